From an optimization exercise on the open Yosys and OpenROAD flow, aimed at small area; shortcuts taken in it are not production practice.
Function was checked by simulation only, so behaviour that the tests miss may differ from the original.
The runs stand in the order in which they began. Some may have run side by side, so a run need not build on the results above it, and the first need not be the original design.
The series may have gaps, and a smaller design here may also do less where the tests do not look.

==> design.v <==
package scc_pkg;
    localparam int NUM_CH     = 3;
    localparam int WAVE_DEPTH = 32;
    localparam int WAVE_AW    = 5;
    localparam int FREQ_W     = 12;
    localparam int VOL_W      = 4;
    localparam int SAMPLE_W   = 8;
    localparam int MIX_W      = 10;
    localparam int MUL_STEPS  = 8;
    localparam logic [2:0] REG_REGION = 3'b100;
    localparam logic [7:0] FREQ_BASE = 8'h80;
    localparam logic [7:0] VOL_BASE  = 8'h8A;
    localparam logic [7:0] MUTE_ADDR = 8'h8F;
    typedef logic signed [SAMPLE_W-1:0] wave_sample_t;
    typedef logic [FREQ_W-1:0] freq_t;
    typedef logic [VOL_W-1:0] vol_t;
    typedef struct packed {
        logic [2:0]         voice;
        logic [WAVE_AW-1:0] index;
    } wave_addr_t;
    typedef struct packed {
        logic [2:0] region;
        logic       unused;
        logic [3:0] regnum;
    } reg_addr_t;
    typedef union packed {
        wave_addr_t wave;
        reg_addr_t  regs;
    } scc_addr_u;
endpackage
`timescale 1ns/1ps
import scc_pkg::*;
module scc_regs
(
    input  logic               emuclk,
    input  logic               rst_n,
    input  logic               i_cs_n,
    input  logic               i_wr_n,
    input  logic               i_rd_n,
    input  logic [7:0]         i_addr,
    input  logic [7:0]         i_data,
    input  logic [NUM_CH-1:0][SAMPLE_W-1:0] i_ram_rdata,
    output logic [7:0]         o_data,
    output logic [NUM_CH-1:0]  o_ram_we,
    output logic [WAVE_AW-1:0] o_ram_waddr,
    output scc_pkg::wave_sample_t       o_ram_wdata,
    output logic [NUM_CH-1:0][FREQ_W-1:0] o_freq,
    output logic [NUM_CH-1:0][VOL_W-1:0] o_vol,
    output logic [NUM_CH-1:0]  o_enable,
    output logic [NUM_CH-1:0]  o_freq_load
);
    scc_pkg::scc_addr_u         addr;
    logic              wr_en;
    logic              rd_en;
    logic              reg_wr;
    logic [NUM_CH-1:0] freq_lo_wr;
    logic [NUM_CH-1:0] freq_hi_wr;
    logic [NUM_CH-1:0] vol_wr;
    logic              mute_wr;
    assign addr   = i_addr;
    assign wr_en  = ~i_cs_n & ~i_wr_n;
    assign rd_en  = ~i_cs_n & ~i_rd_n;
    assign reg_wr = wr_en & (addr.regs.region == REG_REGION);
    always_comb begin
        for (int n = 0; n < NUM_CH; n++) begin
            o_ram_we[n]   = wr_en & (addr.wave.voice == 3'(n));
            freq_lo_wr[n] = reg_wr & (addr.regs.regnum == FREQ_BASE[3:0] + 4'(2 * n));
            freq_hi_wr[n] = reg_wr & (addr.regs.regnum == FREQ_BASE[3:0] + 4'(2 * n + 1));
            vol_wr[n]     = reg_wr & (addr.regs.regnum == VOL_BASE[3:0] + 4'(n));
        end
    end
    assign mute_wr     = reg_wr & (addr.regs.regnum == MUTE_ADDR[3:0]);
    assign o_ram_waddr = addr.wave.index;
    assign o_ram_wdata = i_data;
    always_comb begin
        o_data = '0;
        for (int n = 0; n < NUM_CH; n++) begin
            if (rd_en && addr.wave.voice == 3'(n)) begin
                o_data = i_ram_rdata[n];
            end
        end
    end
    always_ff @(posedge emuclk or negedge rst_n) begin
        if (!rst_n) begin
            for (int n = 0; n < NUM_CH; n++) begin
                o_freq[n] <= '0;
                o_vol[n]  <= '0;
            end
            o_enable    <= '0;
            o_freq_load <= '0;
        end else begin
            for (int n = 0; n < NUM_CH; n++) begin
                if (freq_lo_wr[n]) begin
                    o_freq[n][7:0] <= i_data;
                end
                if (freq_hi_wr[n]) begin
                    o_freq[n][FREQ_W-1:8] <= i_data[3:0];
                end
                if (vol_wr[n]) begin
                    o_vol[n] <= i_data[VOL_W-1:0];
                end
            end
            o_freq_load <= freq_lo_wr | freq_hi_wr;
            if (mute_wr) begin
                o_enable <= i_data[NUM_CH-1:0];
            end
        end
    end
endmodule
`timescale 1ns/1ps
import scc_pkg::*;
module scc_wave_ram
(
    input  logic               emuclk,
    input  logic               rst_n,
    input  logic               i_we,
    input  logic [WAVE_AW-1:0] i_waddr,
    input  scc_pkg::wave_sample_t       i_wdata,
    input  logic [WAVE_AW-1:0] i_play_addr,
    output scc_pkg::wave_sample_t       o_play_data,
    output scc_pkg::wave_sample_t       o_cpu_data
);
    scc_pkg::wave_sample_t mem [WAVE_DEPTH];
    always_ff @(posedge emuclk or negedge rst_n) begin
        if (!rst_n) begin
            for (int n = 0; n < WAVE_DEPTH; n++) begin
                mem[n] <= '0;
            end
        end else if (i_we) begin
            mem[i_waddr] <= i_wdata;
        end
    end
    assign o_play_data = mem[i_play_addr];
    assign o_cpu_data = mem[i_waddr];
endmodule
`timescale 1ns/1ps
import scc_pkg::*;
module scc_voice
(
    input  logic               emuclk,
    input  logic               rst_n,
    input  scc_pkg::freq_t              i_freq,
    input  logic               i_freq_load,
    input  scc_pkg::vol_t               i_vol,
    input  logic               i_enable,
    input  scc_pkg::wave_sample_t       i_wave,
    output logic [WAVE_AW-1:0] o_play_addr,
    output scc_pkg::wave_sample_t       o_sample
);
    scc_pkg::freq_t                            cnt;
    logic                             tick;
    scc_pkg::vol_t                             vol_lat;
    logic                             wave_pend;
    logic                             busy;
    logic [2:0]                       step;
    logic                             last_step;
    logic [SAMPLE_W-1:0]              wave_sh;
    logic signed [SAMPLE_W+VOL_W-1:0] addend;
    logic signed [SAMPLE_W+VOL_W-1:0] acc;
    logic signed [SAMPLE_W+VOL_W-1:0] acc_next;
    assign tick = (cnt == '0) && !i_freq_load;
    assign last_step = (step == 3'(MUL_STEPS - 1));
    always_ff @(posedge emuclk or negedge rst_n) begin
        if (!rst_n) begin
            cnt         <= '0;
            o_play_addr <= '0;
            vol_lat     <= '0;
            wave_pend   <= 1'b0;
            busy        <= 1'b0;
            step        <= '0;
            o_sample    <= '0;
        end else begin
            if (i_freq_load || tick) begin
                cnt <= i_freq;
            end else begin
                cnt <= cnt - 1'b1;
            end
            if (tick) begin
                o_play_addr <= o_play_addr + 1'b1;
                vol_lat     <= i_vol;
            end
            wave_pend <= tick;
            if (tick) begin
                busy <= 1'b0;
            end else if (wave_pend) begin
                busy <= 1'b1;
                step <= '0;
            end else if (busy) begin
                step <= step + 1'b1;
                if (last_step) begin
                    busy <= 1'b0;
                end
            end
            if (!i_enable) begin
                o_sample <= '0;
            end else if (busy && last_step) begin
                o_sample <= acc_next[SAMPLE_W+VOL_W-1:VOL_W];
            end
        end
    end
    always_comb begin
        acc_next = acc;
        if (wave_sh[0]) begin
            if (last_step) begin
                acc_next = acc - addend;
            end else begin
                acc_next = acc + addend;
            end
        end
    end
    always_ff @(posedge emuclk) begin
        if (wave_pend) begin
            wave_sh <= i_wave;
            addend  <= {{SAMPLE_W{1'b0}}, vol_lat};
            acc     <= '0;
        end else if (busy) begin
            wave_sh <= wave_sh >> 1;
            addend  <= addend <<< 1;
            acc     <= acc_next;
        end
    end
endmodule
`timescale 1ns/1ps
import scc_pkg::*;
module scc_mixer
(
    input  logic                    emuclk,
    input  logic                    rst_n,
    input  logic [NUM_CH-1:0][SAMPLE_W-1:0] i_samples,
    output logic signed [MIX_W-1:0] o_sound
);
    logic signed [MIX_W-1:0] sum;
    always_comb begin
        sum = '0;
        for (int n = 0; n < NUM_CH; n++) begin
            sum = sum + MIX_W'($signed(i_samples[n]));
        end
    end
    always_ff @(posedge emuclk or negedge rst_n) begin
        if (!rst_n) begin
            o_sound <= '0;
        end else begin
            o_sound <= sum;
        end
    end
endmodule
`timescale 1ns/1ps
import scc_pkg::*;
module scc_top
(
    input  logic                    emuclk,
    input  logic                    rst_n,
    input  logic                    i_cs_n,
    input  logic                    i_wr_n,
    input  logic                    i_rd_n,
    input  logic [7:0]              i_addr,
    input  logic [7:0]              i_data,
    output logic [7:0]              o_data,
    output logic signed [MIX_W-1:0] o_sound
);
    logic [NUM_CH-1:0]  ram_we;
    logic [WAVE_AW-1:0] ram_waddr;
    scc_pkg::wave_sample_t       ram_wdata;
    logic [NUM_CH-1:0][SAMPLE_W-1:0] ram_rdata;
    logic [NUM_CH-1:0][FREQ_W-1:0] freq;
    logic [NUM_CH-1:0][VOL_W-1:0] vol;
    logic [NUM_CH-1:0]  enable;
    logic [NUM_CH-1:0]  freq_load;
    logic [NUM_CH-1:0][WAVE_AW-1:0] play_addr;
    logic [NUM_CH-1:0][SAMPLE_W-1:0] play_data;
    logic [NUM_CH-1:0][SAMPLE_W-1:0] samples;
    scc_regs u_regs (
        .emuclk      (emuclk),
        .rst_n       (rst_n),
        .i_cs_n      (i_cs_n),
        .i_wr_n      (i_wr_n),
        .i_rd_n      (i_rd_n),
        .i_addr      (i_addr),
        .i_data      (i_data),
        .i_ram_rdata (ram_rdata),
        .o_data      (o_data),
        .o_ram_we    (ram_we),
        .o_ram_waddr (ram_waddr),
        .o_ram_wdata (ram_wdata),
        .o_freq      (freq),
        .o_vol       (vol),
        .o_enable    (enable),
        .o_freq_load (freq_load)
    );
    for (genvar n = 0; n < NUM_CH; n++) begin : g_voice
        scc_wave_ram u_ram (
            .emuclk      (emuclk),
            .rst_n       (rst_n),
            .i_we        (ram_we[n]),
            .i_waddr     (ram_waddr),
            .i_wdata     (ram_wdata),
            .i_play_addr (play_addr[n]),
            .o_play_data (play_data[n]),
            .o_cpu_data  (ram_rdata[n])
        );
        scc_voice u_voice (
            .emuclk      (emuclk),
            .rst_n       (rst_n),
            .i_freq      (freq[n]),
            .i_freq_load (freq_load[n]),
            .i_vol       (vol[n]),
            .i_enable    (enable[n]),
            .i_wave      (play_data[n]),
            .o_play_addr (play_addr[n]),
            .o_sample    (samples[n])
        );
    end
    scc_mixer u_mixer (
        .emuclk    (emuclk),
        .rst_n     (rst_n),
        .i_samples (samples),
        .o_sound   (o_sound)
    );
endmodule
==> run.sh <==
#!/bin/bash
# synth_recipe.tcl (not shown) runs the flow's synth.tcl, then flattens the netlist and writes it again
# the make line also repeats each setting of config.mk as NAME=value (left out here)
make -C /OpenROAD-flow-scripts/flow DESIGN_CONFIG=/design/flow/config.mk WORK_HOME=/design/flow/orfs CLKGATE_MAP_FILE= SYNTH_SCRIPT=/design/flow/synth_recipe.tcl finish
==> config.mk <==
export PLATFORM = sky130hd
export DESIGN_NAME = scc_top
export DESIGN_NICKNAME = scc_top
export VERILOG_FILES = /design/flow/design.v
export SDC_FILE = /design/flow/constraint.sdc
export NUM_CORES = 4
export LEC_CHECK = 0
export CAP_MARGIN = 20
export CORE_MARGIN = 2
export CORE_UTILIZATION = 40
export SLEW_MARGIN = 20
==> constraint.sdc <==
create_clock -name core_clock -period 15.0 [get_ports {emuclk}]
set_input_delay 3.0000 -clock core_clock [delete_from_list [all_inputs] [get_ports {emuclk}]]
set_output_delay 3.0000 -clock core_clock [all_outputs]
set_load 0.01 [all_outputs]
==> impl_metrics.ini, run 1 <==
[synthesis]
async_flop_share = 0.907
ys_types = 95
ys_seq_area_frac = 0.484
syn_area_um2 = 53000
yosysWarnings = 5
ys.flop_type = dfrtp_1
synth_edf_count = 36
synth-seq-cells = 1030
synthCells = 4683
avgSynthCellArea_um2 = 11.3

[route]
dr.pass1.iters = 10
wirelength_mm = 250
drt_drc_violations_left = 0
routed_via_density = 6.79
wire_per_inst_um = 38.7
detail-route-antenna-nets = 0
drtIter0Drc = 6761
vias = 43889

[critical_path]
critPathRequiredTime_ns = 12.00
crit_arrival_ns = 7.83
start_kind = input pin
critPathKind = input pin to output port
cp_max_fo = 29
critical_path.top_delay_family = simple AND/OR/NAND/NOR gates
reg2reg_depth = 10
regToRegEndpoint = g_voice[2].u_voice.wave_sh[3]
cpPeakStageDelay_ns = 0.80
crit_chain = clkdlybuf4s50_1 -> buf_4 -> nand2b_1 -> nor2_4 -> buf_4 -> a22o_1 -> a221oi_1 -> nand3_1 -> nor4_1 -> o221ai_1 -> clkdlybuf4s50_1
critPathSlowestCell = nor4_1
regToRegSetupSlack_ns = 10.70
end_kind = output port
rr_startpoint = g_voice[2].u_voice.o_play_addr[0]
timing.critical_path.buf_inv = 4

[sta]
min_period_ns = 10.83
hold_viol = 0
final-setup-viol-count = 0
slew_violations = 0
grt_setup_unrepaired = no
fmax_mhz = 92.3
relSlewSlack = 0.200
skew_ns = 0.0394
finalCritPeriodShare = 0.722
worst_pin_slew_ns = 1.20
fin_tns_setup_ns = 0

[min_path]
hold_path_end = g_voice[2].u_voice.vol_lat[3]
min_path_type = register to register
min_path_cells = 2
hold_start = u_regs.o_vol[11]

[die]
fp.dieW_um = 368
core_area_um2 = 131000
io_pins = 39
dieArea_um2 = 136000
std_cell_rows = 133
initial_utilization = 0.403
fp.dieH_um = 368

[layout]
n_fill_cell = 12227
final_net_count = 4716
area.growth.synth_to_final_pct = 11.3
drive_gt1_frac = 0.264

[placed_design]
dp_hpwl_mm = 180
port_buffers = 38
place_congestion = 1.06

[global_route]
grt_max_degree = 153
grt_overflow_total = 0
grt_pass1_vias = 42758
antenna_found_initial = 13
grt.total_usage = 0.363
grt_pass1_wl_mm = 347

[cts]
postCtsSetupRepairBufs = 0
clk_pin_slew_worst_paths_ns = 0.06
clk_latency_ns = 0.77
h-tree-depth = 3
cts_tree = built
post_cts_resized = 0
clock_sinks = 1030
root_buffer = clkbuf_16
cts_hold_repair.buffers = 0
cts_made_buffers = 112
clockBufferDepth = 3

[run_status]
run_status = complete, no violations

[job]
drv_cap = 0
## per-stage QoR
| step | instances | hold slack [ns] | area, um^2 | worst slack, ns | util |
|---|---|---|---|---|---|
| 2_1_floorplan | 4683 | 0.433 | 53000 | 7.21 | - |
| 3_3_place_gp | 6253 | 0.446 | 55300 | 4.48 | 0.420 |
| 3_5_place_dp | 6253 | 0.450 | 55300 | 4.44 | 0.420 |
| 4_1_cts | 6458 | 0.465 | 59000 | 4.43 | 0.449 |
| 5_1_grt | 6459 | 0.486 | 59000 | 4.24 | 0.449 |
| 6_report | 6464 | 0.463 | 59000 | 4.17 | 0.449 |
## tightest hold or removal path, stage by stage, from the launching register on
cell	delay, ns
dfrtp_1	0.34
nand2_1	0.05
nand2_1	0.04
## cells in the mapped netlist, types with 12 or more instances
cell type,count,area share
dfrtp_1,934,0.44
mux2_2,857,0.18
nand2_1,347,0.025
a22oi_1,330,0.047
clkbuf_1,243,0.017
nor2_1,207,0.015
a21oi_1,122,0.012
a22o_1,106,0.018
a221oi_1,102,0.017
o21ai_0,98,0.0092
nand3_1,91,0.0086
nor3_1,87,0.0082
nand4_1,81,0.0096
buf_2,79,0.0075
inv_1,77,0.0054
mux2i_1,72,0.014
ha_1,71,0.017
xnor2_1,71,0.012
dfxtp_1,60,0.023
a222oi_1,47,0.0089
nor2b_1,42,0.0050
a32oi_1,38,0.0063
edfxtp_1,36,0.020
a31oi_1,31,0.0037
and3_1,31,0.0037
a32o_1,26,0.0049
and2_1,23,0.0027
nor4_1,23,0.0027
o31ai_1,18,0.0025
xor2_1,18,0.0030
a211oi_1,16,0.0023
o221ai_1,16,0.0026
and4b_1,15,0.0028
buf_1,14,0.00099
or3_1,14,0.0017
and4_1,13,0.0021
nand2b_1,13,0.0015
o2111ai_1,13,0.0021
o21a_1,13,0.0018
fa_1,12,0.0045
## cell families after synthesis
group,share of synthesized area
flops,0.484
buf+inv,0.0335
mux,0.196
fa+ha+maj,0.0213
compound gates,0.149
xor+xnor,0.0152
simple gates,0.101
## cell usage in the layout, fill, tap and decap left out, types with 15 or more instances in the layout
| master | synthesis | routed |
|---|---|---|
| and4b_1 | 15 | 15 |
| o31ai_1 | 18 | 18 |
| o221ai_1 | 16 | 16 |
| buf_4 | 6 | 132 |
| clkbuf_1 | 243 | 24 |
| a21oi_1 | 122 | 122 |
| and3_1 | 31 | 31 |
| a22oi_1 | 330 | 330 |
| ha_1 | 71 | 71 |
| and2_1 | 23 | 24 |
| dfrtp_1 | 934 | 933 |
| xor2_1 | 18 | 18 |
| a222oi_1 | 47 | 47 |
| nor4_1 | 23 | 22 |
| a31oi_1 | 31 | 31 |
| edfxtp_1 | 36 | 36 |
| clkbuf_8 | 2 | 22 |
| nor2b_1 | 42 | 41 |
| nand3_1 | 91 | 91 |
| clkinv_2 | 0 | 22 |
| nor3_1 | 87 | 83 |
| xnor2_1 | 71 | 71 |
| dfxtp_1 | 60 | 60 |
| clkbuf_16 | 0 | 114 |
| a32o_1 | 26 | 26 |
| a221oi_1 | 102 | 102 |
| nor2_1 | 207 | 188 |
| nand4_1 | 81 | 81 |
| a22o_1 | 106 | 106 |
| inv_1 | 77 | 77 |
| mux2i_1 | 72 | 72 |
| a32oi_1 | 38 | 38 |
| mux2_2 | 857 | 857 |
| o21ai_0 | 98 | 98 |
| a211oi_1 | 16 | 16 |
| nand2_1 | 347 | 347 |
| clkdlybuf4s50_1 | 0 | 27 |
## metal layers
metal  up-vias  GRT usage  wire length [um]
met5         -    0.00463               181
met1     22395      0.485            101000
met4        16      0.222             19500
li1      17631          -                 -
met3       914     0.0958             25300
met2      2933      0.524            104000
## sequential cells by signal, indices dropped and copies added, names as in the netlist
register and flops:
u_regs.o_vol 12, g_voice.u_voice.cnt 36, g_voice.u_voice.busy 3, g_voice.u_voice.acc 36, g_voice.u_ram.mem 768, u_regs.o_enable 3
u_regs.o_freq 36, g_voice.u_voice.wave_sh 24, g_voice.u_voice.step 9, g_voice.u_voice.vol_lat 12, u_regs.o_freq_load 3, g_voice.u_voice.o_sample 24
u_mixer.o_sound 10, g_voice.u_voice.wave_pend 3, g_voice.u_voice.o_play_addr 15, g_voice.u_voice.addend 36
## final cells by class
type                            instances  area (um^2)  area share
Timing Repair Buffer                  164         1320      0.0223
Tap cell                             1755         2200      0.0372
Antenna cell                            6         15.0    0.000254
Clock inverter                         45          510     0.00865
Clock buffer                          160         3250      0.0550
Sequential cell                      1030        25700       0.435
Multi-Input combinational cell       3226        25800       0.437
Inverter                               78          293     0.00496
## how the worst max path moves through the flow
stage	slack (ns)	endpoint	depth (start not counted)	start
finish	4.17	o_data[5]	11	i_addr[0]
global route	4.24	o_data[5]	11	i_addr[0]
CTS	4.43	o_data[5]	11	i_addr[0]
detailed placement	4.44	o_data[5]	11	i_addr[0]
global placement	4.48	o_data[5]	11	i_addr[0]
floorplan	7.21	o_data[2]	9	i_addr[4]
Power of run 1 is not shown: the default activity estimate is doubtful for this run.
==> inputs of run 2 (changes only) <==
==> design.v (replaced) <==
package scc_pkg;
    localparam int NUM_CH     = 3;
    localparam int WAVE_DEPTH = 32;
    localparam int WAVE_AW    = 5;
    localparam int FREQ_W     = 12;
    localparam int VOL_W      = 4;
    localparam int SAMPLE_W   = 8;
    localparam int MIX_W      = 10;
    localparam int MUL_STEPS  = 8;
    localparam logic [2:0] REG_REGION = 3'b100;
    localparam logic [7:0] FREQ_BASE = 8'h80;
    localparam logic [7:0] VOL_BASE  = 8'h8A;
    localparam logic [7:0] MUTE_ADDR = 8'h8F;
    typedef logic signed [SAMPLE_W-1:0] wave_sample_t;
    typedef logic [FREQ_W-1:0] freq_t;
    typedef logic [VOL_W-1:0] vol_t;
    typedef struct packed {
        logic [2:0]         voice;
        logic [WAVE_AW-1:0] index;
    } wave_addr_t;
    typedef struct packed {
        logic [2:0] region;
        logic       unused;
        logic [3:0] regnum;
    } reg_addr_t;
    typedef union packed {
        wave_addr_t wave;
        reg_addr_t  regs;
    } scc_addr_u;
endpackage
`timescale 1ns/1ps
import scc_pkg::*;
module scc_regs
(
    input  logic               emuclk,
    input  logic               rst_n,
    input  logic               i_cs_n,
    input  logic               i_wr_n,
    input  logic               i_rd_n,
    input  logic [7:0]         i_addr,
    input  logic [7:0]         i_data,
    input  logic [NUM_CH-1:0][SAMPLE_W-1:0] i_ram_rdata,
    output logic [7:0]         o_data,
    output logic               o_clr,
    output logic [NUM_CH-1:0]  o_ram_we,
    output logic [NUM_CH-1:0][FREQ_W-1:0] o_freq,
    output logic [NUM_CH-1:0][VOL_W-1:0] o_vol,
    output logic [NUM_CH-1:0]  o_enable,
    output logic [NUM_CH-1:0]  o_freq_load
);
    logic              wr_en;
    logic              rd_en;
    logic              reg_wr;
    logic [NUM_CH-1:0] freq_lo_wr;
    logic [NUM_CH-1:0] freq_hi_wr;
    logic [NUM_CH-1:0] vol_wr;
    logic              mute_wr;
    logic [3:0]        r;
    assign wr_en  = ~i_cs_n & ~i_wr_n;
    assign rd_en  = ~i_cs_n & ~i_rd_n & ~o_clr;
    assign reg_wr = wr_en & (i_addr[7:5] == REG_REGION);
    assign r      = i_addr[3:0];
    always_comb begin
        for (int n = 0; n < NUM_CH; n++) begin
            o_ram_we[n]   = wr_en & (i_addr[7:5] == 3'(n));
            freq_lo_wr[n] = reg_wr & (r == 4'(2 * n));
            freq_hi_wr[n] = reg_wr & (r == 4'(2 * n + 1));
            vol_wr[n]     = reg_wr & (r == 4'(10 + n));
        end
    end
    assign mute_wr = reg_wr & (r == 4'hF);
    always_comb begin
        o_data = '0;
        for (int n = 0; n < NUM_CH; n++) begin
            if (rd_en && i_addr[7:5] == 3'(n)) begin
                o_data = i_ram_rdata[n];
            end
        end
    end
    always_ff @(posedge emuclk or negedge rst_n) begin
        if (!rst_n) begin
            o_clr <= 1'b1;
        end else begin
            o_clr <= 1'b0;
        end
    end
    always_ff @(posedge emuclk) begin
        for (int n = 0; n < NUM_CH; n++) begin
            o_freq[n][7:0] <= ({8{freq_lo_wr[n]}} & i_data)
                            | ({8{!freq_lo_wr[n] && !o_clr}} & o_freq[n][7:0]);
            o_freq[n][FREQ_W-1:8] <= ({4{freq_hi_wr[n]}} & i_data[3:0])
                                   | ({4{!freq_hi_wr[n] && !o_clr}} & o_freq[n][FREQ_W-1:8]);
            o_vol[n] <= ({VOL_W{vol_wr[n]}} & i_data[VOL_W-1:0])
                      | ({VOL_W{!vol_wr[n] && !o_clr}} & o_vol[n]);
        end
        o_enable <= ({NUM_CH{mute_wr}} & i_data[NUM_CH-1:0])
                  | ({NUM_CH{!mute_wr && !o_clr}} & o_enable);
        o_freq_load <= freq_lo_wr | freq_hi_wr;
    end
endmodule
`timescale 1ns/1ps
import scc_pkg::*;
module scc_wave_ram
(
    input  logic               emuclk,
    input  logic               i_clr,
    input  logic               i_we,
    input  logic [WAVE_AW-1:0] i_waddr,
    input  logic [SAMPLE_W-1:0] i_wdata,
    input  logic [WAVE_AW-1:0] i_play_addr,
    output logic [SAMPLE_W-1:0] o_play_data,
    output logic [SAMPLE_W-1:0] o_cpu_data
);
    logic [SAMPLE_W-1:0] mem [WAVE_DEPTH];
    logic [WAVE_DEPTH-1:0] we;
    logic [WAVE_DEPTH-1:0] hold;
    always_comb begin
        for (int k = 0; k < WAVE_DEPTH; k++) begin
            we[k]   = i_we && (i_waddr == WAVE_AW'(k));
            hold[k] = !we[k] && !i_clr;
        end
    end
    always_ff @(posedge emuclk) begin
        for (int k = 0; k < WAVE_DEPTH; k++) begin
            mem[k] <= ({SAMPLE_W{we[k]}} & i_wdata) | ({SAMPLE_W{hold[k]}} & mem[k]);
        end
    end
    assign o_play_data = mem[i_play_addr];
    assign o_cpu_data  = mem[i_waddr];
endmodule
`timescale 1ns/1ps
import scc_pkg::*;
module scc_voice
(
    input  logic                emuclk,
    input  logic                rst_n,
    input  logic                i_clr,
    input  logic [FREQ_W-1:0]   i_freq,
    input  logic                i_freq_load,
    input  logic [VOL_W-1:0]    i_vol,
    input  logic                i_enable,
    input  logic [SAMPLE_W-1:0] i_wave,
    output logic [WAVE_AW-1:0]  o_play_addr,
    output logic [SAMPLE_W-1:0] o_sample
);
    logic [FREQ_W-1:0]   cnt;
    logic                tick;
    logic [VOL_W-1:0]    vol_lat;
    logic                wave_pend;
    logic                busy;
    logic [2:0]          step;
    logic                last_step;
    logic                fire;
    logic                zero;
    logic [SAMPLE_W-1:0] wave_sh;    
    logic [VOL_W-1:0]    acc;        
    logic [VOL_W:0]      addend;
    logic [VOL_W:0]      sum;
    logic [FREQ_W-1:0]   cnt_next;
    assign tick      = i_clr || ((cnt == '0) && !i_freq_load);
    assign last_step = (step == 3'(MUL_STEPS - 1));
    assign fire      = busy && last_step;
    assign zero      = i_clr || !i_enable;
    always_ff @(posedge emuclk or negedge rst_n) begin
        if (!rst_n) begin
            o_play_addr <= '0;
        end else if (tick) begin
            o_play_addr <= o_play_addr + 1'b1;
        end
    end
    always_comb begin
        if (i_clr) begin
            cnt_next = '0;
        end else if (i_freq_load || tick) begin
            cnt_next = i_freq;
        end else begin
            cnt_next = cnt - 1'b1;
        end
    end
    assign addend = wave_sh[0] ? (last_step ? -{1'b0, vol_lat} : {1'b0, vol_lat}) : '0;
    assign sum    = {1'b0, acc} + addend;
    always_ff @(posedge emuclk) begin
        cnt       <= cnt_next;
        wave_pend <= tick;
        busy      <= !tick && (wave_pend || (busy && !last_step));
        vol_lat   <= ({VOL_W{tick && !i_clr}} & i_vol) | ({VOL_W{!tick}} & vol_lat);
        o_sample  <= ({SAMPLE_W{fire && !zero}} & {sum, wave_sh[SAMPLE_W-1:SAMPLE_W-3]})
                   | ({SAMPLE_W{!fire && !zero}} & o_sample);
        if (wave_pend) begin
            step    <= '0;
            wave_sh <= i_wave;
            acc     <= '0;
        end else begin
            step    <= step + 1'b1;
            wave_sh <= {sum[0], wave_sh[SAMPLE_W-1:1]};
            acc     <= sum[VOL_W:1];
        end
    end
endmodule
`timescale 1ns/1ps
import scc_pkg::*;
module scc_mixer
(
    input  logic                    emuclk,
    input  logic                    rst_n,
    input  logic                    i_clr,
    input  logic [NUM_CH-1:0][SAMPLE_W-1:0] i_samples,
    output logic signed [MIX_W-1:0] o_sound
);
    logic signed [MIX_W-1:0] sum;
    always_comb begin
        sum = '0;
        for (int n = 0; n < NUM_CH; n++) begin
            sum = sum + MIX_W'($signed(i_samples[n]));
        end
    end
    always_ff @(posedge emuclk or negedge rst_n) begin
        if (!rst_n) begin
            o_sound <= '0;
        end else begin
            o_sound <= sum & {MIX_W{!i_clr}};
        end
    end
endmodule
`timescale 1ns/1ps
import scc_pkg::*;
module scc_top
(
    input  logic                    emuclk,
    input  logic                    rst_n,
    input  logic                    i_cs_n,
    input  logic                    i_wr_n,
    input  logic                    i_rd_n,
    input  logic [7:0]              i_addr,
    input  logic [7:0]              i_data,
    output logic [7:0]              o_data,
    output logic signed [MIX_W-1:0] o_sound
);
    logic                            clr;
    logic [NUM_CH-1:0]               ram_we;
    logic [NUM_CH-1:0][SAMPLE_W-1:0] ram_rdata;
    logic [NUM_CH-1:0][FREQ_W-1:0]   freq;
    logic [NUM_CH-1:0][VOL_W-1:0]    vol;
    logic [NUM_CH-1:0]               enable;
    logic [NUM_CH-1:0]               freq_load;
    logic [NUM_CH-1:0][WAVE_AW-1:0]  play_addr;
    logic [NUM_CH-1:0][SAMPLE_W-1:0] play_data;
    logic [NUM_CH-1:0][SAMPLE_W-1:0] samples;
    scc_regs u_regs (
        .emuclk      (emuclk),
        .rst_n       (rst_n),
        .i_cs_n      (i_cs_n),
        .i_wr_n      (i_wr_n),
        .i_rd_n      (i_rd_n),
        .i_addr      (i_addr),
        .i_data      (i_data),
        .i_ram_rdata (ram_rdata),
        .o_data      (o_data),
        .o_clr       (clr),
        .o_ram_we    (ram_we),
        .o_freq      (freq),
        .o_vol       (vol),
        .o_enable    (enable),
        .o_freq_load (freq_load)
    );
    for (genvar n = 0; n < NUM_CH; n++) begin : g_voice
        scc_wave_ram u_ram (
            .emuclk      (emuclk),
            .i_clr       (clr),
            .i_we        (ram_we[n]),
            .i_waddr     (i_addr[WAVE_AW-1:0]),
            .i_wdata     (i_data),
            .i_play_addr (play_addr[n]),
            .o_play_data (play_data[n]),
            .o_cpu_data  (ram_rdata[n])
        );
        scc_voice u_voice (
            .emuclk      (emuclk),
            .rst_n       (rst_n),
            .i_clr       (clr),
            .i_freq      (freq[n]),
            .i_freq_load (freq_load[n]),
            .i_vol       (vol[n]),
            .i_enable    (enable[n]),
            .i_wave      (play_data[n]),
            .o_play_addr (play_addr[n]),
            .o_sample    (samples[n])
        );
    end
    scc_mixer u_mixer (
        .emuclk    (emuclk),
        .rst_n     (rst_n),
        .i_clr     (clr),
        .i_samples (samples),
        .o_sound   (o_sound)
    );
endmodule
==> flow/run.sh (new file) <==
#!/bin/bash
# Standard layout (standard.sh) with two changes:
#  - synthesis maps the logic with an area-oriented ABC script (flow/abc_area.script)
#    in place of ORFS's; everything else in synthesis is synth_recipe.tcl unchanged;
#  - clock tree synthesis runs without dummy loads, with the options in CTS_ARGS below.
set -euo pipefail
export MY_WORK_DIR=$(pwd)
export MY_FLOW_DIR=$MY_WORK_DIR/flow
CTS="-sink_clustering_enable -repair_clock_nets -dont_use_dummy_load -sink_clustering_size 20 -sink_clustering_max_diameter 100"
bash standard.sh "SYNTH_SCRIPT=$MY_FLOW_DIR/synth.tcl" "CTS_ARGS=$CTS" "${STOP_AT:-finish}" > "$MY_WORK_DIR/flow_make.log" 2>&1
==> flow/abc_area.script (new file) <==
strash
&get -n
&dch -f
&nf -a -R 1000
&put
topo
==> flow/synth.tcl (new file) <==
# The standard synthesis (synth_recipe.tcl) with only the ABC mapping script replaced.
proc abc {args} {
  set i [lsearch -exact $args -script]
  if { $i >= 0 } { lset args [expr {$i + 1}] $::env(MY_FLOW_DIR)/abc_area.script }
  yosys abc {*}$args
}
source $::env(MY_WORK_DIR)/synth_recipe.tcl
==> standard.sh (new file) <==
#!/bin/bash
# synth_recipe.tcl (not shown) runs the flow's synth.tcl, then flattens the netlist and writes it again
# the make line also repeats each setting of config.mk as NAME=value (left out here)
make -C /OpenROAD-flow-scripts/flow DESIGN_CONFIG=/design/flow/config.mk WORK_HOME=/design/flow/orfs CLKGATE_MAP_FILE= SYNTH_SCRIPT=/design/flow/synth_recipe.tcl "${@:-finish}"
--- a/config.mk
+++ b/config.mk
@@ -7,2 +7,3 @@
 export LEC_CHECK = 0
+export ABC_AREA = 1
 export CAP_MARGIN = 20
removed: run.sh
==> run 2 against run 1 <==
  * Still clean
  * Setup slack better by 0.18 ns
  * Synthesized cell count down 19%
  * Cell count down 19%
  * Sequential share of layout area up 1.5 points
  * Wire length down 28%
  * Critical endpoint is now o_data[1]
  * Largest cell class unchanged
==> impl_metrics.ini, run 2 <==
[run_status]
run_status = complete, no violations

[synthesis]
yosysWarnings = 5
ys_types = 45
synth-seq-cells = 971
synthCells = 3789
ys.flop_type = dfxtp_1
ys_top_cells_by_area = dfxtp_1 48%, a22o_1 22%, a22oi_1 4.4%
synth.largest_area_cell = dfxtp_1
avgSynthCellArea_um2 = 10.5
synth_top_area_share = 0.477
syn_area_um2 = 39700
ys_seq_area_frac = 0.493
yosysMostFrequentCell = a22o_1
async_flop_share = 0.0268
synth_edf_count = 0
synth_common_cells = 974 x a22o_1, 945 x dfxtp_1, 396 x nor2_1

[sta]
worst_pin_slew_ns = 1.24
skew_ns = 0.0458
fmax_mhz = 93.8
hold_slack_ns = 0.426
relSlewSlack = 0.175
hold_viol = 0
final-setup-viol-count = 0
grt_setup_unrepaired = no
finalCritPeriodShare = 0.711
fin_tns_setup_ns = 0
slew_violations = 0
min_period_ns = 10.66

[route]
vias = 38233
wirelength_mm = 180
drt_drc_violations_left = 0
drtIter0Drc = 7149
detail-route-antenna-nets = 0
routed_via_density = 7.30
dr.pass1.iters = 13
wire_per_inst_um = 34.5

[layout]
largest_reg_flops = 768
drive_gt1_frac = 0.0368
final_core_util = 0.443
final_net_count = 4025
mostFrequentLayoutCell = a22o_1
final_cells = 5236
largest-register = g_voice.u_ram.mem
area.growth.synth_to_final_pct = 9.84
mostFrequentLayoutCells = 974 x a22o_1, 945 x dfxtp_1, 389 x nor2_1, 230 x a22oi_1, 176 x nand2_1
reg_top3 = g_voice.u_ram.mem (768), g_voice.u_voice.cnt (36), u_regs.o_freq (36)

[min_path]
hold_path_end = g_voice[0].u_voice.step[0]
min_path_type = register to register
min_path_cells = 1
hold_start = g_voice[0].u_voice.step[0]

[critical_path]
regToRegEndpoint = g_voice[2].u_voice.wave_sh[5]
end_kind = output port
critPathSlowestCell = clkdlybuf4s50_1
crit_top_cell = clkdlybuf4s50_1
reg2reg_depth = 8
start_kind = input pin
critPathRequiredTime_ns = 12.00
crit_arrival_ns = 7.66
regToRegSetupSlack_ns = 10.71
rr_startpoint = g_voice[2].u_voice.o_play_addr[4]
critPathKind = input pin to output port
cpPeakStageDelay_ns = 0.73
crit_chain = clkdlybuf4s50_1 -> or2_0 -> nor3_2 -> buf_4 -> a22o_1 -> a221oi_1 -> nand4_1 -> a211oi_1 -> o22ai_1 -> o21bai_1 -> clkdlybuf4s50_1
cp_max_fo = 19

[job]
drv_cap = 0

[global_route]
antenna_found_initial = 16
grt_max_degree = 91
grt_pass1_wl_mm = 257
grt.total_usage = 0.341
grt_overflow_total = 0
grt_pass1_vias = 34043

[cts]
root_buffer = clkbuf_16
clk_latency_ns = 0.69
postCtsSetupRepairBufs = 0
clk_pin_slew_worst_paths_ns = 0.08
clock_sinks = 971
clockBufferDepth = 3
cts_made_buffers = 56
h-tree-depth = 2
post_cts_resized = 0
cts_hold_repair.buffers = 0
cts_tree = built

[placed_design]
dp_hpwl_mm = 129
place_congestion = 1.09
port_buffers = 38
dp_cells = 5168

[die]
std_cell_rows = 115
fp.dieH_um = 319
initial_utilization = 0.404
io_pins = 39
core_area_um2 = 98300
dieArea_um2 = 102000
fp.dieW_um = 319
run 2: cell types whose count changed after synthesis, moves of 59 or more:
cell      change
nand2_1     -169
a222oi_1     +87
clkbuf_1    -243
nor2_1      +189
a21oi_1      -59
dfrtp_1     -909
mux2i_1      -72
dfxtp_1     +885
a22o_1      +868
mux2_2      -857
buf_2        -79
a22oi_1     -100
inv_1        -77
run 2: cell families after synthesis:
family | share of synthesized area
other cells | 0.0000945
flops | 0.493
buf+inv | 0.00483
mux | 0.000284
fa+ha+maj | 0.0228
compound gates | 0.355
xor+xnor | 0.00972
simple gates | 0.114
run 2: critical path: cells and delay by family:
family	cells	cell delay, ns
AOI/OAI and AO/OA	5	2.00
buffers and inverters	3	1.58
and+or+nand+nor	3	1.03
run 2: worst max path at each step:
stage                     startpoint        end  slack [ns]  cells past startpoint
after detailed placement   i_addr[2]  o_data[4]        4.66                     10
after global placement     i_addr[2]  o_data[4]        4.69                     10
after global routing       i_addr[1]  o_data[2]        4.41                     11
after CTS                  i_addr[2]  o_data[4]        4.66                     10
after floorplan            i_addr[0]  o_data[3]        6.44                      8
final                      i_addr[1]  o_data[1]        4.34                     11
run 2: cell type report:
type                    count  area (um^2)
repair buffers             92          768
fillers                  9456        54700
inverters                  51          191
clock buffers              56         1400
diodes                     12         30.0
well taps                1287         1610
multi-input cells        2767        20000
flip-flops and latches    971        19600
run 2: routing by layer:
layer | GRT usage | wire, um | vias up
li1 | - | - | 16053
met5 | 0 | 139 | -
met4 | 0.155 | 10500 | 20
met3 | 0.0960 | 23600 | 616
met1 | 0.477 | 73200 | 18638
met2 | 0.485 | 73000 | 2906
run 2: metrics by stage:
step,setup WS (ns),cell area [um^2]
2_1_floorplan,6.44,39700
3_3_place_gp,4.69,42100
3_5_place_dp,4.66,42100
4_1_cts,4.66,43500
5_1_grt,4.41,43500
6_report,4.34,43600
Power of run 2 is not shown: the default activity estimate is doubtful for this run.
==> inputs of run 3 (changes only) <==
--- a/design.v
+++ b/design.v
@@ -44,2 +44,3 @@
     output logic               o_clr,
+    output logic               o_phase,
     output logic [NUM_CH-1:0]  o_ram_we,
@@ -75,3 +76,3 @@
             if (rd_en && i_addr[7:5] == 3'(n)) begin
-                o_data = i_ram_rdata[n];
+                o_data = i_ram_rdata[n] ^ {8{o_phase}};
             end
@@ -86,2 +87,9 @@
     end
+    always_ff @(posedge emuclk or negedge rst_n) begin
+        if (!rst_n) begin
+            o_phase <= 1'b0;
+        end else begin
+            o_phase <= o_clr || !o_phase;
+        end
+    end
     always_ff @(posedge emuclk) begin
@@ -104,18 +112,36 @@
 (
-    input  logic               emuclk,
-    input  logic               i_clr,
-    input  logic               i_we,
-    input  logic [WAVE_AW-1:0] i_waddr,
-    input  logic [SAMPLE_W-1:0] i_wdata,
-    input  logic [WAVE_AW-1:0] i_play_addr,
-    output logic [SAMPLE_W-1:0] o_play_data,
-    output logic [SAMPLE_W-1:0] o_cpu_data
+    input  logic                emuclk,
+    input  logic                i_clr,
+    input  logic                i_we,
+    input  logic [WAVE_AW-1:0]  i_index,        
+    input  logic [SAMPLE_W-1:0] i_wdata_ph,     
+    input  logic [WAVE_AW-1:0]  i_pos,          
+    input  logic                i_tick,         
+    output logic [SAMPLE_W-1:0] o_play_raw,
+    output logic [SAMPLE_W-1:0] o_cpu_raw
 );
-    logic [SAMPLE_W-1:0] mem [WAVE_DEPTH];
-    logic [WAVE_DEPTH-1:0] we;
+    logic [SAMPLE_W-1:0]   mem [WAVE_DEPTH];
+    logic [WAVE_AW-1:0]    rslot;    
+    logic [WAVE_AW-1:0]    wslot;    
+    logic [WAVE_DEPTH-1:0] wr;
+    logic [WAVE_DEPTH-1:0] rot;
     logic [WAVE_DEPTH-1:0] hold;
+    assign rslot = i_index - i_pos;
+    assign wslot = rslot - WAVE_AW'(i_tick);
     always_comb begin
-        for (int k = 0; k < WAVE_DEPTH; k++) begin
-            we[k]   = i_we && (i_waddr == WAVE_AW'(k));
-            hold[k] = !we[k] && !i_clr;
+        for (int s = 0; s < WAVE_DEPTH; s++) begin
+            wr[s]   = i_we && (wslot == WAVE_AW'(s));
+            rot[s]  = !wr[s] && !i_clr && i_tick;
+            hold[s] = !wr[s] && !i_clr && !i_tick;
+        end
+    end
+    logic [SAMPLE_W-1:0] mem_next [WAVE_DEPTH];
+    for (genvar s = 0; s < WAVE_DEPTH; s++) begin : g_slot
+        for (genvar b = 0; b < SAMPLE_W; b++) begin : g_bit
+            scc_aoi222 u_next (
+                .a1 (wr[s]),   .a2 (i_wdata_ph[b]),
+                .b1 (rot[s]),  .b2 (mem[(s + 1) % WAVE_DEPTH][b]),
+                .c1 (hold[s]), .c2 (mem[s][b]),
+                .y  (mem_next[s][b])
+            );
         end
@@ -123,8 +149,20 @@
     always_ff @(posedge emuclk) begin
-        for (int k = 0; k < WAVE_DEPTH; k++) begin
-            mem[k] <= ({SAMPLE_W{we[k]}} & i_wdata) | ({SAMPLE_W{hold[k]}} & mem[k]);
+        for (int s = 0; s < WAVE_DEPTH; s++) begin
+            mem[s] <= mem_next[s];
         end
     end
-    assign o_play_data = mem[i_play_addr];
-    assign o_cpu_data  = mem[i_waddr];
+    assign o_play_raw = mem[0];
+    assign o_cpu_raw  = mem[rslot];
+endmodule
+module scc_aoi222
+(
+    input  logic a1,
+    input  logic a2,
+    input  logic b1,
+    input  logic b2,
+    input  logic c1,
+    input  logic c2,
+    output logic y
+);
+    assign y = ~((a1 & a2) | (b1 & b2) | (c1 & c2));
 endmodule
@@ -143,2 +181,3 @@
     output logic [WAVE_AW-1:0]  o_play_addr,
+    output logic                o_tick,
     output logic [SAMPLE_W-1:0] o_sample
@@ -162,2 +201,3 @@
     assign fire      = busy && last_step;
+    assign o_tick    = tick;
     assign zero      = i_clr || !i_enable;
@@ -239,2 +279,5 @@
     logic                            clr;
+    logic                            phase;
+    logic [SAMPLE_W-1:0]             wdata_ph;
+    logic [NUM_CH-1:0][SAMPLE_W-1:0] play_raw;
     logic [NUM_CH-1:0]               ram_we;
@@ -246,2 +289,3 @@
     logic [NUM_CH-1:0][WAVE_AW-1:0]  play_addr;
+    logic [NUM_CH-1:0]               tick;
     logic [NUM_CH-1:0][SAMPLE_W-1:0] play_data;
@@ -259,2 +303,3 @@
         .o_clr       (clr),
+        .o_phase     (phase),
         .o_ram_we    (ram_we),
@@ -265,3 +310,5 @@
     );
+    assign wdata_ph = i_data ^ {SAMPLE_W{phase}};
     for (genvar n = 0; n < NUM_CH; n++) begin : g_voice
+        assign play_data[n] = play_raw[n] ^ {SAMPLE_W{phase}};
         scc_wave_ram u_ram (
@@ -270,7 +317,8 @@
             .i_we        (ram_we[n]),
-            .i_waddr     (i_addr[WAVE_AW-1:0]),
-            .i_wdata     (i_data),
-            .i_play_addr (play_addr[n]),
-            .o_play_data (play_data[n]),
-            .o_cpu_data  (ram_rdata[n])
+            .i_index     (i_addr[WAVE_AW-1:0]),
+            .i_wdata_ph  (wdata_ph),
+            .i_pos       (play_addr[n]),
+            .i_tick      (tick[n]),
+            .o_play_raw  (play_raw[n]),
+            .o_cpu_raw   (ram_rdata[n])
         );
@@ -286,2 +334,3 @@
             .o_play_addr (play_addr[n]),
+            .o_tick      (tick[n]),
             .o_sample    (samples[n])
--- a/flow/run.sh
+++ b/flow/run.sh
@@ -9,2 +9,2 @@
 CTS="-sink_clustering_enable -repair_clock_nets -dont_use_dummy_load -sink_clustering_size 20 -sink_clustering_max_diameter 100"
-bash standard.sh "SYNTH_SCRIPT=$MY_FLOW_DIR/synth.tcl" "CTS_ARGS=$CTS" "${STOP_AT:-finish}" > "$MY_WORK_DIR/flow_make.log" 2>&1
+bash standard.sh "SYNTH_SCRIPT=$MY_FLOW_DIR/synth.tcl" "CTS_ARGS=$CTS" ${STOP_AT:-finish} > "$MY_WORK_DIR/flow_make.log" 2>&1
==> flow/cellmap.v (new file) <==
// Maps the design's per-bit AND-OR-invert modules onto the matching library cell.
module scc_aoi222 (input a1, input a2, input b1, input b2, input c1, input c2, output y);
    sky130_fd_sc_hd__a222oi_1 _TECHMAP_REPLACE_ (
        .A1(a1), .A2(a2), .B1(b1), .B2(b2), .C1(c1), .C2(c2), .Y(y));
endmodule
--- a/flow/synth.tcl
+++ b/flow/synth.tcl
@@ -1,2 +1,14 @@
-# The standard synthesis (synth_recipe.tcl) with only the ABC mapping script replaced.
+# The standard synthesis (synth_recipe.tcl) with two changes: right after the design's
+# hierarchy is first elaborated, its scc_aoi222 modules are mapped onto the library's
+# a222oi cell (flow/cellmap.v); and ABC maps the rest of the logic with an area-oriented
+# script (flow/abc_area.script) in place of ORFS's.
+set ::my_cells_mapped 0
+proc hierarchy {args} {
+  yosys hierarchy {*}$args
+  if { !$::my_cells_mapped } {
+    set ::my_cells_mapped 1
+    yosys techmap -map $::env(MY_FLOW_DIR)/cellmap.v t:scc_aoi222
+    yosys hierarchy {*}$args
+  }
+}
 proc abc {args} {
==> run 3 against run 2 <==
  * Non-clock buffer count fell by 14
  * Setup slack got worse by 1.4 ns
  * Flip-flop and latch count rose by 1
==> impl_metrics.ini, run 3 <==
[route]
detail-route-antenna-nets = 0
drtIter0Drc = 8758
routed_via_density = 7.17
vias = 35036
wire_per_inst_um = 26.7
wirelength_mm = 130
dr.pass1.iters = 17
drt_drc_violations_left = 0

[sta]
skew_ns = 0.0289
hold_viol = 0
fmax_mhz = 82.9
finalCritPeriodShare = 0.804
fin_tns_setup_ns = 0
final-setup-viol-count = 0
relSlewSlack = 0.221
slew_violations = 0
min_period_ns = 12.06
grt_setup_unrepaired = no
worst_pin_slew_ns = 1.17

[cts]
root_buffer = clkbuf_16
cts_made_buffers = 55
clock_sinks = 972
clk_latency_ns = 0.65
clk_pin_slew_worst_paths_ns = 0.08
post_cts_resized = 0
cts_hold_repair.buffers = 0
postCtsSetupRepairBufs = 0
clockBufferDepth = 3
cts_tree = built
h-tree-depth = 2

[global_route]
grt_pass1_wl_mm = 200
grt.total_usage = 0.254
grt_pass1_vias = 32430
grt_max_degree = 81
antenna_found_initial = 4
grt_overflow_total = 0

[job]
drv_cap = 0

[layout]
register_area_um2 = 19600
multiInputGateArea_um2 = 18600
drive_gt1_frac = 0.0293
reg_top3 = g_voice.u_ram.mem (768), g_voice.u_voice.cnt (36), u_regs.o_freq (36)
n_fill_cell = 9015
area.growth.synth_to_final_pct = 9.94
largest_reg_flops = 768
final_net_count = 3715
mostFrequentLayoutCells = 945 x dfxtp_1, 809 x a222oi_1, 474 x nor2_1, 188 x a22o_1, 144 x nand2_1
largest-register = g_voice.u_ram.mem
final_core_util = 0.443
mostFrequentLayoutCell = dfxtp_1

[synthesis]
async_flop_share = 0.0278
ys_types = 46
syn_area_um2 = 38200
avgSynthCellArea_um2 = 11.0
synth_top_area_share = 0.495
synth.largest_area_cell = dfxtp_1
synth_common_cells = 945 x dfxtp_1, 809 x a222oi_1, 474 x nor2_1
ys.flop_type = dfxtp_1
ys_seq_area_frac = 0.512
synthCells = 3488
synth-seq-cells = 972
ys_top_cells_by_area = dfxtp_1 49%, a222oi_1 21%, nor2_1 4.7%
synth_edf_count = 0
yosysMostFrequentCell = dfxtp_1
yosysWarnings = 7

[die]
fp.dieW_um = 313
initial_utilization = 0.403
io_pins = 39
core_area_um2 = 94900
fp.dieH_um = 313
dieArea_um2 = 98100
std_cell_rows = 113

[critical_path]
start_kind = input pin
end_kind = output port
crit_top_cell = a21oi_1
critPathKind = input pin to output port
critPathRequiredTime_ns = 12.00
critPathSlowestCell = clkdlybuf4s50_1
crit_chain = clkdlybuf4s50_1 -> clkinv_1 -> ha_1 -> clkinv_1 -> fa_1 -> a21o_1 -> a21oi_1 -> xor2_1 -> nor3_1 -> a22o_1 -> a221oi_1 -> nand4_1 -> a2111oi_0 -> nand4_1 -> a21oi_1 -> xnor2_1 -> a21oi_1 -> o21ai_0 -> clkdlybuf4s50_1
cp_max_fo = 8
crit_arrival_ns = 9.06
cpPeakStageDelay_ns = 0.58

[min_path]
min_path_type = register to register

[placed_design]
place_congestion = 1.02
port_buffers = 38
dp_hpwl_mm = 90.1

[run_status]
run_status = complete, no violations
-- run 3: cells by family after synthesis --
| logic type | share of synthesized area |
|---|---|
| AO/OA/AOI/OAI | 0.324 |
| XOR/XNOR | 0.0309 |
| adder cells (fa/ha/maj) | 0.0262 |
| buffers and inverters | 0.00471 |
| flip-flops | 0.512 |
| multiplexers | 0.000785 |
| other | 0.0000980 |
| AND/OR/NAND/NOR | 0.101 |
-- run 3: per-stage QoR --
step                cells  worst slack [ns]  area, um^2  hold slack, ns
floorplan            3488              5.63       38200           0.390
global placement     4830              3.08       40700           0.402
detailed placement   4830              2.99       40700           0.412
CTS                  4885              2.95       42000           0.424
global route         4886              2.65       42000           0.441
finish               4888              2.94       42000           0.423
-- run 3: worst paths after layout --
path	slack, ns	endpoint	startpoint	cells after the start
setup / recovery	2.94	o_data[2]	i_addr[0]	19
hold / removal	0.42	g_voice[2].u_voice.step[0]	g_voice[2].u_voice.step[0]	1
setup reg to reg	9.74	g_voice[2].u_ram.mem[24][6]	g_voice[2].u_voice.cnt[0]	14
hold reg to reg	0.42	g_voice[2].u_voice.step[0]	g_voice[2].u_voice.step[0]	1
max in group asynchronous	11.90	u_regs.o_clr	rst_n	2
min in group asynchronous	2.75	u_mixer.o_sound[2]	rst_n	2
-- run 3: area by class of cell --
cell class                 count  area share
sequential                   972       0.466
multi-input combinational   2468       0.443
tap                         1265      0.0376
clock buffer                  55      0.0327
timing repair buffer          78      0.0161
inverter                      48     0.00428
antenna                        2    0.000119
-- run 3: worst max-delay path, delay by kind of cell --
kind / cells / cell delay (ns)
and+or+nand+nor: 3 / 0.69
adders and majority gates: 2 / 0.61
xor gates and xnor gates: 2 / 0.70
AOI/OAI and AO/OA: 8 / 2.54
buffers and inverters: 4 / 1.50
-- run 3: routing by layer --
metal,vias to the layer above,global-route usage,wire (um)
met1,17238,0.372,56500
li1,15576,-,-
met3,228,0.0374,12900
met2,1990,0.390,57400
met5,-,0,22
met4,4,0.0668,3440
Power of run 3 is not shown: the default activity estimate is doubtful for this run.
==> inputs of run 4 (changes only) <==
--- a/design.v
+++ b/design.v
@@ -41,3 +41,4 @@
     input  logic [7:0]         i_data,
-    input  logic [NUM_CH-1:0][SAMPLE_W-1:0] i_ram_rdata,
+    input  logic [NUM_CH-1:0][WAVE_DEPTH-1:0] i_ram_rsel,
+    input  logic [NUM_CH-1:0][WAVE_DEPTH-1:0][SAMPLE_W-1:0] i_ram_mem,
     output logic [7:0]         o_data,
@@ -46,2 +47,3 @@
     output logic [NUM_CH-1:0]  o_ram_we,
+    output logic [NUM_CH-1:0]  o_ram_rd,
     output logic [NUM_CH-1:0][FREQ_W-1:0] o_freq,
@@ -66,2 +68,3 @@
             o_ram_we[n]   = wr_en & (i_addr[7:5] == 3'(n));
+            o_ram_rd[n]   = rd_en & (i_addr[7:5] == 3'(n));
             freq_lo_wr[n] = reg_wr & (r == 4'(2 * n));
@@ -72,10 +75,22 @@
     assign mute_wr = reg_wr & (r == 4'hF);
-    always_comb begin
-        o_data = '0;
-        for (int n = 0; n < NUM_CH; n++) begin
-            if (rd_en && i_addr[7:5] == 3'(n)) begin
-                o_data = i_ram_rdata[n] ^ {8{o_phase}};
+    localparam int GROUPS = (WAVE_DEPTH + 2) / 3;
+    logic [SAMPLE_W-1:0][NUM_CH*GROUPS-1:0] rd_n;
+    logic [SAMPLE_W-1:0]                    rd_raw;
+    for (genvar b = 0; b < SAMPLE_W; b++) begin : g_rbit
+        for (genvar n = 0; n < NUM_CH; n++) begin : g_rvoice
+            for (genvar g = 0; g < GROUPS; g++) begin : g_rgroup
+                localparam int S0 = 3 * g;
+                localparam int S1 = 3 * g + 1;
+                localparam int S2 = (3 * g + 2 < WAVE_DEPTH) ? 3 * g + 2 : 3 * g + 1;
+                scc_aoi222 u_rd (
+                    .a1 (i_ram_rsel[n][S0]), .a2 (i_ram_mem[n][S0][b]),
+                    .b1 (i_ram_rsel[n][S1]), .b2 (i_ram_mem[n][S1][b]),
+                    .c1 ((S2 != S1) && i_ram_rsel[n][S2]), .c2 (i_ram_mem[n][S2][b]),
+                    .y  (rd_n[b][n * GROUPS + g])
+                );
             end
         end
+        assign rd_raw[b] = ~&rd_n[b];
     end
+    assign o_data = rd_raw ^ {8{o_phase && (o_ram_rd != '0)}};
     always_ff @(posedge emuclk or negedge rst_n) begin
@@ -115,4 +130,6 @@
     input  logic                i_we,
+    input  logic                i_rd,           
     input  logic [WAVE_AW-1:0]  i_index,        
-    input  logic [SAMPLE_W-1:0] i_wdata_ph,     
+    input  logic [SAMPLE_W-1:0] i_wdata,
+    input  logic                i_phase,
     input  logic [WAVE_AW-1:0]  i_pos,          
@@ -120,3 +137,4 @@
     output logic [SAMPLE_W-1:0] o_play_raw,
-    output logic [SAMPLE_W-1:0] o_cpu_raw
+    output logic [WAVE_DEPTH-1:0] o_rsel,       
+    output logic [WAVE_DEPTH-1:0][SAMPLE_W-1:0] o_mem
 );
@@ -128,9 +146,29 @@
     logic [WAVE_DEPTH-1:0] hold;
+    logic [SAMPLE_W-1:0]   wdata_ph;    
+    for (genvar b = 0; b < SAMPLE_W; b++) begin : g_wdata
+        scc_xor2 u_ph (.a (i_wdata[b]), .b (i_phase), .y (wdata_ph[b]));
+    end
     assign rslot = i_index - i_pos;
     assign wslot = rslot - WAVE_AW'(i_tick);
+    logic [3:0] wa_n, ra_n;
+    logic [7:0] wb_n, rb_n;
+    logic       rot_n, hold_n;
+    always_comb begin
+        for (int a = 0; a < 4; a++) begin
+            wa_n[a] = !(i_we && wslot[1:0] == 2'(a));
+            ra_n[a] = !(i_rd && rslot[1:0] == 2'(a));
+        end
+        for (int b = 0; b < 8; b++) begin
+            wb_n[b] = !(wslot[4:2] == 3'(b));
+            rb_n[b] = !(rslot[4:2] == 3'(b));
+        end
+    end
+    assign rot_n  = !i_tick || i_clr;
+    assign hold_n = i_tick || i_clr;
     always_comb begin
         for (int s = 0; s < WAVE_DEPTH; s++) begin
-            wr[s]   = i_we && (wslot == WAVE_AW'(s));
-            rot[s]  = !wr[s] && !i_clr && i_tick;
-            hold[s] = !wr[s] && !i_clr && !i_tick;
+            wr[s]     = !(wa_n[s % 4] || wb_n[s / 4]);
+            o_rsel[s] = !(ra_n[s % 4] || rb_n[s / 4]);
+            rot[s]    = !(rot_n || wr[s]);
+            hold[s]   = !(hold_n || wr[s]);
         end
@@ -141,3 +179,3 @@
             scc_aoi222 u_next (
-                .a1 (wr[s]),   .a2 (i_wdata_ph[b]),
+                .a1 (wr[s]),   .a2 (wdata_ph[b]),
                 .b1 (rot[s]),  .b2 (mem[(s + 1) % WAVE_DEPTH][b]),
@@ -154,3 +192,7 @@
     assign o_play_raw = mem[0];
-    assign o_cpu_raw  = mem[rslot];
+    always_comb begin
+        for (int s = 0; s < WAVE_DEPTH; s++) begin
+            o_mem[s] = mem[s];
+        end
+    end
 endmodule
@@ -168,2 +210,10 @@
 endmodule
+module scc_xor2
+(
+    input  logic a,
+    input  logic b,
+    output logic y
+);
+    assign y = a ^ b;
+endmodule
 `timescale 1ns/1ps
@@ -179,3 +229,4 @@
     input  logic                i_enable,
-    input  logic [SAMPLE_W-1:0] i_wave,
+    input  logic [SAMPLE_W-1:0] i_wave_raw,     
+    input  logic                i_phase,
     output logic [WAVE_AW-1:0]  o_play_addr,
@@ -187,5 +238,4 @@
     logic [VOL_W-1:0]    vol_lat;
+    logic [3:0]          st;         
     logic                wave_pend;
-    logic                busy;
-    logic [2:0]          step;
     logic                last_step;
@@ -196,2 +246,3 @@
     logic [VOL_W:0]      addend;
+    logic                wbit;
     logic [VOL_W:0]      sum;
@@ -199,4 +250,5 @@
     assign tick      = i_clr || ((cnt == '0) && !i_freq_load);
-    assign last_step = (step == 3'(MUL_STEPS - 1));
-    assign fire      = busy && last_step;
+    assign wave_pend = (st == 4'hF);
+    assign last_step = (st == 4'(MUL_STEPS - 1));
+    assign fire      = last_step;
     assign o_tick    = tick;
@@ -219,3 +271,4 @@
     end
-    assign addend = wave_sh[0] ? (last_step ? -{1'b0, vol_lat} : {1'b0, vol_lat}) : '0;
+    assign wbit   = wave_sh[0] ^ i_phase ^ !st[0];
+    assign addend = wbit ? (last_step ? -{1'b0, vol_lat} : {1'b0, vol_lat}) : '0;
     assign sum    = {1'b0, acc} + addend;
@@ -223,4 +276,11 @@
         cnt       <= cnt_next;
-        wave_pend <= tick;
-        busy      <= !tick && (wave_pend || (busy && !last_step));
+        if (tick) begin
+            st <= 4'hF;
+        end else if (wave_pend) begin
+            st <= 4'h0;
+        end else if (st[3]) begin
+            st <= 4'h8;
+        end else begin
+            st <= st + 1'b1;
+        end
         vol_lat   <= ({VOL_W{tick && !i_clr}} & i_vol) | ({VOL_W{!tick}} & vol_lat);
@@ -229,7 +289,5 @@
         if (wave_pend) begin
-            step    <= '0;
-            wave_sh <= i_wave;
+            wave_sh <= i_wave_raw;
             acc     <= '0;
         end else begin
-            step    <= step + 1'b1;
             wave_sh <= {sum[0], wave_sh[SAMPLE_W-1:1]};
@@ -280,6 +338,7 @@
     logic                            phase;
-    logic [SAMPLE_W-1:0]             wdata_ph;
     logic [NUM_CH-1:0][SAMPLE_W-1:0] play_raw;
     logic [NUM_CH-1:0]               ram_we;
-    logic [NUM_CH-1:0][SAMPLE_W-1:0] ram_rdata;
+    logic [NUM_CH-1:0][WAVE_DEPTH-1:0] ram_rsel;
+    logic [NUM_CH-1:0][WAVE_DEPTH-1:0][SAMPLE_W-1:0] ram_mem;
+    logic [NUM_CH-1:0]               ram_rd;
     logic [NUM_CH-1:0][FREQ_W-1:0]   freq;
@@ -290,3 +349,2 @@
     logic [NUM_CH-1:0]               tick;
-    logic [NUM_CH-1:0][SAMPLE_W-1:0] play_data;
     logic [NUM_CH-1:0][SAMPLE_W-1:0] samples;
@@ -300,3 +358,4 @@
         .i_data      (i_data),
-        .i_ram_rdata (ram_rdata),
+        .i_ram_rsel  (ram_rsel),
+        .i_ram_mem   (ram_mem),
         .o_data      (o_data),
@@ -305,2 +364,3 @@
         .o_ram_we    (ram_we),
+        .o_ram_rd    (ram_rd),
         .o_freq      (freq),
@@ -310,5 +370,3 @@
     );
-    assign wdata_ph = i_data ^ {SAMPLE_W{phase}};
     for (genvar n = 0; n < NUM_CH; n++) begin : g_voice
-        assign play_data[n] = play_raw[n] ^ {SAMPLE_W{phase}};
         scc_wave_ram u_ram (
@@ -317,4 +375,6 @@
             .i_we        (ram_we[n]),
+            .i_rd        (ram_rd[n]),
             .i_index     (i_addr[WAVE_AW-1:0]),
-            .i_wdata_ph  (wdata_ph),
+            .i_wdata     (i_data),
+            .i_phase     (phase),
             .i_pos       (play_addr[n]),
@@ -322,3 +382,4 @@
             .o_play_raw  (play_raw[n]),
-            .o_cpu_raw   (ram_rdata[n])
+            .o_rsel      (ram_rsel[n]),
+            .o_mem       (ram_mem[n])
         );
@@ -332,3 +393,4 @@
             .i_enable    (enable[n]),
-            .i_wave      (play_data[n]),
+            .i_wave_raw  (play_raw[n]),
+            .i_phase     (phase),
             .o_play_addr (play_addr[n]),
==> flow/run.sh (replaced) <==
#!/bin/bash
# Standard layout (standard.sh) with these changes:
#  - synthesis (flow/synth.tcl): synth_recipe.tcl unchanged, except that the design's
#    scc_aoi222 and scc_xor2 modules are mapped onto the library cells of the same function and ABC maps the rest
#    with an area-oriented script (flow/abc_area.script);
#  - ports are buffered with the smallest buffer;
#  - the resizer may not use the largest buffers, so long nets get several small ones;
#  - clock tree synthesis runs without dummy loads and with larger sink clusters.
set -euo pipefail
export MY_WORK_DIR=$(pwd)
export MY_FLOW_DIR=$MY_WORK_DIR/flow
CTS="-sink_clustering_enable -repair_clock_nets -dont_use_dummy_load -sink_clustering_size ${MY_CTS_SIZE:-24} -sink_clustering_max_diameter 100"
DONT_USE="$(sed -n 's/^export DONT_USE_CELLS += //p; /^ *sky130/p' $FLOW_HOME/platforms/sky130hd/config.mk | tr -d '\\' | tr '\n' ' ')"
DONT_USE="$DONT_USE ${MY_DONT_USE-sky130_fd_sc_hd__buf_16 sky130_fd_sc_hd__buf_12 sky130_fd_sc_hd__buf_8 sky130_fd_sc_hd__bufbuf_16 sky130_fd_sc_hd__bufbuf_8}"
bash standard.sh "SYNTH_SCRIPT=$MY_FLOW_DIR/synth.tcl" "CTS_ARGS=$CTS" \
  "BUFFER_PORTS_ARGS=-inputs -outputs -buffer_cell sky130_fd_sc_hd__buf_1" \
  "DONT_USE_CELLS=$DONT_USE" ${MY_MAKE_EXTRA:-} \
  ${STOP_AT:-finish} > "$MY_WORK_DIR/flow_make.log" 2>&1
--- a/flow/cellmap.v
+++ b/flow/cellmap.v
@@ -5 +5,5 @@
 endmodule
+
+module scc_xor2 (input a, input b, output y);
+    sky130_fd_sc_hd__xor2_1 _TECHMAP_REPLACE_ (.A(a), .B(b), .X(y));
+endmodule
==> flow/synth.tcl (replaced) <==
# The standard synthesis (synth_recipe.tcl) with two changes: right after the design's
# hierarchy is first elaborated, its scc_aoi222 and scc_xor2 modules are mapped onto the
# library cells of the same function (flow/cellmap.v); and ABC maps the rest of the logic with an area-oriented
# script (flow/abc_area.script) in place of ORFS's.
set ::my_cells_mapped 0
proc hierarchy {args} {
  yosys hierarchy {*}$args
  if { !$::my_cells_mapped } {
    set ::my_cells_mapped 1
    yosys techmap -map $::env(MY_FLOW_DIR)/cellmap.v t:scc_aoi222 t:scc_xor2
    yosys hierarchy {*}$args
  }
}
proc abc {args} {
  set i [lsearch -exact $args -script]
  if { $i >= 0 } { lset args [expr {$i + 1}] $::env(MY_FLOW_DIR)/abc_area.script }
  yosys abc {*}$args
}
source $::env(MY_WORK_DIR)/synth_recipe.tcl
--- a/config.mk
+++ b/config.mk
@@ -9,4 +9,6 @@
 export CAP_MARGIN = 20
+export CELL_PAD_IN_SITES_DETAIL_PLACEMENT = 1
 export CORE_MARGIN = 2
 export CORE_UTILIZATION = 40
+export GPL_TIMING_DRIVEN = 0
 export SLEW_MARGIN = 20
==> run 4 against run 3 <==
  * Via count decreased by 1.7%
  * Wire length down 1.2%
  * Flip-flop and latch count fell by 3
  * Setup slack worse by 0.43 ns
==> impl_metrics.ini, run 4 <==
[sta]
worst_pin_slew_ns = 1.22
grt_setup_unrepaired = no
finalCritPeriodShare = 0.833
fmax_mhz = 80.1
hold_slack_ns = 0.454
relSlewSlack = 0.178
min_period_ns = 12.49
final-setup-viol-count = 0
fin_tns_setup_ns = 0
skew_ns = 0.0771
slew_violations = 0
hold_viol = 0

[route]
detail-route-antenna-nets = 0
routed_via_density = 7.33
dr.pass1.iters = 17
vias = 34448
wire_per_inst_um = 27.4
drtIter0Drc = 8407
wirelength_mm = 129
drt_drc_violations_left = 0

[cts]
h-tree-depth = 2
clk_latency_ns = 0.63
clockBufferDepth = 3
post_cts_resized = 0
clk_pin_slew_worst_paths_ns = 0.10
clock_sinks = 969
root_buffer = clkbuf_16
cts_made_buffers = 47
cts_hold_repair.buffers = 0
postCtsSetupRepairBufs = 0
cts_tree = built

[critical_path]
timing.critical_path.buf_inv = 4
start_kind = input pin
critPathKind = input pin to output port
crit_arrival_ns = 9.49
cp_max_fo = 12
cpPeakStageDelay_ns = 0.85
end_kind = output port
critical_path.top_delay_family = buffers and inverters
crit_chain = buf_1 -> clkinv_1 -> fa_1 -> o21ai_0 -> xnor2_1 -> clkinv_1 -> nand3_1 -> nor2_1 -> a222oi_1 -> nand4_1 -> nor4_1 -> nand3_1 -> xor2_1 -> buf_1
critPathSlowestCell = nor4_1
critPathRequiredTime_ns = 12.00

[global_route]
grt_pass1_wl_mm = 197
antenna_found_initial = 2
grt_overflow_total = 0
grt.total_usage = 0.256
grt_pass1_vias = 32505
grt_max_degree = 62

[synthesis]
yosys.area_share.simple = 0.103
ys.flop_type = dfxtp_1
synth-xor-area-share = 0.0284
synth_compound_area_frac = 0.316
synth.largest_area_cell = dfxtp_1
synth-seq-cells = 969
ys_top_cells_by_area = dfxtp_1 50%, a222oi_1 28%, nor2_1 5.6%
avgSynthCellArea_um2 = 11.3
yosysMostFrequentCell = a222oi_1
synthMuxAreaShare = 0.000536
ys_seq_area_frac = 0.523
synth_comb_area_leader = compound AO/OA/AOI/OAI gates
synthAdderAreaFrac = 0.0258
ys_types = 36
async_flop_share = 0.0279
synth_top_area_share = 0.505
synthCells = 3301
synth_common_cells = 1032 x a222oi_1, 942 x dfxtp_1, 561 x nor2_1
syn_area_um2 = 37300
yosysWarnings = 7
synth_edf_count = 0

[job]
drv_cap = 0

[run_status]
run_status = complete, no violations

[layout]
reg_top3 = g_voice.u_ram.mem (768), g_voice.u_voice.cnt (36), u_regs.o_freq (36)
largest_reg_flops = 768
mostFrequentLayoutCells = 1032 x a222oi_1, 942 x dfxtp_1, 558 x nor2_1, 91 x a22o_1, 73 x nand4_1
diodes = 0
drive_gt1_frac = 0.0369
mostFrequentLayoutCell = a222oi_1
final_net_count = 3534
largest-register = g_voice.u_ram.mem
final_core_util = 0.443
area.growth.synth_to_final_pct = 10.3

[die]
io_pins = 39
std_cell_rows = 112
initial_utilization = 0.402
fp.dieW_um = 310
dieArea_um2 = 95800
fp.dieH_um = 310
core_area_um2 = 92900

[placed_design]
port_buffers = 38
place_congestion = 0.877
dp_hpwl_mm = 93.3

[min_path]
min_path_type = register to register
[run 4: changes by cell type after synthesis, moves of 10 or more]
| cell | previous run | this run |
|---|---|---|
| a21oi_1 | 93 | 30 |
| a221oi_1 | 97 | 0 |
| a222oi_1 | 809 | 1032 |
| a22o_1 | 188 | 91 |
| a22oi_1 | 83 | 0 |
| and2_0 | 3 | 13 |
| nand2_1 | 144 | 64 |
| nand3b_1 | 0 | 13 |
| nand4_1 | 54 | 73 |
| nor2_1 | 474 | 561 |
| nor2b_1 | 21 | 6 |
| nor3_1 | 69 | 18 |
| nor4_1 | 15 | 28 |
| xnor2_1 | 84 | 62 |
[run 4: worst paths after layout]
| check | startpoint | end | slack [ns] | depth (start not counted) |
|---|---|---|---|---|
| hold reg to reg | g_voice[1].u_ram.mem[20][0] | g_voice[1].u_ram.mem[19][0] | 0.45 | 1 |
| setup reg to reg | g_voice[0].u_voice.cnt[0] | g_voice[0].u_ram.mem[31][5] | 9.56 | 13 |
| hold / removal | g_voice[1].u_ram.mem[20][0] | g_voice[1].u_ram.mem[19][0] | 0.45 | 1 |
| setup / recovery | i_addr[1] | o_data[3] | 2.51 | 14 |
| max in group asynchronous | rst_n | u_regs.o_clr | 12.27 | 2 |
| min in group asynchronous | rst_n | g_voice[0].u_voice.o_play_addr[2] | 2.20 | 1 |
[run 4: logic make-up (layout without fill, tap and decap cells)]
| group | count (synthesis) | after routing |
|---|---|---|
| mux | 2 | 2 |
| simple gates | 869 | 869 |
| other cells | 1 | 25 |
| xor+xnor | 121 | 121 |
| compound gates | 1232 | 1232 |
| buf+inv | 39 | 157 |
| flops | 969 | 969 |
| fa+ha+maj | 68 | 68 |
[run 4: metrics by stage]
step / cells / instance area, um^2 / setup slack, ns
after floorplan: 3325 / 37400 / 6.17
after global placement: 4617 / 39100 / 2.46
after detailed placement: 4649 / 40000 / 2.61
after CTS: 4696 / 41200 / 2.58
after global routing: 4697 / 41200 / 2.43
final: 4697 / 41200 / 2.51
[run 4: cell type report]
cell class,count,area (um^2)
clock buffers,47,1180
well taps,1254,1570
flip-flops and latches,969,19500
multi-input cells,2317,18200
inverters,39,150
fillers,9995,51700
repair buffers,71,508
[run 4: layer usage]
| metal | track usage | up-vias | share of wire |
|---|---|---|---|
| met1 | 0.377 | 17333 | 0.44 |
| met2 | 0.397 | 1797 | 0.44 |
| met3 | 0.0262 | 187 | 0.088 |
| met4 | 0.0694 | 4 | 0.026 |
| met5 | 0 | - | 0.00023 |
| li1 | - | 15127 | - |
Power of run 4 is not shown: the default activity estimate is doubtful for this run.
==> inputs of run 5 (changes only) <==
--- a/design.v
+++ b/design.v
@@ -81,11 +81,17 @@
             for (genvar g = 0; g < GROUPS; g++) begin : g_rgroup
-                localparam int S0 = 3 * g;
-                localparam int S1 = 3 * g + 1;
-                localparam int S2 = (3 * g + 2 < WAVE_DEPTH) ? 3 * g + 2 : 3 * g + 1;
-                scc_aoi222 u_rd (
-                    .a1 (i_ram_rsel[n][S0]), .a2 (i_ram_mem[n][S0][b]),
-                    .b1 (i_ram_rsel[n][S1]), .b2 (i_ram_mem[n][S1][b]),
-                    .c1 ((S2 != S1) && i_ram_rsel[n][S2]), .c2 (i_ram_mem[n][S2][b]),
-                    .y  (rd_n[b][n * GROUPS + g])
-                );
+                localparam int S = 3 * g;
+                if (S + 2 < WAVE_DEPTH) begin : g_three
+                    scc_aoi222 u_rd (
+                        .a1 (i_ram_rsel[n][S]),     .a2 (i_ram_mem[n][S][b]),
+                        .b1 (i_ram_rsel[n][S + 1]), .b2 (i_ram_mem[n][S + 1][b]),
+                        .c1 (i_ram_rsel[n][S + 2]), .c2 (i_ram_mem[n][S + 2][b]),
+                        .y  (rd_n[b][n * GROUPS + g])
+                    );
+                end else begin : g_two
+                    scc_aoi22 u_rd (
+                        .a1 (i_ram_rsel[n][S]),     .a2 (i_ram_mem[n][S][b]),
+                        .b1 (i_ram_rsel[n][S + 1]), .b2 (i_ram_mem[n][S + 1][b]),
+                        .y  (rd_n[b][n * GROUPS + g])
+                    );
+                end
             end
@@ -210,2 +216,12 @@
 endmodule
+module scc_aoi22
+(
+    input  logic a1,
+    input  logic a2,
+    input  logic b1,
+    input  logic b2,
+    output logic y
+);
+    assign y = ~((a1 & a2) | (b1 & b2));
+endmodule
 module scc_xor2
--- a/flow/run.sh
+++ b/flow/run.sh
@@ -3,3 +3,3 @@
 #  - synthesis (flow/synth.tcl): synth_recipe.tcl unchanged, except that the design's
-#    scc_aoi222 and scc_xor2 modules are mapped onto the library cells of the same function and ABC maps the rest
+#    scc_aoi222, scc_aoi22 and scc_xor2 modules are mapped onto the library cells of the same function and ABC maps the rest
 #    with an area-oriented script (flow/abc_area.script);
@@ -11,3 +11,3 @@
 export MY_FLOW_DIR=$MY_WORK_DIR/flow
-CTS="-sink_clustering_enable -repair_clock_nets -dont_use_dummy_load -sink_clustering_size ${MY_CTS_SIZE:-24} -sink_clustering_max_diameter 100"
+CTS="-sink_clustering_enable -repair_clock_nets -dont_use_dummy_load -sink_clustering_size ${MY_CTS_SIZE:-26} -sink_clustering_max_diameter 100"
 DONT_USE="$(sed -n 's/^export DONT_USE_CELLS += //p; /^ *sky130/p' $FLOW_HOME/platforms/sky130hd/config.mk | tr -d '\\' | tr '\n' ' ')"
--- a/flow/cellmap.v
+++ b/flow/cellmap.v
@@ -9 +9,5 @@
 endmodule
+
+module scc_aoi22 (input a1, input a2, input b1, input b2, output y);
+    sky130_fd_sc_hd__a22oi_1 _TECHMAP_REPLACE_ (.A1(a1), .A2(a2), .B1(b1), .B2(b2), .Y(y));
+endmodule
--- a/flow/synth.tcl
+++ b/flow/synth.tcl
@@ -1,3 +1,3 @@
 # The standard synthesis (synth_recipe.tcl) with two changes: right after the design's
-# hierarchy is first elaborated, its scc_aoi222 and scc_xor2 modules are mapped onto the
+# hierarchy is first elaborated, its scc_aoi222, scc_aoi22 and scc_xor2 modules are mapped onto the
 # library cells of the same function (flow/cellmap.v); and ABC maps the rest of the logic with an area-oriented
@@ -9,3 +9,3 @@
     set ::my_cells_mapped 1
-    yosys techmap -map $::env(MY_FLOW_DIR)/cellmap.v t:scc_aoi222 t:scc_xor2
+    yosys techmap -map $::env(MY_FLOW_DIR)/cellmap.v t:scc_aoi222 t:scc_aoi22 t:scc_xor2
     yosys hierarchy {*}$args
--- a/config.mk
+++ b/config.mk
@@ -8,7 +8,7 @@
 export ABC_AREA = 1
-export CAP_MARGIN = 20
+export CAP_MARGIN = 10
 export CELL_PAD_IN_SITES_DETAIL_PLACEMENT = 1
 export CORE_MARGIN = 2
-export CORE_UTILIZATION = 40
+export CORE_UTILIZATION = 55
 export GPL_TIMING_DRIVEN = 0
-export SLEW_MARGIN = 20
+export SLEW_MARGIN = 10
==> run 5 against run 4 <==
  * Still clean
  * Non-clock buffer count is 6 lower
  * Cell count is 8.8% lower
  * Synthesized cell count stayed put
  * Critical endpoint is now o_data[6]
==> impl_metrics.ini, run 5 <==
[run_status]
run_status = complete, no violations

[layout]
final_net_count = 3500
drive_gt1_frac = 0.0317
reg_top3 = g_voice.u_ram.mem (768), g_voice.u_voice.cnt (36), u_regs.o_freq (36)
largest-register = g_voice.u_ram.mem
final_cells = 4282
mostFrequentLayoutCells = 1008 x a222oi_1, 942 x dfxtp_1, 561 x nor2_1, 91 x a22o_1, 73 x nand4_1
n_fill_cell = 6909
diodes = 0
area.growth.synth_to_final_pct = 8.29
largest_reg_flops = 768
mostFrequentLayoutCell = a222oi_1

[global_route]
grt_max_degree = 62
grt.total_usage = 0.364
grt_pass1_vias = 34013
grt_overflow_total = 0
antenna_found_initial = 0
grt_pass1_wl_mm = 205

[synthesis]
ys.flop_type = dfxtp_1
synthCells = 3301
syn_area_um2 = 37300
synth.largest_area_cell = dfxtp_1
async_flop_share = 0.0279
synth_common_cells = 1008 x a222oi_1, 942 x dfxtp_1, 561 x nor2_1
avgSynthCellArea_um2 = 11.3
yosysMostFrequentCell = a222oi_1
synth_edf_count = 0
ys_types = 37
ys_top_cells_by_area = dfxtp_1 51%, a222oi_1 27%, nor2_1 5.6%
yosysWarnings = 7
ys_seq_area_frac = 0.524
synth_top_area_share = 0.506
synth-seq-cells = 969

[placed_design]
dp_cells = 4238
port_buffers = 38
place_congestion = 0.932
pre_cts_ws_ns = 2.70
dp_hpwl_mm = 96.6

[min_path]
min_path_type = register to register
hold_path_end = g_voice[0].u_ram.mem[13][3]
min_path_cells = 1
hold_start = g_voice[0].u_ram.mem[14][3]

[cts]
h-tree-depth = 2
clock_sinks = 969
root_buffer = clkbuf_16
clk_latency_ns = 0.63
cts_tree = built
clk_pin_slew_worst_paths_ns = 0.09
cts_hold_repair.buffers = 0
cts_made_buffers = 43
post_cts_resized = 0
postCtsSetupRepairBufs = 0
clockBufferDepth = 3

[die]
std_cell_rows = 95
core_area_um2 = 67200
fp.dieW_um = 264
initial_utilization = 0.555
dieArea_um2 = 69900
fp.dieH_um = 264
io_pins = 39

[route]
drt_drc_violations_left = 0
wire_per_inst_um = 31.2
vias = 35250
routed_via_density = 8.23
detail-route-antenna-nets = 0
drtIter0Drc = 8940
dr.pass1.iters = 20
wirelength_mm = 133

[critical_path]
critPathKind = input pin to output port
critPathRequiredTime_ns = 12.00
start_kind = input pin
startpoint = i_addr[1]
regToRegSetupSlack_ns = 9.03
rr_startpoint = g_voice[1].u_voice.cnt[0]
crit_arrival_ns = 9.64
reg2reg_depth = 14
cp_max_fo = 12
end_kind = output port
regToRegEndpoint = g_voice[1].u_ram.mem[12][2]

[sta]
finalCritPeriodShare = 0.843
fmax_mhz = 79.1
skew_ns = 0.0625
worst_pin_slew_ns = 1.33
hold_viol = 0
grt_setup_unrepaired = no
relSlewSlack = 0.112
hold_slack_ns = 0.467
slew_violations = 0
final-setup-viol-count = 0
finalWorstSetupSlack_ns = 2.36
fin_tns_setup_ns = 0
min_period_ns = 12.64

[job]
drv_cap = 0
[run 5: cell count changes in the layout (fill, tap and decap cells not counted)]
cell,previous run,this run
clkbuf_16,47,43
buf_1,30,33
nor4_2,4,1
buf_6,30,27
buf_4,1,0
nor4_1,24,27
a22oi_1,0,24
a222oi_1,1032,1008
conb_1,25,1
nor2_1,558,561
buf_2,10,5
nor2_2,3,0
[run 5: critical path: stages]
cell and delay, ns:
buf_1 0.63, clkinv_1 0.68, fa_1 0.68, o21ai_0 0.33, xnor2_1 0.38, clkinv_1 0.34
nand3_1 0.33, nor2_1 0.24, a222oi_1 0.79, nand4_1 0.44, nor4_1 1.08, nand3_1 0.22
xor2_1 0.29, buf_1 0.19
[run 5: final cells by class]
type / count / area [um^2] / share of cell area
clock buffers: 43 / 1080 / 0.0267
inverters: 39 / 150 / 0.00372
multi-input cells: 2293 / 18100 / 0.447
flip-flops and latches: 969 / 19500 / 0.484
well taps: 873 / 1090 / 0.0271
repair buffers: 65 / 453 / 0.0112
[run 5: cells by family (layout without fill, tap and decap cells)]
kind of cell    Yosys count  count (layout)  synth area share
fa+ha+maj                68              68            0.0258
xor+xnor                121             121            0.0284
compound gates         1232            1232             0.314
mux                       2               2          0.000537
other cells               1               1          0.000101
buf+inv                  39             147           0.00393
flops                   969             969             0.524
simple gates            869             869             0.103
[run 5: worst max-delay path by stage]
stage,end,cells after the start
2_1_floorplan,o_data[0],13
3_3_place_gp,o_data[3],14
3_5_place_dp,o_data[3],14
4_1_cts,o_data[3],14
5_1_grt,o_data[5],14
6_report,o_data[6],14
[run 5: through the flow]
stage	area, um^2	util
2_1_floorplan	37300	-
3_3_place_gp	38500	0.574
3_5_place_dp	39300	0.585
4_1_cts	40400	0.601
5_1_grt	40400	0.601
6_report	40400	0.601
[run 5: per-layer routing]
layer  vias up  track usage  part of all wire
met1     17639        0.503              0.40
met3       292       0.0529              0.11
met2      2260        0.578              0.45
met5         -            0                 0
li1      15059            -                 -
met4         0        0.142             0.041
Power of run 5 is not shown: the default activity estimate is doubtful for this run.
==> inputs of run 6 (changes only) <==
--- a/flow/run.sh
+++ b/flow/run.sh
@@ -6,3 +6,3 @@
 #  - ports are buffered with the smallest buffer;
-#  - the resizer may not use the largest buffers, so long nets get several small ones;
+#  - the resizer may not use the largest buffers or XOR gates, so long nets get several small buffers;
 #  - clock tree synthesis runs without dummy loads and with larger sink clusters.
@@ -11,5 +11,5 @@
 export MY_FLOW_DIR=$MY_WORK_DIR/flow
-CTS="-sink_clustering_enable -repair_clock_nets -dont_use_dummy_load -sink_clustering_size ${MY_CTS_SIZE:-26} -sink_clustering_max_diameter 100"
+CTS="-sink_clustering_enable -repair_clock_nets -dont_use_dummy_load -sink_clustering_size ${MY_CTS_SIZE:-28} -sink_clustering_max_diameter 100"
 DONT_USE="$(sed -n 's/^export DONT_USE_CELLS += //p; /^ *sky130/p' $FLOW_HOME/platforms/sky130hd/config.mk | tr -d '\\' | tr '\n' ' ')"
-DONT_USE="$DONT_USE ${MY_DONT_USE-sky130_fd_sc_hd__buf_16 sky130_fd_sc_hd__buf_12 sky130_fd_sc_hd__buf_8 sky130_fd_sc_hd__bufbuf_16 sky130_fd_sc_hd__bufbuf_8}"
+DONT_USE="$DONT_USE ${MY_DONT_USE-sky130_fd_sc_hd__buf_16 sky130_fd_sc_hd__buf_12 sky130_fd_sc_hd__buf_8 sky130_fd_sc_hd__bufbuf_16 sky130_fd_sc_hd__bufbuf_8 sky130_fd_sc_hd__xor2_4 sky130_fd_sc_hd__xnor2_4 sky130_fd_sc_hd__xor2_2 sky130_fd_sc_hd__xnor2_2}"
 bash standard.sh "SYNTH_SCRIPT=$MY_FLOW_DIR/synth.tcl" "CTS_ARGS=$CTS" \
==> run 6 against run 5 <==
  * Clock skew fell by 0.0062 ns
  * Wire length is 0.13% higher
  * Via count about the same
  * Highest routed layer is now met5
  * Cell count up 1.1%
==> impl_metrics.ini, run 6 <==
[route]
routed_via_density = 8.15
drtIter0Drc = 8798
dr.pass1.iters = 15
detail-route-antenna-nets = 0
wirelength_mm = 134
drt_drc_violations_left = 0
wire_per_inst_um = 30.9
vias = 35285

[sta]
final-setup-viol-count = 0
hold_viol = 0
relSlewSlack = 0.153
worst_pin_slew_ns = 1.27
finalCritPeriodShare = 0.831
slew_violations = 0
fmax_mhz = 80.2
grt_setup_unrepaired = no
fin_tns_setup_ns = 0
skew_ns = 0.0564
min_period_ns = 12.47

[layout]
mostFrequentLayoutCells = 1008 x a222oi_1, 942 x dfxtp_1, 559 x nor2_1, 91 x a22o_1, 73 x nand4_1
drive_gt1_frac = 0.0376
final_cells = 4330
mostFrequentLayoutCell = a222oi_1
fin_area_um2 = 40000
area.growth.synth_to_final_pct = 7.38
largest-register = g_voice.u_ram.mem
reg_top3 = g_voice.u_ram.mem (768), g_voice.u_voice.cnt (36), u_regs.o_freq (36)
final_net_count = 3548
largest_reg_flops = 768
n_fill_cell = 7022
diodes = 0

[critical_path]
cp_max_fo = 12
end_kind = output port
crit_arrival_ns = 9.47
critPathKind = input pin to output port
critPathRequiredTime_ns = 12.00
start_kind = input pin

[cts]
postCtsSetupRepairBufs = 0
cts_made_buffers = 40
clockBufferDepth = 3
root_buffer = clkbuf_16
clk_pin_slew_worst_paths_ns = 0.11
cts_hold_repair.buffers = 0
cts_tree = built
h-tree-depth = 2
clk_latency_ns = 0.65
clock_sinks = 969
post_cts_resized = 0

[placed_design]
dp_cells = 4289
port_buffers = 38
dp_hpwl_mm = 97.4
place_congestion = 0.932
dpl_cell_area_um2 = 39000

[die]
initial_utilization = 0.555
fp.dieH_um = 264
std_cell_rows = 95
core_area_um2 = 67200
dieArea_um2 = 69900
io_pins = 39
fp.dieW_um = 264

[global_route]
grt_overflow_total = 0
grt_pass1_vias = 34232
grt_pass1_wl_mm = 205
grt.total_usage = 0.365
antenna_found_initial = 1
grt_max_degree = 62

[synthesis]
synth_edf_count = 0
yosysWarnings = 7
avgSynthCellArea_um2 = 11.3
synth_top_area_share = 0.506
synth-seq-cells = 969
synth.largest_area_cell = dfxtp_1
async_flop_share = 0.0279
ys_seq_area_frac = 0.524
synth_common_cells = 1008 x a222oi_1, 942 x dfxtp_1, 561 x nor2_1
yosysMostFrequentCell = a222oi_1
syn_area_um2 = 37300
ys_types = 37
ys_top_cells_by_area = dfxtp_1 51%, a222oi_1 27%, nor2_1 5.6%
synthCells = 3301
ys.flop_type = dfxtp_1

[run_status]
run_status = complete, no violations

[job]
drv_cap = 0

[min_path]
min_path_type = register to register
run 6: cell counts after synthesis:
Identical to the previous run, type by type.
run 6: area by class of cell:
type                       count  area (um^2)  share of cell area
sequential                   969        19500               0.488
multi-input combinational   2293        17600               0.440
tap                          873         1090              0.0273
clock buffer                  40         1000              0.0250
timing repair buffer         116          637              0.0159
inverter                      39          150             0.00375
run 6: worst max-delay path: stages:
cell and delay [ns]:
buf_1 0.63, clkinv_1 0.64, fa_1 0.70, o21ai_0 0.27, xnor2_1 0.45, clkinv_1 0.40, nand2_1 0.28, nor2_1 0.18
a222oi_1 0.57, nand4_1 0.46, nor4_1 1.14, nand3_1 0.24, xor2_1 0.29, buf_1 0.20
run 6: kinds of logic after synthesis:
logic type,Yosys count,synth area share
other,1,0.000101
adders and majority gates,68,0.0258
AOI/OAI and AO/OA,1232,0.314
DFF,969,0.524
muxes,2,0.000537
xor gates and xnor gates,121,0.0284
buffers and inverters,39,0.00393
and+or+nand+nor,869,0.103
run 6: layer usage:
layer | track usage | part of all wire
met4 | 0.128 | 0.036
met2 | 0.584 | 0.45
met5 | 0 | 0.000067
met3 | 0.0491 | 0.10
met1 | 0.509 | 0.41
run 6: through the flow:
stage / util / setup WS, ns / hold WS [ns]
after floorplan: - / 6.18 / 0.426
after global placement: 0.574 / 2.94 / 0.440
after detailed placement: 0.581 / 2.74 / 0.455
after CTS: 0.596 / 2.72 / 0.480
after global routing: 0.596 / 2.42 / 0.495
final: 0.596 / 2.53 / 0.480
run 6: path summary, 6_finish.rpt:
path	startpoint	endpoint	slack [ns]	cells past startpoint
setup reg to reg	g_voice[1].u_voice.cnt[0]	g_voice[1].u_ram.mem[1][6]	8.96	14
hold reg to reg	g_voice[0].u_voice.wave_sh[1]	g_voice[0].u_voice.wave_sh[0]	0.48	2
setup / recovery	i_addr[1]	o_data[3]	2.53	14
max in group asynchronous	rst_n	u_regs.o_phase	12.06	1
min in group asynchronous	rst_n	g_voice[0].u_voice.o_play_addr[1]	2.42	1
hold / removal	g_voice[0].u_voice.wave_sh[1]	g_voice[0].u_voice.wave_sh[0]	0.48	2
Power of run 6 is not shown: the default activity estimate is doubtful for this run.
==> inputs of run 7 (changes only) <==
--- a/design.v
+++ b/design.v
@@ -265,3 +265,10 @@
     logic [FREQ_W-1:0]   cnt_next;
-    assign tick      = i_clr || ((cnt == '0) && !i_freq_load);
+    logic [FREQ_W:0]     cnt_zero;
+    logic                reload;
+    assign cnt_zero[0] = 1'b1;
+    for (genvar i = 0; i < FREQ_W; i++) begin : g_borrow
+        assign cnt_zero[i + 1] = cnt_zero[i] && !cnt[i];
+    end
+    assign tick      = i_clr || (cnt_zero[FREQ_W] && !i_freq_load);
+    assign reload    = i_freq_load || tick;
     assign wave_pend = (st == 4'hF);
@@ -278,11 +285,4 @@
     end
-    always_comb begin
-        if (i_clr) begin
-            cnt_next = '0;
-        end else if (i_freq_load || tick) begin
-            cnt_next = i_freq;
-        end else begin
-            cnt_next = cnt - 1'b1;
-        end
-    end
+    assign cnt_next = ({FREQ_W{reload && !i_clr}} & i_freq)
+                    | ({FREQ_W{!reload}} & (cnt ^ cnt_zero[FREQ_W-1:0]));
     assign wbit   = wave_sh[0] ^ i_phase ^ !st[0];
==> run 7 against run 6 <==
  * Critical path depth grew 3
  * Count of clock-buffer cells in the layout is the same
  * Hold slack lost 0.0089 ns
  * Maximum frequency grew 5.0%
  * Cell count is the same
  * Clock skew shrank 0.025 ns
  * Non-clock buffer count shrank 2
  * Design area shrank 0.30%
  * Highest routed layer unchanged
  * Wire length grew 0.41%
  * Area after synthesis shrank 0.25%
==> impl_metrics.ini, run 7 <==
[placed_design]
port_buffers = 38
dp_hpwl_mm = 97.8
place_congestion = 0.939
dpl_cell_area_um2 = 38900
dp_cells = 4290

[synthesis]
ys_top_cells_by_area = dfxtp_1 51%, a222oi_1 27%, nor2_1 5.3%
synth_top_area_share = 0.507
async_flop_share = 0.0279
yosysMostFrequentCell = a222oi_1
avgSynthCellArea_um2 = 11.3
ys.flop_type = dfxtp_1
ys_seq_area_frac = 0.525
synth.largest_area_cell = dfxtp_1
synth_common_cells = 1008 x a222oi_1, 942 x dfxtp_1, 527 x nor2_1
synthCells = 3303
synth-seq-cells = 969
ys_types = 40
yosysWarnings = 7
synth_edf_count = 0
syn_area_um2 = 37200

[cts]
cts_made_buffers = 40
clockBufferDepth = 3
cts_hold_repair.buffers = 0
root_buffer = clkbuf_16
post_cts_resized = 0
clock_sinks = 969
postCtsSetupRepairBufs = 0
cts_tree = built
h-tree-depth = 2
clk_pin_slew_worst_paths_ns = 0.11
clk_latency_ns = 0.64

[sta]
worst_pin_slew_ns = 1.34
fmax_mhz = 84.2
skew_ns = 0.0310
finalCritPeriodShare = 0.792
hold_slack_ns = 0.471
min_period_ns = 11.87
slew_violations = 0
grt_setup_unrepaired = no
hold_viol = 0
fin_tns_setup_ns = 0
relSlewSlack = 0.106
final-setup-viol-count = 0

[layout]
drive_gt1_frac = 0.0370
area.growth.synth_to_final_pct = 7.32
reg_top3 = g_voice.u_ram.mem (768), g_voice.u_voice.cnt (36), u_regs.o_freq (36)
fin_area_um2 = 39900
final_net_count = 3575
mostFrequentLayoutCells = 1008 x a222oi_1, 942 x dfxtp_1, 527 x nor2_1, 98 x nand2_1, 80 x ha_1
diodes = 0
largest-register = g_voice.u_ram.mem
largest_reg_flops = 768
mostFrequentLayoutCell = a222oi_1
final_cells = 4330

[die]
initial_utilization = 0.555
fp.dieH_um = 264
core_area_um2 = 67000
fp.dieW_um = 264
std_cell_rows = 95
dieArea_um2 = 69700
io_pins = 39

[critical_path]
critPathRequiredTime_ns = 12.00
critPathKind = input pin to output port
cp_max_fo = 8
end_kind = output port
start_kind = input pin
crit_arrival_ns = 8.87
reg2reg_depth = 22

[global_route]
grt_overflow_total = 0
antenna_found_initial = 2
grt_pass1_vias = 34164
grt.total_usage = 0.365
grt_pass1_wl_mm = 204
grt_max_degree = 40

[route]
routed_via_density = 8.11
vias = 35098
drtIter0Drc = 8484
detail-route-antenna-nets = 0
dr.pass1.iters = 17
wirelength_mm = 134
drt_drc_violations_left = 0
wire_per_inst_um = 31.0

[min_path]
min_path_cells = 2
min_path_type = register to register

[job]
drv_cap = 0

[run_status]
run_status = complete, no violations
-- run 7: cell count changes after synthesis, moves of 7 or more --
| cell | change |
|---|---|
| clkinv_1 | +40 |
| nand2_1 | +34 |
| nor2_1 | -34 |
| o21ai_0 | +32 |
| ha_1 | +27 |
| a211oi_1 | -20 |
| a22o_1 | -16 |
| xnor2_1 | -14 |
| xor2_1 | -13 |
| nor3_1 | -9 |
| nor4_1 | -9 |
| nand2b_1 | -7 |
-- run 7: worst max-delay path, cell delays in order --
cell and delay [ns]:
buf_1 0.33, clkinv_1 0.51, ha_1 0.40, clkinv_1 0.06
fa_1 0.24, a21o_1 0.15, a21oi_1 0.08, xnor2_1 0.60
clkinv_1 0.33, nand2_1 0.30, nor2_1 0.21, a222oi_1 0.43
nand4_1 0.26, nor4_1 1.04, nand3_1 0.23, xor2_1 0.46
buf_1 0.22
-- run 7: area by class of cell --
| cell class | instances | area (um^2) |
|---|---|---|
| Multi-Input combinational cell | 2255 | 17400 |
| Fill cell | 7031 | 27100 |
| Inverter | 79 | 300 |
| Clock buffer | 40 | 1000 |
| Timing Repair Buffer | 114 | 614 |
| Sequential cell | 969 | 19500 |
| Tap cell | 873 | 1090 |
-- run 7: worst paths after layout --
kind | start | to | slack (ns)
max | i_addr[0] | o_data[4] | 3.13
min | u_regs.o_freq[17] | g_voice[1].u_voice.cnt[5] | 0.47
max reg2reg | g_voice[2].u_voice.cnt[0] | g_voice[2].u_ram.mem[28][7] | 7.24
min reg2reg | u_regs.o_freq[17] | g_voice[1].u_voice.cnt[5] | 0.47
max in group asynchronous | rst_n | u_regs.o_phase | 12.04
min in group asynchronous | rst_n | u_mixer.o_sound[7] | 2.42
-- run 7: cell families (layout without fill, tap and decap cells) --
group,after synthesis,count (layout),synth area share
AO/OA/AOI/OAI,1228,1228,0.311
XOR/XNOR,94,94,0.0221
adder cells (fa/ha/maj),95,95,0.0350
buffers and inverters,79,233,0.00797
flip-flops,969,969,0.525
multiplexers,3,3,0.000807
other,1,1,0.000101
AND/OR/NAND/NOR,834,834,0.0973
-- run 7: routing by layer --
metal  wire length [um]  GRT usage
met1              54100      0.500
met2              60800      0.583
met3              13600     0.0527
met4               5580      0.147
met5                 23          0
-- run 7: stage by stage --
stage,setup WS [ns],utilization
2_1_floorplan,6.16,-
3_3_place_gp,3.64,0.573
3_5_place_dp,3.48,0.580
4_1_cts,3.45,0.595
5_1_grt,3.08,0.595
6_report,3.13,0.595
Power of run 7 is not shown: the default activity estimate is doubtful for this run.
==> inputs of run 8 (changes only) <==
--- a/flow/run.sh
+++ b/flow/run.sh
@@ -4,3 +4,4 @@
 #    scc_aoi222, scc_aoi22 and scc_xor2 modules are mapped onto the library cells of the same function and ABC maps the rest
-#    with an area-oriented script (flow/abc_area.script);
+#    with an area-oriented script (flow/abc_area.script); adders are left to ABC too,
+#    not mapped onto the library's half and full adder cells first;
 #  - ports are buffered with the smallest buffer;
@@ -16,3 +17,3 @@
   "BUFFER_PORTS_ARGS=-inputs -outputs -buffer_cell sky130_fd_sc_hd__buf_1" \
-  "DONT_USE_CELLS=$DONT_USE" ${MY_MAKE_EXTRA:-} \
+  "DONT_USE_CELLS=$DONT_USE" "ADDER_MAP_FILE=" ${MY_MAKE_EXTRA:-} \
   ${STOP_AT:-finish} > "$MY_WORK_DIR/flow_make.log" 2>&1
==> run 8 against run 7 <==
  * First-iteration DRC count grew 13%
  * Core utilization grew 0.46 points
  * Critical endpoint is now o_data[2]
  * Design area shrank 0.81%
  * Via count grew 0.70%
  * Setup slack lost 1.1 ns
  * Global-route usage grew 0.33 points
  * Wire length shrank 0.51%
  * Sequential share of layout area grew 0.40 points
  * Non-clock buffer count grew 4
==> impl_metrics.ini, run 8 <==
[run_status]
run_status = complete, no violations

[sta]
fin_tns_setup_ns = 0
hold_viol = 0
slew_violations = 0
grt_setup_unrepaired = no
relSlewSlack = 0.131
worst_pin_slew_ns = 1.29
skew_ns = 0.0390
finalCritPeriodShare = 0.865
final-setup-viol-count = 0
fmax_mhz = 77.0
min_period_ns = 12.98

[synthesis]
synth-seq-cells = 969
yosysMostFrequentCell = a222oi_1
synth_top_area_share = 0.512
synthCells = 3288
syn_area_um2 = 36800
synth_edf_count = 0
async_flop_share = 0.0279
synth.largest_area_cell = dfxtp_1
ys_top_cells_by_area = dfxtp_1 51%, a222oi_1 27%, nor2_1 5.5%
synth_comb_area_leader = compound AO/OA/AOI/OAI gates
ys_types = 39
synth-xor-area-share = 0.0388
yosysWarnings = 7
synthAdderAreaFrac = 0.00218
ys.flop_type = dfxtp_1
synth_compound_area_frac = 0.320
yosys.area_share.simple = 0.107
synthMuxAreaShare = 0
synth_common_cells = 1008 x a222oi_1, 942 x dfxtp_1, 536 x nor2_1
ys_seq_area_frac = 0.531
avgSynthCellArea_um2 = 11.2

[cts]
post_cts_resized = 0
clock_sinks = 969
cts_hold_repair.buffers = 0
clk_pin_slew_worst_paths_ns = 0.11
root_buffer = clkbuf_16
cts_tree = built
postCtsSetupRepairBufs = 0
clk_latency_ns = 0.63
h-tree-depth = 2
clockBufferDepth = 3
cts_made_buffers = 40

[critical_path]
critPathRequiredTime_ns = 12.00
start_kind = input pin
regToRegEndpoint = g_voice[1].u_ram.mem[15][5]
cp_max_fo = 11
critPathKind = input pin to output port
end_kind = output port
rr_startpoint = g_voice[1].u_voice.cnt[0]
crit_arrival_ns = 9.98
regToRegSetupSlack_ns = 8.92
reg2reg_depth = 17

[layout]
drive_gt1_frac = 0.0380
mostFrequentLayoutCells = 1008 x a222oi_1, 942 x dfxtp_1, 536 x nor2_1, 106 x a22o_1, 98 x nand2_1
area.growth.synth_to_final_pct = 7.57
largest_reg_flops = 768
final_core_util = 0.600
largest-register = g_voice.u_ram.mem
mostFrequentLayoutCell = a222oi_1
final_net_count = 3469
register_area_um2 = 19500
multiInputGateArea_um2 = 17200
n_fill_cell = 6947
reg_top3 = g_voice.u_ram.mem (768), g_voice.u_voice.cnt (36), u_regs.o_freq (36)
fin_area_um2 = 39600

[route]
wirelength_mm = 134
detail-route-antenna-nets = 0
vias = 35342
wire_per_inst_um = 30.9
drtIter0Drc = 9594
met1_length_mm = 53.0
routed_via_density = 8.19
drt_drc_violations_left = 0
dr.pass1.iters = 17
dr.max_layer_used = met5
wl_met3_mm = 15.3
wl_met2_mm = 60.0

[placed_design]
port_buffers = 38
dp_hpwl_mm = 96.4
place_congestion = 0.933
dpl_cell_area_um2 = 38600

[job]
drv_cap = 0

[min_path]
min_path_type = register to register
hold_path_end = g_voice[0].u_ram.mem[18][3]
min_path_cells = 1
hold_start = g_voice[0].u_ram.mem[19][3]

[global_route]
grt_overflow_total = 0
grt_pass1_wl_mm = 205
antenna_found_initial = 4
grt_pass1_vias = 34317
grt.total_usage = 0.368
grt_max_degree = 48

[die]
core_area_um2 = 66000
initial_utilization = 0.558
std_cell_rows = 94
fp.dieW_um = 263
fp.dieH_um = 263
dieArea_um2 = 69000
io_pins = 39
## run 8: layer usage
metal	global-route usage	vias to the layer above
li1	-	15070
met1	0.507	17517
met2	0.583	2421
met3	0.0607	332
met4	0.139	2
met5	0	-
## run 8: final cells by class
class	count	share of cell area
Sequential cell	969	0.493
Multi-Input combinational cell	2303	0.435
Tap cell	864	0.0273
Clock buffer	40	0.0253
Timing Repair Buffer	118	0.0172
Inverter	16	0.00152
Antenna cell	4	0.000253
## run 8: critical path: stages
cell and delay (ns):
buf_1 0.91, clkinv_1 0.98, o21ai_0 0.75, o21ai_0 0.28, maj3_1 0.45, xnor2_1 0.26
nand2_1 0.27, nor2_1 0.19, a222oi_1 0.55, nand4_1 0.44, nor4_1 1.16, nand3_1 0.19
xor2_1 0.32, buf_1 0.20
## run 8: worst max path at each step
stage	startpoint	endpoint	slack (ns)
2_1_floorplan	i_addr[1]	o_data[0]	6.12
3_3_place_gp	i_addr[1]	o_data[2]	2.63
3_5_place_dp	i_addr[1]	o_data[3]	2.44
4_1_cts	i_addr[1]	o_data[3]	2.31
5_1_grt	i_addr[1]	o_data[2]	2.16
6_report	i_addr[1]	o_data[2]	2.02
## run 8: kinds of logic (layout without fill, tap and decap cells)
kind of cell | count (synthesis) | count (layout)
flip-flops | 969 | 969
AND/OR/NAND/NOR | 893 | 893
buffers and inverters | 16 | 174
other | 1 | 5
XOR/XNOR | 163 | 163
AO/OA/AOI/OAI | 1238 | 1238
adder cells (fa/ha/maj) | 8 | 8
## run 8: per-stage QoR
| step | setup slack, ns | hold WS (ns) | cells |
|---|---|---|---|
| 4_1_cts | 2.31 | 0.459 | 4310 |
| 2_1_floorplan | 6.12 | 0.426 | 3288 |
| 5_1_grt | 2.16 | 0.493 | 4313 |
| 6_report | 2.02 | 0.462 | 4314 |
| 3_3_place_gp | 2.63 | 0.438 | 4190 |
| 3_5_place_dp | 2.44 | 0.452 | 4270 |
Power of run 8 is not shown: the default activity estimate is doubtful for this run.
==> inputs of run 9 (changes only) <==
==> flow/abc_area.script (replaced) <==
strash
&get -n
&dch -f
&nf -a -R 1000
&put
strash
&get -n
&dch -f
&nf -a -R 1000
&put
topo
==> run 9 against run 8 <==
  * Global-route usage increased by 0.068 points
  * Design area decreased by 0.29%
  * Via count increased by 0.42%
  * Die area decreased by 0.20%
  * Critical path type unchanged
  * Maximum frequency increased by 2.8%
  * First-iteration DRC count decreased by 4.0%
  * Largest cell class unchanged
==> impl_metrics.ini, run 9 <==
[run_status]
run_status = complete, no violations

[sta]
min_period_ns = 12.62
skew_ns = 0.0393
worst_pin_slew_ns = 1.41
final-setup-viol-count = 0
hold_viol = 0
finalWorstSetupSlack_ns = 2.38
slew_violations = 0
fin_tns_setup_ns = 0
grt_setup_unrepaired = no
relSlewSlack = 0.0541
fmax_mhz = 79.2
finalCritPeriodShare = 0.841

[synthesis]
ys_seq_area_frac = 0.532
synth_top_area_share = 0.513
synthCells = 3290
synth.largest_area_cell = dfxtp_1
synth_common_cells = 1008 x a222oi_1, 942 x dfxtp_1, 488 x nor2_1
avgSynthCellArea_um2 = 11.2
ys.flop_type = dfxtp_1
syn_area_um2 = 36700
yosysWarnings = 7
ys_types = 35
async_flop_share = 0.0279
ys_top_cells_by_area = dfxtp_1 51%, a222oi_1 27%, nor2_1 5.0%
yosysMostFrequentCell = a222oi_1
synth-seq-cells = 969
synth_edf_count = 0

[route]
routed_via_density = 8.23
drt_drc_violations_left = 0
wirelength_mm = 134
drtIter0Drc = 9207
vias = 35492
wire_per_inst_um = 31.1
dr.pass1.iters = 17
detail-route-antenna-nets = 0

[cts]
clk_pin_slew_worst_paths_ns = 0.11
cts_tree = built
clk_latency_ns = 0.63
post_cts_resized = 0
clockBufferDepth = 3
cts_made_buffers = 40
h-tree-depth = 2
clock_sinks = 969
postCtsSetupRepairBufs = 0
cts_hold_repair.buffers = 0
root_buffer = clkbuf_16

[global_route]
grt.total_usage = 0.369
grt_pass1_vias = 34690
grt_pass1_wl_mm = 206
grt_overflow_total = 0
grt_max_degree = 48
antenna_found_initial = 6

[layout]
area.growth.synth_to_final_pct = 7.48
largest_reg_flops = 768
final_net_count = 3472
final_cells = 4315
reg_top3 = g_voice.u_ram.mem (768), g_voice.u_voice.cnt (36), u_regs.o_freq (36)
mostFrequentLayoutCells = 1008 x a222oi_1, 942 x dfxtp_1, 488 x nor2_1, 183 x nand2_1, 98 x a22o_1
n_fill_cell = 6901
drive_gt1_frac = 0.0380
largest-register = g_voice.u_ram.mem
mostFrequentLayoutCell = a222oi_1
final_core_util = 0.598

[critical_path]
end_kind = output port
critPathKind = input pin to output port
cp_max_fo = 11
crit_arrival_ns = 9.62
cpPeakStageDelay_ns = 1.13
startpoint = i_addr[1]
regToRegEndpoint = g_voice[2].u_ram.mem[28][1]
critPathSlowestCell = nor4_1
start_kind = input pin
rr_startpoint = g_voice[2].u_voice.cnt[0]
regToRegSetupSlack_ns = 8.87
crit_top_cell = nand2_1
reg2reg_depth = 15
critPathRequiredTime_ns = 12.00
crit_chain = buf_1 -> clkinv_1 -> nor2_1 -> a21oi_1 -> o21ai_0 -> a21boi_0 -> nand2_1 -> nand2_1 -> o21ai_0 -> xor2_1 -> nand2_1 -> nor2_1 -> a222oi_1 -> nand4_1 -> nor4_1 -> nand3_1 -> xor2_1 -> buf_1

[min_path]
hold_start = g_voice[1].u_voice.wave_sh[1]
min_path_cells = 2
hold_path_end = g_voice[1].u_voice.wave_sh[0]
min_path_type = register to register

[die]
io_pins = 39
initial_utilization = 0.557
fp.dieW_um = 262
std_cell_rows = 94
fp.dieH_um = 262
dieArea_um2 = 68900
core_area_um2 = 66000

[placed_design]
port_buffers = 38
dp_cells = 4272
place_congestion = 0.962
dp_hpwl_mm = 97.4
pre_cts_ws_ns = 2.88

[job]
drv_cap = 0
[run 9: kinds of logic after synthesis]
logic type	Yosys count	share of synthesized area
buffers and inverters	8	0.000818
adder cells (fa/ha/maj)	17	0.00463
AND/OR/NAND/NOR	919	0.109
other	1	0.000102
XOR/XNOR	149	0.0355
flip-flops	969	0.532
AO/OA/AOI/OAI	1227	0.318
[run 9: layout make-up]
cell class	instances	area (um^2)	share of cell area
Antenna cell	2	5.00	0.000127
Inverter	8	30.0	0.000761
Timing Repair Buffer	119	652	0.0165
Multi-Input combinational cell	2313	17200	0.435
Clock buffer	40	1000	0.0254
Sequential cell	969	19500	0.495
Tap cell	864	1080	0.0274
[run 9: through the flow]
| step | area [um^2] | hold slack, ns |
|---|---|---|
| final | 39500 | 0.436 |
| after global routing | 39500 | 0.453 |
| after CTS | 39500 | 0.438 |
| after detailed placement | 38500 | 0.421 |
| after global placement | 38000 | 0.410 |
| after floorplan | 36700 | 0.399 |
[run 9: routing by layer]
layer  vias up  GRT usage  wire length, um
li1      15090          -                -
met1     17677      0.471            51600
met2      2257      0.605            62000
met3       462     0.0669            13400
met4         6      0.181             7370
met5         -          0               39
[run 9: critical path, delay by kind of cell]
family,cells,cell delay [ns]
and+or+nand+nor,8,2.58
buffers and inverters,3,1.56
AOI/OAI and AO/OA,5,1.77
xor gates and xnor gates,2,0.72
[run 9: how the worst max path moves through the flow]
stage                     end  slack, ns  depth (start not counted)
floorplan           o_data[0]       6.35                         14
global placement    o_data[7]       2.93                         17
detailed placement  o_data[7]       2.88                         17
CTS                 o_data[7]       2.87                         17
global route        o_data[7]       2.42                         17
finish              o_data[0]       2.38                         18
Power of run 9 is not shown: the default activity estimate is doubtful for this run.

## re-timing with driven ports
How much do the figures lean on ideal ports? The routed layouts below were timed once more, with nothing changed but the port constraints. Step 1, drivers: a clkbuf_16 drives emuclk and a buf_2 each remaining input, both assumed. Step 2 moves the port delays by t, midway between the first and last clock arrival at a register: inputs arrive t later, outputs are due t later. That takes back most of the time a late clock gives input paths. Three values: ideal, step 1, step 2; two values: the first two.
run	shift t [ns]	slack for setup (ns)	worst hold slack (ns)	slew at the worst register clock pin (ns)
run 1	0.842	4.165 / 4.139 / 4.139	0.463 / 0.463 / 0.463	0.07 / 0.07
run 2	0.740	4.340 / 4.261 / 4.261	0.426 / 0.426 / 0.426	0.09 / 0.09
run 3	0.710	2.941 / 2.904 / 2.904	0.423 / 0.423 / 0.423	0.09 / 0.09
run 4	0.670	2.509 / 2.451 / 2.451	0.454 / 0.454 / 0.454	0.10 / 0.10
run 5	0.673	2.355 / 2.305 / 2.305	0.467 / 0.467 / 0.467	0.11 / 0.11
run 6	0.691	2.529 / 2.481 / 2.481	0.480 / 0.480 / 0.480	0.11 / 0.11
run 7	0.681	3.126 / 3.077 / 3.077	0.471 / 0.471 / 0.471	0.12 / 0.12
run 8	0.679	2.021 / 1.981 / 1.981	0.462 / 0.462 / 0.462	0.11 / 0.11
run 9	0.684	2.378 / 2.342 / 2.342	0.436 / 0.436 / 0.436	0.12 / 0.12
After both steps every run listed still meets setup and hold. The setup slack of run 2, which loses most, moves by -0.079 ns with the drivers and by -0.079 ns with both steps.
